What follows belongs to an exercise in optimizing a design on an open flow for small area, a short achievable clock period and few clock cycles per item; a production flow would make more cautious choices.
Where RTL was checked, it was by simulation tests only, not by an equivalence proof against the original.
Runs are listed by start time; runs that overlapped did not see each other's results, and the first one shown may already differ from the original design.
The series may have gaps, and a smaller design here may also do less where the tests do not look.
For runs 2 and 4, only the layout was checked, not whether the RTL still works.

[flow/config.mk]
export PLATFORM = sky130hd
export DESIGN_NAME = idct_top
export DESIGN_NICKNAME = idct_top
export VERILOG_FILES = /design/flow/design.v
export SDC_FILE = /design/flow/constraint.sdc
export NUM_CORES = 4
export LEC_CHECK = 0
export CAP_MARGIN = 20
export CORE_MARGIN = 2
export CORE_UTILIZATION = 40
export SLEW_MARGIN = 20
[flow/constraint.sdc]
create_clock -name core_clock -period 14.0 [get_ports {Clock}]
set_input_delay 2.8000 -clock core_clock [delete_from_list [all_inputs] [get_ports {Clock}]]
set_output_delay 2.8000 -clock core_clock [all_outputs]
set_load 0.01 [all_outputs]
[flow/design.v]
`timescale 1ns/100ps
package idct_pkg;
	typedef logic [17:0] sram_addr_t;
	typedef logic [15:0] sram_word_t;
	typedef logic signed [15:0] coeff_t;   
	typedef logic signed [31:0] acc_t;     
	typedef logic [7:0] pixel_t;
	typedef logic [5:0] blk_col_t;   
	typedef logic [4:0] blk_row_t;   
	typedef logic [4:0] sp_addr_t;    
	typedef logic [5:0] t_addr_t;     
	typedef logic [31:0] ram_word_t;
	localparam sram_addr_t PRE_IDCT_BASE = 18'd76800;
	localparam sram_addr_t Y_OUT_BASE = 18'd0;
	localparam sram_addr_t COEFF_ROW_STRIDE = 18'd320;   
	localparam sram_addr_t PIXEL_ROW_STRIDE = 18'd160;   
	localparam int BLOCK_SIZE = 8;
	localparam int T_SHIFT = 8;
	localparam int S_SHIFT = 16;
	localparam int SRAM_READ_LATENCY = 2;   
	typedef enum logic [2:0] {
		IDLE,
		FETCH,
		ROW_PASS,
		COL_PASS,
		DRAIN,
		FINISH
	} idct_phase_t;
endpackage
`timescale 1ns/100ps
module dual_port_ram (
	input logic Clock,
	input idct_pkg::t_addr_t rd_addr,
	output idct_pkg::ram_word_t rd_data,   
	input idct_pkg::t_addr_t wr_addr,
	input idct_pkg::ram_word_t wr_data,
	input logic wr_en   
);
	idct_pkg::ram_word_t mem [0:63];
	always_ff @(posedge Clock) begin
		if (wr_en) begin
			mem[wr_addr] <= wr_data;
		end
		rd_data <= mem[rd_addr];   
	end
endmodule
`timescale 1ns/100ps
module dct_coeff_rom (
	input logic [5:0] coef_sel_a,
	input logic [5:0] coef_sel_b,
	output idct_pkg::coeff_t coef_a,
	output idct_pkg::coeff_t coef_b
);
	function automatic idct_pkg::coeff_t cos_entry(input logic [5:0] idx);
		logic [6:0] prod;
		logic [4:0] ang;
		logic [4:0] fold;
		logic [4:0] mag_sel;
		logic neg;
		idct_pkg::coeff_t mag;
		prod = {3'b000, idx[2:0], 1'b1} * {4'b0000, idx[5:3]};   
		ang = prod[4:0];                       
		fold = ang[4] ? (5'd0 - ang) : ang;    
		neg = (fold > 5'd8);                   
		mag_sel = neg ? (5'd16 - fold) : fold;
		case (mag_sel)
			5'd1: mag = 16'sd2008;
			5'd2: mag = 16'sd1892;
			5'd3: mag = 16'sd1702;
			5'd4: mag = 16'sd1448;
			5'd5: mag = 16'sd1137;
			5'd6: mag = 16'sd783;
			5'd7: mag = 16'sd399;
			default: mag = 16'sd1448;   
		endcase
		cos_entry = neg ? -mag : mag;
	endfunction
	assign coef_a = cos_entry(coef_sel_a);
	assign coef_b = cos_entry(coef_sel_b);
endmodule
`timescale 1ns/100ps
module block_fetch (
	input logic Clock,
	input logic resetn,
	input logic fetch_go,
	input idct_pkg::blk_col_t block_col,
	input idct_pkg::blk_row_t block_row,
	input idct_pkg::sram_word_t SRAM_read_data,
	output idct_pkg::sram_addr_t fetch_addr,
	output logic fetch_done,
	output idct_pkg::t_addr_t sp_wr_addr,
	output idct_pkg::ram_word_t sp_wr_data,
	output logic sp_wr_en
);
	logic active;
	logic [2:0] col;
	logic [2:0] row;
	idct_pkg::sram_addr_t row_base;
	logic [idct_pkg::SRAM_READ_LATENCY-1:0] rd_pipe;   
	logic data_valid;
	logic [5:0] rx_cnt;   
	idct_pkg::sram_word_t even_hold;
	idct_pkg::sp_addr_t pair_addr;
	assign fetch_addr = row_base + idct_pkg::sram_addr_t'(col);
	assign data_valid = rd_pipe[idct_pkg::SRAM_READ_LATENCY-1];
	assign pair_addr = rx_cnt[5:1];
	always_ff @(posedge Clock or negedge resetn) begin
		if (!resetn) begin
			active <= 1'b0;
			col <= 3'd0;
			row <= 3'd0;
			row_base <= '0;
			rd_pipe <= '0;
			rx_cnt <= 6'd0;
			sp_wr_en <= 1'b0;
			fetch_done <= 1'b0;
		end else begin
			rd_pipe <= {rd_pipe[idct_pkg::SRAM_READ_LATENCY-2:0], active};
			sp_wr_en <= data_valid && rx_cnt[0];   
			fetch_done <= data_valid && (rx_cnt == 6'd63);
			if (data_valid) begin
				rx_cnt <= rx_cnt + 6'd1;
			end
			if (fetch_go) begin
				active <= 1'b1;
				col <= 3'd0;
				row <= 3'd0;
				rx_cnt <= 6'd0;
				row_base <= idct_pkg::PRE_IDCT_BASE
					+ idct_pkg::sram_addr_t'({block_row, 3'b000}) * idct_pkg::COEFF_ROW_STRIDE
					+ idct_pkg::sram_addr_t'({block_col, 3'b000});
			end else if (active) begin
				if (col == 3'(idct_pkg::BLOCK_SIZE - 1)) begin
					col <= 3'd0;
					row <= row + 3'd1;
					row_base <= row_base + idct_pkg::COEFF_ROW_STRIDE;   
					if (row == 3'(idct_pkg::BLOCK_SIZE - 1)) begin
						active <= 1'b0;
					end
				end else begin
					col <= col + 3'd1;
				end
			end
		end
	end
	always_ff @(posedge Clock) begin
		if (data_valid) begin
			if (!rx_cnt[0]) begin
				even_hold <= SRAM_read_data;
			end else begin
				sp_wr_data <= {even_hold, SRAM_read_data};   
				sp_wr_addr <= {1'b0, pair_addr};
			end
		end
	end
endmodule
`timescale 1ns/100ps
module matrix_mac (
	input logic Clock,
	input logic resetn,
	input logic row_go,
	input logic col_go,
	output logic pass_done,
	output logic pix_valid,
	output idct_pkg::pixel_t [1:0] pix_pair,
	output logic [4:0] pix_index,
	output logic [5:0] coef_sel_a,
	output logic [5:0] coef_sel_b,
	input idct_pkg::coeff_t coef_a,
	input idct_pkg::coeff_t coef_b,
	output idct_pkg::t_addr_t sp_rd_addr,
	input idct_pkg::ram_word_t sp_rd_data,
	output idct_pkg::t_addr_t t_wr_addr,
	output idct_pkg::ram_word_t t_wr_data,
	output logic t_wr_en,
	output idct_pkg::t_addr_t t_rd_addr,
	input idct_pkg::ram_word_t t_rd_data
);
	logic run;
	logic is_col;   
	logic [1:0] beat;
	logic [5:0] elem;
	logic v1;
	logic [1:0] beat1;
	logic [5:0] elem1;
	logic last_beat;
	logic [2:0] sel_col;
	idct_pkg::sp_addr_t sp_addr;
	idct_pkg::coeff_t op_a;
	idct_pkg::coeff_t op_b;
	idct_pkg::acc_t prod_a;
	idct_pkg::acc_t prod_b;
	idct_pkg::acc_t acc;
	idct_pkg::acc_t sum;
	idct_pkg::acc_t t_shift;
	idct_pkg::acc_t s_shift;
	idct_pkg::coeff_t t_sat;
	idct_pkg::coeff_t t_hold;
	idct_pkg::pixel_t pix;
	idct_pkg::pixel_t pix_hold;
	assign sp_addr = {elem[5:4], elem[0], beat};
	assign sp_rd_addr = {1'b0, sp_addr};
	assign t_rd_addr = {1'b0, beat, elem[2:0]};   
	assign sel_col = is_col ? elem[5:3] : elem[3:1];
	assign op_a = is_col ? t_rd_data[31:16] : sp_rd_data[31:16];
	assign op_b = is_col ? t_rd_data[15:0] : sp_rd_data[15:0];
	assign prod_a = idct_pkg::acc_t'(op_a) * idct_pkg::acc_t'(coef_a);
	assign prod_b = idct_pkg::acc_t'(op_b) * idct_pkg::acc_t'(coef_b);
	assign sum = ((beat1 == 2'd0) ? idct_pkg::acc_t'(0) : acc) + prod_a + prod_b;
	assign last_beat = v1 && (beat1 == 2'd3);
	assign t_shift = sum >>> idct_pkg::T_SHIFT;
	assign s_shift = sum >>> idct_pkg::S_SHIFT;
	always_comb begin
		if (t_shift > 32'sd32767)
			t_sat = 16'sh7fff;   
		else if (t_shift < -32'sd32768)
			t_sat = 16'sh8000;
		else
			t_sat = t_shift[15:0];
	end
	always_comb begin
		if (s_shift[31])
			pix = 8'd0;
		else if (s_shift > 32'sd255)
			pix = 8'd255;
		else
			pix = s_shift[7:0];   
	end
	always_ff @(posedge Clock or negedge resetn) begin
		if (!resetn) begin
			run <= 1'b0;
			is_col <= 1'b0;
			beat <= 2'd0;
			elem <= 6'd0;
			v1 <= 1'b0;
			beat1 <= 2'd0;
			elem1 <= 6'd0;
			t_wr_en <= 1'b0;
			pix_valid <= 1'b0;
			pass_done <= 1'b0;
		end else begin
			v1 <= run;
			beat1 <= beat;
			elem1 <= elem;
			t_wr_en <= last_beat && !is_col && elem1[0];   
			pix_valid <= last_beat && is_col && elem1[0];    
			pass_done <= last_beat && (elem1 == 6'd63);
			if (row_go || col_go) begin
				run <= 1'b1;
				is_col <= col_go;
				beat <= 2'd0;
				elem <= 6'd0;
			end else if (run) begin
				beat <= beat + 2'd1;
				if (beat == 2'd3) begin
					elem <= elem + 6'd1;
					if (elem == 6'd63) begin
						run <= 1'b0;
					end
				end
			end
		end
	end
	always_ff @(posedge Clock) begin
		coef_sel_a <= {beat, 1'b0, sel_col};   
		coef_sel_b <= {beat, 1'b1, sel_col};   
		if (v1) begin
			acc <= sum;
		end
		if (last_beat) begin
			if (!elem1[0]) begin
				t_hold <= t_sat;
				pix_hold <= pix;
			end
			t_wr_data <= {t_hold, t_sat};
			t_wr_addr <= {1'b0, elem1[5:4], elem1[3:1]};
			pix_pair <= {pix_hold, pix};   
			pix_index <= elem1[5:1];
		end
	end
endmodule
`timescale 1ns/100ps
module block_writeback (
	input logic Clock,
	input logic resetn,
	input logic pix_valid,
	input idct_pkg::pixel_t [1:0] pix_pair,
	input logic [4:0] pix_index,
	input idct_pkg::blk_col_t block_col,
	input idct_pkg::blk_row_t block_row,
	output idct_pkg::sram_addr_t wb_addr,
	output idct_pkg::sram_word_t wb_data,
	output logic wb_we,
	output logic wb_idle
);
	logic [7:0] pix_row;   
	logic [7:0] pix_word;   
	assign pix_row = {block_row, pix_index[4:2]};
	assign pix_word = {block_col, pix_index[1:0]};
	assign wb_idle = !wb_we;
	always_ff @(posedge Clock or negedge resetn) begin
		if (!resetn) begin
			wb_we <= 1'b0;
			wb_addr <= '0;
		end else begin
			wb_we <= pix_valid;   
			if (pix_valid) begin
				wb_addr <= idct_pkg::Y_OUT_BASE
					+ idct_pkg::sram_addr_t'(pix_row) * idct_pkg::PIXEL_ROW_STRIDE
					+ idct_pkg::sram_addr_t'(pix_word);
			end
		end
	end
	always_ff @(posedge Clock) begin
		if (pix_valid) begin
			wb_data <= {pix_pair[1], pix_pair[0]};   
		end
	end
endmodule
`timescale 1ns/100ps
module idct_ctrl (
	input logic Clock,
	input logic resetn,
	input logic start,
	input logic fetch_done,
	input logic pass_done,
	input logic wb_idle,
	input idct_pkg::sram_addr_t fetch_addr,
	input idct_pkg::sram_addr_t wb_addr,
	input idct_pkg::sram_word_t wb_data,
	input logic wb_we,
	output logic fetch_go,
	output logic row_go,
	output logic col_go,
	output idct_pkg::sram_addr_t SRAM_address,
	output idct_pkg::sram_word_t SRAM_write_data,
	output logic SRAM_we_n,
	output logic done
);
	idct_pkg::idct_phase_t state;
	assign SRAM_address = (state == idct_pkg::FETCH) ? fetch_addr : wb_addr;
	assign SRAM_write_data = wb_data;
	assign SRAM_we_n = (state == idct_pkg::FETCH) ? 1'b1 : !wb_we;
	always_ff @(posedge Clock or negedge resetn) begin
		if (!resetn) begin
			state <= idct_pkg::IDLE;
			fetch_go <= 1'b0;
			row_go <= 1'b0;
			col_go <= 1'b0;
			done <= 1'b0;
		end else begin
			fetch_go <= 1'b0;
			row_go <= 1'b0;
			col_go <= 1'b0;
			done <= 1'b0;
			case (state)
				idct_pkg::IDLE: begin
					if (start) begin
						fetch_go <= 1'b1;
						state <= idct_pkg::FETCH;
					end
				end
				idct_pkg::FETCH: begin
					if (fetch_done) begin
						row_go <= 1'b1;   
						state <= idct_pkg::ROW_PASS;
					end
				end
				idct_pkg::ROW_PASS: begin
					if (pass_done) begin
						col_go <= 1'b1;   
						state <= idct_pkg::COL_PASS;
					end
				end
				idct_pkg::COL_PASS: begin
					if (pass_done) state <= idct_pkg::DRAIN;
				end
				idct_pkg::DRAIN: begin
					if (wb_idle) state <= idct_pkg::FINISH;   
				end
				idct_pkg::FINISH: begin
					done <= 1'b1;
					state <= idct_pkg::IDLE;
				end
				default: state <= idct_pkg::IDLE;
			endcase
		end
	end
endmodule
`timescale 1ns/100ps
module idct_top (
	input logic Clock,
	input logic resetn,
	input logic start,
	input idct_pkg::blk_col_t block_col,
	input idct_pkg::blk_row_t block_row,
	input idct_pkg::sram_word_t SRAM_read_data,
	output idct_pkg::sram_word_t SRAM_write_data,
	output idct_pkg::sram_addr_t SRAM_address,
	output logic SRAM_we_n,
	output logic done
);
	logic fetch_go;
	logic row_go;
	logic col_go;
	logic fetch_done;
	logic pass_done;
	logic wb_idle;
	logic wb_we;
	logic pix_valid;
	idct_pkg::sram_addr_t fetch_addr;
	idct_pkg::sram_addr_t wb_addr;
	idct_pkg::sram_word_t wb_data;
	idct_pkg::pixel_t [1:0] pix_pair;
	logic [4:0] pix_index;
	logic [5:0] coef_sel_a;
	logic [5:0] coef_sel_b;
	idct_pkg::coeff_t coef_a;
	idct_pkg::coeff_t coef_b;
	idct_pkg::t_addr_t sp_rd_addr;
	idct_pkg::ram_word_t sp_rd_data;
	idct_pkg::t_addr_t sp_wr_addr;
	idct_pkg::ram_word_t sp_wr_data;
	logic sp_wr_en;
	idct_pkg::t_addr_t t_rd_addr;
	idct_pkg::ram_word_t t_rd_data;
	idct_pkg::t_addr_t t_wr_addr;
	idct_pkg::ram_word_t t_wr_data;
	logic t_wr_en;
	idct_ctrl ctrl_unit (
		.Clock(Clock), .resetn(resetn), .start(start),
		.fetch_done(fetch_done), .pass_done(pass_done), .wb_idle(wb_idle),
		.fetch_addr(fetch_addr), .wb_addr(wb_addr), .wb_data(wb_data), .wb_we(wb_we),
		.fetch_go(fetch_go), .row_go(row_go), .col_go(col_go),
		.SRAM_address(SRAM_address), .SRAM_write_data(SRAM_write_data),
		.SRAM_we_n(SRAM_we_n), .done(done)
	);
	block_fetch fetch_unit (
		.Clock(Clock), .resetn(resetn), .fetch_go(fetch_go),
		.block_col(block_col), .block_row(block_row), .SRAM_read_data(SRAM_read_data),
		.fetch_addr(fetch_addr), .fetch_done(fetch_done),
		.sp_wr_addr(sp_wr_addr), .sp_wr_data(sp_wr_data), .sp_wr_en(sp_wr_en)
	);
	matrix_mac mac_unit (
		.Clock(Clock), .resetn(resetn), .row_go(row_go), .col_go(col_go),
		.pass_done(pass_done), .pix_valid(pix_valid), .pix_pair(pix_pair),
		.pix_index(pix_index), .coef_sel_a(coef_sel_a), .coef_sel_b(coef_sel_b),
		.coef_a(coef_a), .coef_b(coef_b),
		.sp_rd_addr(sp_rd_addr), .sp_rd_data(sp_rd_data),
		.t_wr_addr(t_wr_addr), .t_wr_data(t_wr_data), .t_wr_en(t_wr_en),
		.t_rd_addr(t_rd_addr), .t_rd_data(t_rd_data)
	);
	block_writeback wb_unit (
		.Clock(Clock), .resetn(resetn), .pix_valid(pix_valid), .pix_pair(pix_pair),
		.pix_index(pix_index), .block_col(block_col), .block_row(block_row),
		.wb_addr(wb_addr), .wb_data(wb_data), .wb_we(wb_we), .wb_idle(wb_idle)
	);
	dual_port_ram sp_ram (
		.Clock(Clock), .rd_addr(sp_rd_addr), .rd_data(sp_rd_data),
		.wr_addr(sp_wr_addr), .wr_data(sp_wr_data), .wr_en(sp_wr_en)
	);
	dual_port_ram t_ram (
		.Clock(Clock), .rd_addr(t_rd_addr), .rd_data(t_rd_data),
		.wr_addr(t_wr_addr), .wr_data(t_wr_data), .wr_en(t_wr_en)
	);
	dct_coeff_rom coeff_rom (
		.coef_sel_a(coef_sel_a), .coef_sel_b(coef_sel_b),
		.coef_a(coef_a), .coef_b(coef_b)
	);
endmodule
[flow/run.sh]
#!/bin/bash
# synth_recipe.tcl (not shown) runs the flow's synth.tcl, then flattens the netlist and writes it again
# the make line also repeats each setting of config.mk as NAME=value (left out here)
make -C /OpenROAD-flow-scripts/flow DESIGN_CONFIG=/design/flow/config.mk WORK_HOME=/design/flow/orfs CLKGATE_MAP_FILE= SYNTH_SCRIPT=/design/flow/synth_recipe.tcl finish
==> run_results.csv, run 1 <==
group,metric,value,unit
logic_synthesis,synth_area_leader_cell,"edfxtp_1",
logic_synthesis,synth_flop_cell,"edfxtp_1",
grt,grt_max_degree,102,
setup_path,cp-end-kind,"flop",
sta,rsz0062_at_grt,"no",
setup_path,path_class,"flop to flop",
clock_tree,clock-root-buffer,"clkbuf_16",
grt,grt-ovfl-total,0,
place,placed_area,116000,um^2
sta,min_period_over_period,0.911,
layout,postLayoutCoreUtil,0.450,
sta,slew_viol_final,0,
logic_synthesis,syn_inst,6024,
setup_path,critical-path-slowest-cell,"nor3_1",
layout,instances_no_fill,9998,
sta,worst_pin_slew,1150,ps
logic_synthesis,avgSynthCellArea,18.3,um^2
layout,drive_gt1_frac,0.211,
place,gp_congestion,0.892,
logic_synthesis,yosysMostFrequentCell,"edfxtp_1",
route,drt_pass1_iterations,6,
logic_synthesis,syn-num-nets,6840,
logic_synthesis,synth_cell_type_count,82,
setup_path,critPathLaunchType,"flop",
logic_synthesis,synth_edf_count,2226,
route,drtIter0Drc,5384,
grt,grt_first_pass_wirelength,408,mm
clock_tree,cts.path.max_buffers,4,
logic_synthesis,ys_warn_count,6,
sta,finClkSkew,65.5,ps
route,wire_per_inst,28.2,um
clock_tree,cts_buffers,231,
grt,antenna_found_initial,12,
route,vias_per_cell,5.47,
clock_tree,clk_pin_slew,60,ps
logic_synthesis,synth_area,110000,um^2
floorplan,fp.coreArea,274000,um^2
place,place_inst,9574,
setup_path,crit_required,14540,ps
logic_synthesis,netlist.area_leader.share,0.607,
layout,num-nets-final,7040,
sta,final.setup.tns,0,ps
route,drcViolationCount,0,
setup_path,arrival,13290,ps
layout,area_growth_syn_to_layout,11.9,%
min_path,hold_class,"flop to flop",
floorplan,io_pins,66,
logic_synthesis,synthArstFlopShare,0.0333,
floorplan,std_cell_rows,192,
setup_path,max_stage_delay,870,ps
logic_synthesis,post_synth_most_frequent_cells,"2226 x edfxtp_1, 794 x inv_1, 640 x mux4_2",
route,wl,281,mm
floorplan,die_x,529,um
sta,setup_viol,0,
layout,n_fill_cell,23211,
logic_synthesis,synth.yosys.seq_area_share,0.637,
logic_synthesis,synth-seq-cells,2374,
setup_path,crit_fanout,37,
clock_tree,holdBufCountCts,0,
sta,hold_violations,0,
clock_tree,htreeDepth,4,
grt,grt_pass1_vias,57309,
sta,fin_crit,12760,ps
setup_path,cp_common_cell,"fa_1",
layout,design_area,123000,um^2
place,io_buffers,65,
route,num_vias,54699,
place,dp_hpwl,169,mm
clock_tree,ctsResizeCount,0,
floorplan,initial_utilization,0.402,
route,antenna_violating_nets_post_route,0,
clock_tree,cts_tree,"built",
clock_tree,clock_latency,890,ps
job,drv_cap,0,
clock_tree,cts.sinks,2374,
floorplan,die-area,280000,um^2
floorplan,chipHeight,529,um
grt,grt.total_usage,0.202,
sta,slew-limit-headroom,0.215,
status,status,"complete, no violations",
sta,fmax,0.0784,GHz
logic_synthesis,ys_top_cells_by_area,"edfxtp_1 61%, mux4_2 13%, fa_1 11%, inv_1 2.7%, ha_1 2.1%",
clock_tree,cts_setup_buffers,0,
==> registers in the layout (all words and copies together), names as in the netlist, 8 cells and up <==
signal / cells
fetch_unit.even_hold: 16
fetch_unit.row_base: 15
fetch_unit.sp_wr_data: 32
mac_unit.acc: 32
mac_unit.pix_hold: 8
mac_unit.pix_pair: 16
mac_unit.t_hold: 16
mac_unit.t_wr_data: 32
sp_ram.mem: 1024
sp_ram.rd_data: 32
t_ram.mem: 1024
t_ram.rd_data: 32
wb_unit.wb_addr: 17
wb_unit.wb_data: 16
==> routing by layer <==
metal	track usage	wire length, um	vias up
met3	0.0248	16000	346
met1	0.286	120000	29893
li1	-	-	22624
met4	0.0447	6280	0
met5	0	0	-
met2	0.336	139000	1836
==> placed cells by master (no fill, tap or decap), drive strengths merged, types with 4 or more instances in the layout <==
cell / instances
a21o: 13
a21oi: 56
a31oi: 8
and2: 17
and3: 9
buf: 128
bufinv: 19
clkbuf: 290
clkdlybuf4s50: 64
clkinv: 95
clkinvlp: 9
dfrtp: 79
dfxtp: 69
edfxtp: 2226
fa: 605
ha: 181
inv: 802
mux2: 130
mux2i: 39
mux4: 640
nand2: 325
nand2b: 19
nand3: 22
nand3b: 10
nor2: 267
nor2b: 43
nor3: 15
o211ai: 4
o21a: 4
o21ai: 57
o41ai: 4
or2: 7
or3: 7
xnor2: 70
xor2: 30
==> logic make-up after synthesis <==
family,synth area share
AO/OA/AOI/OAI,0.0108
XOR/XNOR,0.00856
adder cells (fa/ha/maj),0.131
buffers and inverters,0.0351
flip-flops,0.637
multiplexers,0.148
AND/OR/NAND/NOR,0.0296
==> path summary, 6_finish.rpt <==
| check | from | to | slack, ps | cells after the start |
|---|---|---|---|---|
| min | fetch_unit.rd_pipe[0]$_DFF_PN0_ | fetch_unit.rd_pipe[1]$_DFF_PN0_ | 410 | 0 |
| min reg2reg | fetch_unit.rd_pipe[0]$_DFF_PN0_ | fetch_unit.rd_pipe[1]$_DFF_PN0_ | 410 | 0 |
| min in group asynchronous | resetn | wb_unit.wb_addr[10]$_DFFE_PN0P_ | 1910 | 1 |
| max reg2reg | mac_unit.coef_sel_b[4]$_DFF_P_ | mac_unit.t_wr_data[0]$_DFFE_PP_ | 1240 | 37 |
| max in group asynchronous | resetn | mac_unit.elem[4]$_DFFE_PN0P_ | 11040 | 2 |
| max | mac_unit.coef_sel_b[4]$_DFF_P_ | mac_unit.t_wr_data[0]$_DFFE_PP_ | 1240 | 37 |
==> layout make-up <==
class | instances | area, um^2 | share of cell area
Antenna cell | 1 | 2.50 | 0.0000203
Timing Repair Buffer | 192 | 1670 | 0.0135
Clock inverter | 127 | 1110 | 0.00901
Tap cell | 3589 | 4490 | 0.0364
Multi-Input combinational cell | 2627 | 36600 | 0.297
Clock buffer | 290 | 6140 | 0.0498
Inverter | 798 | 3000 | 0.0243
Sequential cell | 2374 | 70200 | 0.570
==> worst max-delay path: cells and delay by family (launching register included) <==
kind / cells / cell delay (ps)
DFF: 1 / 610
adders and majority gates: 12 / 5380
AOI/OAI and AO/OA: 8 / 2360
and+or+nand+nor: 8 / 1890
xor gates and xnor gates: 2 / 900
buffers and inverters: 7 / 1250
==> per-stage QoR <==
step | setup WS (ps) | hold slack (ps)
after floorplan | 3270 | 331
after global placement | 1650 | 403
after global routing | 455 | 424
final | 1240 | 413
after detailed placement | 1360 | 376
after CTS | 1300 | 408
Testbench counts, summed over its fixed seeds: cycles 151,040, blocks 256.
Power of run 1 is not shown: default switching activity piles up to over one toggle a cycle in this logic, so the estimate is an artifact.
==> run 2: changes to the inputs <==
==> flow/design.v (replaced) <==
`timescale 1ns/100ps
module idct_top (
	input logic Clock,
	input logic resetn,
	input logic start,
	input logic [5:0] block_col,
	input logic [4:0] block_row,
	input logic [15:0] SRAM_read_data,
	output logic [15:0] SRAM_write_data,
	output logic [17:0] SRAM_address,
	output logic SRAM_we_n,
	output logic done
);
	function automatic logic [11:0] cosv(input logic [2:0] k, input logic [2:0] j);
		case ({k, j})
			6'o00: cosv = 12'h5a8;   
			6'o01: cosv = 12'h5a8;   
			6'o02: cosv = 12'h5a8;   
			6'o03: cosv = 12'h5a8;   
			6'o04: cosv = 12'h5a8;   
			6'o05: cosv = 12'h5a8;   
			6'o06: cosv = 12'h5a8;   
			6'o07: cosv = 12'h5a8;   
			6'o10: cosv = 12'h7d8;   
			6'o11: cosv = 12'h6a6;   
			6'o12: cosv = 12'h471;   
			6'o13: cosv = 12'h18f;   
			6'o14: cosv = 12'he71;   
			6'o15: cosv = 12'hb8f;   
			6'o16: cosv = 12'h95a;   
			6'o17: cosv = 12'h828;   
			6'o20: cosv = 12'h764;   
			6'o21: cosv = 12'h30f;   
			6'o22: cosv = 12'hcf1;   
			6'o23: cosv = 12'h89c;   
			6'o24: cosv = 12'h89c;   
			6'o25: cosv = 12'hcf1;   
			6'o26: cosv = 12'h30f;   
			6'o27: cosv = 12'h764;   
			6'o30: cosv = 12'h6a6;   
			6'o31: cosv = 12'he71;   
			6'o32: cosv = 12'h828;   
			6'o33: cosv = 12'hb8f;   
			6'o34: cosv = 12'h471;   
			6'o35: cosv = 12'h7d8;   
			6'o36: cosv = 12'h18f;   
			6'o37: cosv = 12'h95a;   
			6'o40: cosv = 12'h5a8;   
			6'o41: cosv = 12'ha58;   
			6'o42: cosv = 12'ha58;   
			6'o43: cosv = 12'h5a8;   
			6'o44: cosv = 12'h5a8;   
			6'o45: cosv = 12'ha58;   
			6'o46: cosv = 12'ha58;   
			6'o47: cosv = 12'h5a8;   
			6'o50: cosv = 12'h471;   
			6'o51: cosv = 12'h828;   
			6'o52: cosv = 12'h18f;   
			6'o53: cosv = 12'h6a6;   
			6'o54: cosv = 12'h95a;   
			6'o55: cosv = 12'he71;   
			6'o56: cosv = 12'h7d8;   
			6'o57: cosv = 12'hb8f;   
			6'o60: cosv = 12'h30f;   
			6'o61: cosv = 12'h89c;   
			6'o62: cosv = 12'h764;   
			6'o63: cosv = 12'hcf1;   
			6'o64: cosv = 12'hcf1;   
			6'o65: cosv = 12'h764;   
			6'o66: cosv = 12'h89c;   
			6'o67: cosv = 12'h30f;   
			6'o70: cosv = 12'h18f;   
			6'o71: cosv = 12'hb8f;   
			6'o72: cosv = 12'h6a6;   
			6'o73: cosv = 12'h828;   
			6'o74: cosv = 12'h7d8;   
			6'o75: cosv = 12'h95a;   
			6'o76: cosv = 12'h471;   
			6'o77: cosv = 12'he71;   
			default: cosv = 12'h000;
		endcase
	endfunction
	function automatic logic [8:0] mul40(input logic [2:0] r);
		mul40 = {1'b0, r, 5'd0} + {3'd0, r, 3'd0};
	endfunction
	typedef struct packed {
		logic v;
		logic isrow;    
		logic [2:0] k;  
		logic [2:0] m;  
		logic [1:0] p;  
		logic first;
		logic last;
		logic fin;      
	} desc_t;
	localparam logic [1:0] S_IDLE = 2'd0, S_ROW = 2'd2, S_COL = 2'd3;
	logic [1:0] state;
	logic [1:0] pass;
	logic [5:0] bcol;
	logic [4:0] brow;
	logic [13:0] base;       
	logic [63:0] mask;       
	logic [7:0] rmask;       
	logic [5:0] cur;         
	logic cur_v;
	logic [2:0] kcur;        
	logic [1:0] ci;          
	logic bubble;
	desc_t q1, q2, q3, q4, q5, q6, q7;
	desc_t d0;
	logic [63:0] emask;
	logic [63:0] rcand;
	logic [5:0] nxt;
	logic nxt_v;
	logic [5:0] first_nz;
	assign emask = (pass == 2'd0) ? '1 : mask;
	always_comb begin
		for (int n = 0; n < 64; n++)
			rcand[n] = emask[n] && (6'(n) > cur);
		nxt = 6'd0;
		for (int n = 63; n >= 0; n--)
			if (rcand[n]) nxt = 6'(n);
		nxt_v = |rcand;
		first_nz = 6'd0;
		for (int n = 63; n >= 0; n--)
			if (mask[n]) first_nz = 6'(n);
	end
	logic [7:0] kcand;
	logic [2:0] knxt;
	logic knxt_v;
	always_comb begin
		for (int n = 0; n < 8; n++)
			rmask[n] = (n == 0) || (|mask[n*8 +: 8]);
		for (int n = 0; n < 8; n++)
			kcand[n] = rmask[n] && (3'(n) > kcur);
		knxt = 3'd0;
		for (int n = 7; n >= 0; n--)
			if (kcand[n]) knxt = 3'(n);
		knxt_v = |kcand;
	end
	logic hold_v;
	logic commit_col;
	logic port_next;      
	logic mask_pending;   
	logic t_hazard;
	logic issue_row;
	logic issue_col;
	logic rfirst;         
	assign commit_col = q7.v && !q7.isrow && q7.last;
	assign port_next = commit_col || (q6.v && !q6.isrow && q6.last);
	assign mask_pending = (q1.v && q1.isrow) || (q2.v && q2.isrow) || (q3.v && q3.isrow)
		|| (q4.v && q4.isrow);
	assign t_hazard = (q1.v && q1.isrow && q1.last && q1.k == kcur)
		|| (q2.v && q2.isrow && q2.last && q2.k == kcur)
		|| (q3.v && q3.isrow && q3.last && q3.k == kcur);
	assign issue_row = (state == S_ROW) && !port_next && cur_v;
	assign issue_col = (state == S_COL) && !bubble && !t_hazard
		&& !((pass == 2'd0) && mask_pending);
	always_comb begin
		d0 = '0;
		if (issue_row) begin
			d0.v = 1'b1;
			d0.isrow = 1'b1;
			d0.k = cur[5:3];
			d0.m = cur[2:0];
			d0.p = pass;
			d0.first = rfirst;
			d0.last = !nxt_v || (nxt[5:3] != cur[5:3]);
		end else if (issue_col) begin
			d0.v = 1'b1;
			d0.k = kcur;
			d0.m = {1'b0, ci};
			d0.p = pass;
			d0.first = (kcur == 3'd0);
			d0.last = !knxt_v;
			d0.fin = !knxt_v && (ci == 2'd3) && (pass == 2'd3);
		end
	end
	always_ff @(posedge Clock or negedge resetn) begin
		if (!resetn) begin
			state <= S_IDLE;
			pass <= 2'd0;
			cur <= 6'd0;
			cur_v <= 1'b0;
			rfirst <= 1'b1;
			kcur <= 3'd0;
			ci <= 2'd0;
			bubble <= 1'b0;
			q1 <= '0;
			q2 <= '0;
			q3 <= '0;
			q4 <= '0;
			q5 <= '0;
			q6 <= '0;
			q7 <= '0;
		end else begin
			q1 <= d0;
			q2 <= q1;
			q3 <= q2;
			q4 <= q3;
			q5 <= q4;
			q6 <= q5;
			q7 <= q6;
			bubble <= 1'b0;
			case (state)
				S_ROW: begin
					if (issue_row) begin
						cur <= nxt;
						cur_v <= nxt_v;
						rfirst <= (nxt[5:3] != cur[5:3]);
						if (!nxt_v) begin
							state <= S_COL;
							kcur <= 3'd0;
							ci <= 2'd0;
						end
					end else if (!cur_v) begin
						state <= S_COL;
						kcur <= 3'd0;
						ci <= 2'd0;
					end
				end
				S_COL: begin
					if (issue_col) begin
						if (!knxt_v) begin
							kcur <= 3'd0;
							bubble <= (kcur == 3'd0);   
							ci <= ci + 2'd1;
							if (ci == 2'd3) begin
								if (pass == 2'd3) begin
									state <= S_IDLE;
								end else begin
									pass <= pass + 2'd1;
									state <= S_ROW;
									cur <= first_nz;
									cur_v <= |mask;
									rfirst <= 1'b1;
								end
							end
						end else begin
							kcur <= knxt;
						end
					end
				end
				default: begin
					if (start) begin
						state <= S_ROW;
						pass <= 2'd0;
						cur <= 6'd0;
						cur_v <= 1'b1;
						rfirst <= 1'b1;
					end
				end
			endcase
		end
	end
	always_ff @(posedge Clock) begin
		if (state == S_IDLE && start) begin
			bcol <= block_col;
			brow <= block_row;
		end
		base <= {brow, 8'd0} + {3'd0, brow, 6'd0} + {8'd0, bcol};
	end
	logic [15:0] tbuf_a [0:7];
	logic [15:0] tbuf_b [0:7];
	logic signed [15:0] op_a;
	logic signed [15:0] op_b;
	logic [11:0] c_a;
	logic [11:0] c_b;
	always_ff @(posedge Clock) begin
		if (!q4.v) begin
			op_a <= 16'd0;
			op_b <= 16'd0;
		end else if (q4.isrow) begin
			op_a <= SRAM_read_data;
			op_b <= SRAM_read_data;
		end else begin
			op_a <= tbuf_a[q4.k];
			op_b <= tbuf_b[q4.k];
		end
		if (q4.isrow) begin
			c_a <= cosv(q4.m, {q4.p, 1'b0});
			c_b <= cosv(q4.m, {q4.p, 1'b1});
		end else begin
			c_a <= cosv(q4.k, q4.m);
			c_b <= cosv(q4.k, q4.m);
		end
		if (q4.v && q4.isrow && q4.p == 2'd0) begin
			mask <= {(SRAM_read_data != 16'd0), mask[63:1]};
		end
	end
	logic signed [21:0] ph_a;
	logic signed [22:0] pl_a;
	logic signed [21:0] ph_b;
	logic signed [22:0] pl_b;
	always_ff @(posedge Clock) begin
		ph_a <= op_a * $signed(c_a[11:6]);
		pl_a <= op_a * $signed({1'b0, c_a[5:0]});
		ph_b <= op_b * $signed(c_b[11:6]);
		pl_b <= op_b * $signed({1'b0, c_b[5:0]});
	end
	logic signed [30:0] acc_a;
	logic signed [30:0] acc_am;
	logic signed [30:0] acc_b;
	logic signed [30:0] acc_bm;
	logic signed [30:0] xha;
	logic signed [30:0] xla;
	logic signed [30:0] xhb;
	logic signed [30:0] xlb;
	logic kodd;
	assign kodd = q6.k[0];
	assign xha = {ph_a[21], ph_a[21], ph_a[21], ph_a, 6'd0};
	assign xla = {{8{pl_a[22]}}, pl_a};
	assign xhb = {ph_b[21], ph_b[21], ph_b[21], ph_b, 6'd0};
	assign xlb = {{8{pl_b[22]}}, pl_b};
	always_ff @(posedge Clock) begin
		acc_a <= (q6.first ? 31'sd0 : acc_a) + xha + xla;
		acc_b <= (q6.first ? 31'sd0 : acc_b) + xhb + xlb;
		acc_am <= (q6.first ? 31'sd0 : acc_am) + (kodd ? ~xha : xha) + (kodd ? ~xla : xla)
			+ (kodd ? 31'sd2 : 31'sd0);
		acc_bm <= (q6.first ? 31'sd0 : acc_bm) + (kodd ? ~xhb : xhb) + (kodd ? ~xlb : xlb)
			+ (kodd ? 31'sd2 : 31'sd0);
	end
	function automatic logic [15:0] sat16(input logic signed [30:0] a);
		if (!a[30] && (|a[29:23])) sat16 = 16'h7fff;
		else if (a[30] && !(&a[29:23])) sat16 = 16'h8000;
		else sat16 = a[23:8];
	endfunction
	function automatic logic [7:0] clip8(input logic signed [30:0] a);
		if (a[30]) clip8 = 8'd0;
		else if (|a[29:24]) clip8 = 8'd255;
		else clip8 = a[23:16];
	endfunction
	always_ff @(posedge Clock) begin
		if (q7.v && q7.isrow && q7.last) begin
			tbuf_a[q7.k] <= sat16(acc_a);
			tbuf_b[q7.k] <= sat16(acc_b);
		end
	end
	logic [15:0] hold_data;
	logic [15:0] hold_addr;
	logic hold_fin;
	logic [13:0] w1_hi;
	logic [13:0] w2_hi;
	logic [14:0] rd_hi;
	assign w1_hi = base + 14'(mul40(q7.m));
	assign w2_hi = base + 14'(mul40(3'd7 - q7.m));
	assign rd_hi = 15'(base) + 15'd9600 + 15'(mul40(q1.k));
	always_ff @(posedge Clock or negedge resetn) begin
		if (!resetn) begin
			SRAM_we_n <= 1'b1;
			done <= 1'b0;
			hold_v <= 1'b0;
			hold_fin <= 1'b0;
		end else begin
			SRAM_we_n <= 1'b1;
			done <= 1'b0;
			hold_v <= 1'b0;
			if (commit_col) begin
				SRAM_we_n <= 1'b0;
				hold_v <= 1'b1;
				hold_fin <= q7.fin;
			end else if (hold_v) begin
				SRAM_we_n <= 1'b0;
				done <= hold_fin;
			end
		end
	end
	always_ff @(posedge Clock) begin
		if (commit_col) begin
			SRAM_address <= {2'b00, w1_hi, q7.p};
			SRAM_write_data <= {clip8(acc_a), clip8(acc_b)};
			hold_addr <= {w2_hi, q7.p};
			hold_data <= {clip8(acc_am), clip8(acc_bm)};
		end else if (hold_v) begin
			SRAM_address <= {2'b00, hold_addr};
			SRAM_write_data <= hold_data;
		end else if (q1.v && q1.isrow) begin
			SRAM_address <= {rd_hi, q1.m};
		end
	end
endmodule
==> run 2 against run 1 <==
Effect of this change:
- critical path depth fell by 20
- die area fell by 52%
- global-route usage fell by 0.99 points
- worst setup slack improved by 7100 ps
- core utilization fell by 0.55 points
- non-clock buffer count fell by 87
- via count fell by 33%
- clock skew fell by 29 ps
- first-iteration DRC count fell by 50%
- still clean
- highest routed layer is now met5
- flip-flop and latch count fell by 1581
==> run_results.csv, run 2 <==
group,metric,value,unit
layout,final_common_cell,"nand2_1",
setup_path,critPathTopFamily,"adder cells",
clock_tree,cts_setup_buffers,0,
setup_path,arrival,6210,ps
route,drt_pass1_iterations,5,
min_path,hold_class,"flop to flop",
logic_synthesis,synthArstFlopShare,0.141,
floorplan,std_cell_rows,133,
floorplan,io_pins,66,
status,status,"complete, no violations",
grt,grt_pass1_vias,36606,
floorplan,initial_utilization,0.402,
sta,finClkSkew,36.6,ps
sta,worst_pin_slew,1130,ps
clock_tree,holdBufCountCts,0,
logic_synthesis,ys_warn_count,1,
sta,slew-limit-headroom,0.249,
sta,rsz0062_at_grt,"no",
layout,layout_common_cells,"460 x nand2_1, 395 x edfxtp_1, 386 x inv_1",
grt,antenna_found_initial,14,
floorplan,fp.coreArea,131000,um^2
logic_synthesis,yosysMostFrequentCell,"nand2_1",
sta,fin_crit,5640,ps
clock_tree,ctsResizeCount,0,
logic_synthesis,ys_top_cells_by_area,"edfxtp_1 22%, fa_1 14%, dfxtp_1 11%, ha_1 8.3%, dfrtp_1 5.2%",
layout,multi_input_area,30200,um^2
logic_synthesis,avgSynthCellArea,10.5,um^2
place,gp_congestion,0.894,
clock_tree,cts_buffers,90,
clock_tree,clk_pin_slew,60,ps
sta,min_period_over_period,0.403,
logic_synthesis,synth_area,52800,um^2
logic_synthesis,synth_flop_cell,"edfxtp_1",
setup_path,crit_fanout,17,
logic_synthesis,post_synth_most_frequent_cells,"460 x nand2_1, 395 x edfxtp_1, 386 x inv_1",
place,placed_area,55200,um^2
layout,drive_gt1_frac,0.0653,
route,drcViolationCount,0,
logic_synthesis,synth_area_leader_cell,"edfxtp_1",
place,post-place-ws,8400,ps
grt,grt.total_usage,0.192,
clock_tree,cts_tree,"built",
route,wl,129,mm
floorplan,chipHeight,367,um
floorplan,die_x,367,um
setup_path,max_stage_delay,790,ps
route,wire_per_inst,18.9,um
route,num_vias,36735,
clock_tree,htreeDepth,3,
clock_tree,clock_latency,700,ps
route,route.met2.wl,59.4,mm
route,drt-met1-wl,58.2,mm
clock_tree,cts.sinks,793,
sta,timing.hold.ws,341,ps
setup_path,cp_common_cell,"fa_1",
layout,n_fill_cell,12214,
route,vias_per_cell,5.37,
grt,grt_max_degree,78,
place,dp_hpwl,94.3,mm
setup_path,cp-end-kind,"flop",
layout,num-nets-final,5758,
logic_synthesis,synth_edf_count,395,
clock_tree,clock-root-buffer,"clkbuf_16",
sta,setup_viol,0,
place,io_buffers,65,
logic_synthesis,synth_cell_type_count,96,
setup_path,path_class,"flop to flop",
grt,grt-ovfl-total,0,
layout,area_growth_syn_to_layout,10.6,%
logic_synthesis,syn_inst,5017,
sta,hold_violations,0,
setup_path,path_cells,"nand2b_1 > fa_1 > fa_1 > fa_1 > inv_1 > fa_1 > ha_1 > a21o_1 > a21oi_1 > o21bai_1 > a2111oi_0 > nor2_1 > a211oi_1 > nor3_1 > nor2_1 > a21oi_1 > xnor2_1",
setup_path,crit_required,14570,ps
floorplan,die-area,135000,um^2
layout,design_area,58400,um^2
sta,fin_ws,8360,ps
logic_synthesis,netlist.area_leader.share,0.225,
setup_path,critPathLaunchType,"flop",
setup_path,critical-path-slowest-cell,"dfxtp_1",
sta,slew_viol_final,0,
sta,fmax,0.177,GHz
grt,grt_first_pass_wirelength,206,mm
layout,reg_top3,"tbuf_a: 128 flops, tbuf_b: 128 flops, mask: 64 flops",
layout,register_area,20400,um^2
logic_synthesis,synth.yosys.seq_area_share,0.386,
setup_path,critical_path_buf_inv_count,1,
logic_synthesis,synth-seq-cells,793,
logic_synthesis,syn-num-nets,5770,
route,drtIter0Drc,2673,
sta,final.setup.tns,0,ps
job,drv_cap,0,
route,antenna_violating_nets_post_route,0,
clock_tree,cts.path.max_buffers,3,
route,highest_layer,"met5",
route,wl_met3,7.24,mm
[run 2: final timing paths]
path                              startpoint            endpoint  slack (ps)  cells past startpoint
setup / recovery             c_a[11]$_DFF_P_    ph_a[21]$_DFF_P_        8360                     17
hold / removal             bcol[3]$_DFFE_PP_     base[3]$_DFF_P_         340                      0
setup reg to reg             c_a[11]$_DFF_P_    ph_a[21]$_DFF_P_        8360                     17
hold reg to reg            bcol[3]$_DFFE_PP_     base[3]$_DFF_P_         340                      0
max in group asynchronous             resetn    q4[10]$_DFF_PN0_       10490                      2
min in group asynchronous             resetn  cur[1]$_DFFE_PN0P_        2160                      1
[run 2: final cells by class]
| class | count | share of cell area |
|---|---|---|
| antenna | 1 | 0.0000428 |
| clock inverter | 47 | 0.0104 |
| clock buffer | 121 | 0.0444 |
| sequential | 793 | 0.349 |
| timing repair buffer | 105 | 0.0162 |
| tap | 1755 | 0.0376 |
| multi-input combinational | 3620 | 0.517 |
| inverter | 395 | 0.0254 |
[run 2: per-stage QoR]
stage,util,std cells
final,0.445,6837
after global placement,0.420,6668
after detailed placement,0.421,6668
after CTS,0.445,6836
after floorplan,-,5017
after global routing,0.445,6836
[run 2: worst register-to-register path: stages (launching register included)]
cell       delay (ps)
dfxtp_1           790
nand2b_1          180
fa_1              540
fa_1              520
fa_1              550
inv_1              50
fa_1              500
ha_1              310
a21o_1            160
a21oi_1           220
o21bai_1          110
a2111oi_0         570
nor2_1            140
a211oi_1          360
nor3_1            110
nor2_1            170
a21oi_1           110
xnor2_1           130
[run 2: cells by family (layout without fill, tap and decap cells)]
group	after synthesis	count (layout)	synth area share
compound gates	1004	1004	0.123
xor+xnor	329	329	0.0546
fa+ha+maj	723	723	0.224
buf+inv	604	668	0.0437
flops	793	793	0.386
mux	91	91	0.0329
other cells	0	1	0
simple gates	1473	1473	0.136
[run 2: routing by layer]
metal	GRT usage	vias to the layer above
li1	-	17378
met1	0.268	18139
met2	0.304	987
met3	0.0277	225
met4	0.0668	6
met5	0.00534	-
Power of run 2 is left out for the same reason.
==> run 3: changes to the inputs <==
--- a/flow/design.v
+++ b/flow/design.v
@@ -292,11 +292,19 @@
 	logic signed [22:0] pl_a;
 	logic signed [21:0] ph_b;
 	logic signed [22:0] pl_b;
+	logic signed [5:0] ch_a;
+	logic signed [6:0] cl_a;
+	logic signed [5:0] ch_b;
+	logic signed [6:0] cl_b;
+	assign ch_a = c_a[11:6];
+	assign cl_a = {1'b0, c_a[5:0]};
+	assign ch_b = c_b[11:6];
+	assign cl_b = {1'b0, c_b[5:0]};
 	always_ff @(posedge Clock) begin
-		ph_a <= op_a * $signed(c_a[11:6]);
-		pl_a <= op_a * $signed({1'b0, c_a[5:0]});
-		ph_b <= op_b * $signed(c_b[11:6]);
-		pl_b <= op_b * $signed({1'b0, c_b[5:0]});
+		ph_a <= op_a * ch_a;
+		pl_a <= op_a * cl_a;
+		ph_b <= op_b * ch_b;
+		pl_b <= op_b * cl_b;
 	end
 	logic signed [30:0] acc_a;
 	logic signed [30:0] acc_am;
==> run 3 against run 2 <==
Effect of this change:
- still clean on timing, DRC and antenna
- area after synthesis unchanged
- routed wire length is the same
- sequential share of layout area stayed put
- non-clock buffer count did not move
- fmax is the same
- first-iteration DRC count unchanged
- clock skew stayed put
- via count unchanged
- flip-flop and latch count unchanged
- count of clock-buffer cells in the layout unchanged
- cell count unchanged
- critical path type unchanged
- critical endpoint unchanged
==> run_results.csv, run 3 <==
group,metric,value,unit
grt,grt.total_usage,0.192,
place,dp_hpwl,94.3,mm
sta,fin_crit,5640,ps
place,gp_congestion,0.894,
logic_synthesis,synth_flop_cell,"edfxtp_1",
layout,n_fill_cell,12214,
clock_tree,cts.path.max_buffers,3,
floorplan,fp.coreArea,131000,um^2
setup_path,crit_start,"c_a[11]$_DFF_P_",
grt,antenna_found_initial,14,
floorplan,die_x,367,um
floorplan,chipHeight,367,um
sta,fin_ws,8360,ps
setup_path,path_class,"flop to flop",
layout,num-nets-final,5758,
layout,postLayoutCoreUtil,0.445,
logic_synthesis,post_synth_most_frequent_cells,"460 x nand2_1, 395 x edfxtp_1, 386 x inv_1",
route,drcViolationCount,0,
job,drv_cap,0,
setup_path,crit_required,14570,ps
clock_tree,clock-root-buffer,"clkbuf_16",
layout,reg_top3,"tbuf_a: 128 flops, tbuf_b: 128 flops, mask: 64 flops",
grt,grt_max_degree,78,
sta,worst_pin_slew,1130,ps
route,num_vias,36735,
setup_path,rr_startpoint,"c_a[11]$_DFF_P_",
logic_synthesis,synth_area,52800,um^2
setup_path,arrival,6210,ps
sta,final.setup.tns,0,ps
layout,final_common_cell,"nand2_1",
clock_tree,holdBufCountCts,0,
logic_synthesis,synth-seq-cells,793,
logic_synthesis,ys_warn_count,1,
route,vias_per_cell,5.37,
route,drtIter0Drc,2673,
sta,fmax,0.177,GHz
floorplan,initial_utilization,0.402,
sta,min_period_over_period,0.403,
sta,slew_viol_final,0,
logic_synthesis,yosysMostFrequentCell,"nand2_1",
sta,slew-limit-headroom,0.249,
layout,layout_common_cells,"460 x nand2_1, 395 x edfxtp_1, 386 x inv_1",
grt,grt_pass1_vias,36606,
logic_synthesis,avgSynthCellArea,10.5,um^2
layout,instances_no_fill,6837,
layout,area_growth_syn_to_layout,10.6,%
floorplan,io_pins,66,
layout,drive_gt1_frac,0.0653,
logic_synthesis,synthArstFlopShare,0.141,
route,antenna_violating_nets_post_route,0,
setup_path,critPathLaunchType,"flop",
clock_tree,cts_setup_buffers,0,
logic_synthesis,syn-num-nets,5770,
status,status,"complete, no violations",
logic_synthesis,synth.yosys.seq_area_share,0.386,
grt,grt-ovfl-total,0,
min_path,holdCritStartpoint,"bcol[3]$_DFFE_PP_",
setup_path,cp-end-kind,"flop",
floorplan,die-area,135000,um^2
sta,rsz0062_at_grt,"no",
clock_tree,ctsResizeCount,0,
sta,finClkSkew,36.6,ps
route,drt_pass1_iterations,5,
place,place_inst,6668,
route,wire_per_inst,18.9,um
place,io_buffers,65,
clock_tree,cts_buffers,90,
clock_tree,cts.sinks,793,
sta,hold_violations,0,
logic_synthesis,netlist.area_leader.share,0.225,
logic_synthesis,ys_top_cells_by_area,"edfxtp_1 22%, fa_1 14%, dfxtp_1 11%, ha_1 8.3%, dfrtp_1 5.2%",
clock_tree,clk_pin_slew,60,ps
grt,grt_first_pass_wirelength,206,mm
clock_tree,clock_latency,700,ps
min_path,hold_class,"flop to flop",
floorplan,std_cell_rows,133,
route,wl,129,mm
logic_synthesis,synth_cell_type_count,96,
sta,setup_viol,0,
setup_path,crit_fanout,17,
logic_synthesis,synth_edf_count,395,
place,post-place-ws,8400,ps
logic_synthesis,synth_area_leader_cell,"edfxtp_1",
clock_tree,htreeDepth,3,
logic_synthesis,syn_inst,5017,
clock_tree,cts_tree,"built",
## run 3: cell counts after synthesis
Identical to the previous run, type by type.
## run 3: cell type report
| cell class | count | area [um^2] | area share |
|---|---|---|---|
| timing repair buffer | 105 | 948 | 0.0162 |
| clock buffer | 121 | 2590 | 0.0444 |
| inverter | 395 | 1480 | 0.0254 |
| clock inverter | 47 | 609 | 0.0104 |
| tap | 1755 | 2200 | 0.0376 |
| sequential | 793 | 20400 | 0.349 |
| multi-input combinational | 3620 | 30200 | 0.517 |
| antenna | 1 | 2.50 | 0.0000428 |
## run 3: per-layer routing
layer / GRT usage / vias to the layer above / share of wire
met4: 0.0668 / 6 / 0.033
met3: 0.0277 / 225 / 0.056
met2: 0.304 / 987 / 0.46
met5: 0.00534 / - / 0.00093
met1: 0.268 / 18139 / 0.45
li1: - / 17378 / -
## run 3: worst max-delay path, stage by stage (launching register included)
cell and delay (ps):
dfxtp_1 790, nand2b_1 180, fa_1 540, fa_1 520
fa_1 550, inv_1 50, fa_1 500, ha_1 310
a21o_1 160, a21oi_1 220, o21bai_1 110, a2111oi_0 570
nor2_1 140, a211oi_1 360, nor3_1 110, nor2_1 170
a21oi_1 110, xnor2_1 130
## run 3: cells by family after synthesis
logic type / count (synthesis) / synth area share
AND/OR/NAND/NOR: 1473 / 0.136
AO/OA/AOI/OAI: 1004 / 0.123
flip-flops: 793 / 0.386
adder cells (fa/ha/maj): 723 / 0.224
buffers and inverters: 604 / 0.0437
XOR/XNOR: 329 / 0.0546
multiplexers: 91 / 0.0329
## run 3: final timing paths
kind / slack (ps) / to / cells after the start
worst max-delay path: 8360 / ph_a[21]$_DFF_P_ / 17
min in group asynchronous: 2160 / cur[1]$_DFFE_PN0P_ / 1
worst max register to register: 8360 / ph_a[21]$_DFF_P_ / 17
worst min register to register: 340 / base[3]$_DFF_P_ / 0
max in group asynchronous: 10490 / q4[10]$_DFF_PN0_ / 2
worst min-delay path: 340 / base[3]$_DFF_P_ / 0
## run 3: metrics by stage
stage	hold slack [ps]	cell area [um^2]
final	341	58400
after global routing	351	58400
after CTS	342	58400
after detailed placement	328	55200
after global placement	330	55200
after floorplan	323	52800
Testbench counts for the RTL of run 3, summed over its fixed seeds: cycles 52,353, blocks 256.
Power of run 3 is left out for the same reason.
==> run 4: changes to the inputs <==
--- a/flow/design.v
+++ b/flow/design.v
@@ -83,6 +83,15 @@
 	function automatic logic [8:0] mul40(input logic [2:0] r);
 		mul40 = {1'b0, r, 5'd0} + {3'd0, r, 3'd0};
 	endfunction
+	function automatic logic [2:0] ffs8(input logic [7:0] v);
+		ffs8 = 3'd0;
+		for (int n = 7; n >= 0; n--)
+			if (v[n]) ffs8 = 3'(n);
+	endfunction
+	function automatic logic [7:0] above(input logic [2:0] r);
+		for (int n = 0; n < 8; n++)
+			above[n] = (3'(n) > r);
+	endfunction
 	typedef struct packed {
 		logic v;
 		logic isrow;    
@@ -101,43 +110,41 @@
 	logic [13:0] base;       
 	logic [63:0] mask;       
 	logic [7:0] rmask;       
-	logic [5:0] cur;         
+	logic [7:0] rnz;         
+	logic [2:0] crow;        
+	logic [7:0] colrem;      
 	logic cur_v;
+	logic rfirst;            
 	logic [2:0] kcur;        
 	logic [1:0] ci;          
 	logic bubble;
 	desc_t q1, q2, q3, q4, q5, q6, q7;
 	desc_t d0;
-	logic [63:0] emask;
-	logic [63:0] rcand;
-	logic [5:0] nxt;
-	logic nxt_v;
-	logic [5:0] first_nz;
-	assign emask = (pass == 2'd0) ? '1 : mask;
+	logic [7:0] erows;       
+	logic [2:0] ccol;
+	logic [7:0] colrem_n;
+	logic row_done;
+	logic [7:0] rows_after;
+	logic [2:0] nrow;
+	logic [2:0] frow;
 	always_comb begin
-		for (int n = 0; n < 64; n++)
-			rcand[n] = emask[n] && (6'(n) > cur);
-		nxt = 6'd0;
-		for (int n = 63; n >= 0; n--)
-			if (rcand[n]) nxt = 6'(n);
-		nxt_v = |rcand;
-		first_nz = 6'd0;
-		for (int n = 63; n >= 0; n--)
-			if (mask[n]) first_nz = 6'(n);
+		for (int n = 0; n < 8; n++)
+			rnz[n] = |mask[n*8 +: 8];
+		rmask = rnz | 8'd1;
+		erows = (pass == 2'd0) ? 8'hff : rnz;
+		ccol = ffs8(colrem);
+		colrem_n = colrem & ~(8'd1 << ccol);
+		row_done = (colrem_n == 8'd0);
+		rows_after = erows & above(crow);
+		nrow = ffs8(rows_after);
+		frow = ffs8(rnz);
 	end
 	logic [7:0] kcand;
 	logic [2:0] knxt;
 	logic knxt_v;
-	always_comb begin
-		for (int n = 0; n < 8; n++)
-			rmask[n] = (n == 0) || (|mask[n*8 +: 8]);
-		for (int n = 0; n < 8; n++)
-			kcand[n] = rmask[n] && (3'(n) > kcur);
-		knxt = 3'd0;
-		for (int n = 7; n >= 0; n--)
-			if (kcand[n]) knxt = 3'(n);
-		knxt_v = |kcand;
-	end
+	assign kcand = rmask & above(kcur);
+	assign knxt = ffs8(kcand);
+	assign knxt_v = |kcand;
 	logic hold_v;
 	logic commit_col;
 	logic port_next;      
@@ -145,7 +152,6 @@
 	logic t_hazard;
 	logic issue_row;
 	logic issue_col;
-	logic rfirst;         
 	assign commit_col = q7.v && !q7.isrow && q7.last;
 	assign port_next = commit_col || (q6.v && !q6.isrow && q6.last);
 	assign mask_pending = (q1.v && q1.isrow) || (q2.v && q2.isrow) || (q3.v && q3.isrow)
@@ -161,11 +167,11 @@
 		if (issue_row) begin
 			d0.v = 1'b1;
 			d0.isrow = 1'b1;
-			d0.k = cur[5:3];
-			d0.m = cur[2:0];
+			d0.k = crow;
+			d0.m = ccol;
 			d0.p = pass;
 			d0.first = rfirst;
-			d0.last = !nxt_v || (nxt[5:3] != cur[5:3]);
+			d0.last = row_done;
 		end else if (issue_col) begin
 			d0.v = 1'b1;
 			d0.k = kcur;
@@ -180,7 +186,8 @@
 		if (!resetn) begin
 			state <= S_IDLE;
 			pass <= 2'd0;
-			cur <= 6'd0;
+			crow <= 3'd0;
+			colrem <= 8'd0;
 			cur_v <= 1'b0;
 			rfirst <= 1'b1;
 			kcur <= 3'd0;
@@ -205,13 +212,19 @@
 			case (state)
 				S_ROW: begin
 					if (issue_row) begin
-						cur <= nxt;
-						cur_v <= nxt_v;
-						rfirst <= (nxt[5:3] != cur[5:3]);
-						if (!nxt_v) begin
-							state <= S_COL;
-							kcur <= 3'd0;
-							ci <= 2'd0;
+						if (row_done) begin
+							crow <= nrow;
+							colrem <= (pass == 2'd0) ? 8'hff : mask[{nrow, 3'b000} +: 8];
+							rfirst <= 1'b1;
+							if (rows_after == 8'd0) begin
+								cur_v <= 1'b0;
+								state <= S_COL;
+								kcur <= 3'd0;
+								ci <= 2'd0;
+							end
+						end else begin
+							colrem <= colrem_n;
+							rfirst <= 1'b0;
 						end
 					end else if (!cur_v) begin
 						state <= S_COL;
@@ -231,8 +244,9 @@
 								end else begin
 									pass <= pass + 2'd1;
 									state <= S_ROW;
-									cur <= first_nz;
-									cur_v <= |mask;
+									crow <= frow;
+									colrem <= mask[{frow, 3'b000} +: 8];
+									cur_v <= |rnz;
 									rfirst <= 1'b1;
 								end
 							end
@@ -245,7 +259,8 @@
 					if (start) begin
 						state <= S_ROW;
 						pass <= 2'd0;
-						cur <= 6'd0;
+						crow <= 3'd0;
+						colrem <= 8'hff;
 						cur_v <= 1'b1;
 						rfirst <= 1'b1;
 					end
@@ -262,8 +277,8 @@
 	end
 	logic [15:0] tbuf_a [0:7];
 	logic [15:0] tbuf_b [0:7];
-	logic signed [15:0] op_a;
-	logic signed [15:0] op_b;
+	logic [15:0] op_a;
+	logic [15:0] op_b;
 	logic [11:0] c_a;
 	logic [11:0] c_b;
 	always_ff @(posedge Clock) begin
@@ -288,52 +303,83 @@
 			mask <= {(SRAM_read_data != 16'd0), mask[63:1]};
 		end
 	end
-	logic signed [21:0] ph_a;
-	logic signed [22:0] pl_a;
-	logic signed [21:0] ph_b;
-	logic signed [22:0] pl_b;
-	logic signed [5:0] ch_a;
-	logic signed [6:0] cl_a;
-	logic signed [5:0] ch_b;
-	logic signed [6:0] cl_b;
-	assign ch_a = c_a[11:6];
-	assign cl_a = {1'b0, c_a[5:0]};
-	assign ch_b = c_b[11:6];
-	assign cl_b = {1'b0, c_b[5:0]};
+	function automatic logic [61:0] mul_cs(input logic [15:0] x, input logic [11:0] c);
+		logic [30:0] pp [0:6];
+		logic [30:0] s1, c1, s2, c2, s3, c3, s4, c4, s5, c5;
+		logic [2:0] bits;
+		logic [17:0] mag;
+		logic [17:0] sel;
+		logic neg;
+		pp[6] = 31'd0;
+		for (int i = 0; i < 6; i++) begin
+			bits = {c[2*i+1], c[2*i], (i == 0) ? 1'b0 : c[2*i-1]};
+			case (bits)
+				3'b001, 3'b010: mag = {{2{x[15]}}, x};
+				3'b011: mag = {x[15], x, 1'b0};
+				3'b100: mag = {x[15], x, 1'b0};
+				3'b101, 3'b110: mag = {{2{x[15]}}, x};
+				default: mag = 18'd0;
+			endcase
+			neg = bits[2] && (bits != 3'b111);
+			sel = neg ? ~mag : mag;
+			pp[i] = 31'({{13{sel[17]}}, sel} << (2 * i));
+			pp[6][2*i] = neg;
+		end
+		s1 = pp[0] ^ pp[1] ^ pp[2];
+		c1 = ((pp[0] & pp[1]) | (pp[0] & pp[2]) | (pp[1] & pp[2])) << 1;
+		s2 = pp[3] ^ pp[4] ^ pp[5];
+		c2 = ((pp[3] & pp[4]) | (pp[3] & pp[5]) | (pp[4] & pp[5])) << 1;
+		s3 = s1 ^ c1 ^ s2;
+		c3 = ((s1 & c1) | (s1 & s2) | (c1 & s2)) << 1;
+		s4 = c2 ^ pp[6] ^ s3;
+		c4 = ((c2 & pp[6]) | (c2 & s3) | (pp[6] & s3)) << 1;
+		s5 = s4 ^ c4 ^ c3;
+		c5 = ((s4 & c4) | (s4 & c3) | (c4 & c3)) << 1;
+		mul_cs = {s5, c5};
+	endfunction
+	logic [30:0] ps_a;
+	logic [30:0] pc_a;
+	logic [30:0] ps_b;
+	logic [30:0] pc_b;
 	always_ff @(posedge Clock) begin
-		ph_a <= op_a * ch_a;
-		pl_a <= op_a * cl_a;
-		ph_b <= op_b * ch_b;
-		pl_b <= op_b * cl_b;
+		{ps_a, pc_a} <= mul_cs(op_a, c_a);
+		{ps_b, pc_b} <= mul_cs(op_b, c_b);
 	end
-	logic signed [30:0] acc_a;
-	logic signed [30:0] acc_am;
-	logic signed [30:0] acc_b;
-	logic signed [30:0] acc_bm;
-	logic signed [30:0] xha;
-	logic signed [30:0] xla;
-	logic signed [30:0] xhb;
-	logic signed [30:0] xlb;
+	function automatic logic [30:0] acc3(input logic [30:0] acc, input logic [30:0] s,
+		input logic [30:0] c, input logic neg);
+		logic [30:0] xs, xc, t, u;
+		xs = s ^ {31{neg}};
+		xc = c ^ {31{neg}};
+		t = acc ^ xs ^ xc;
+		u = {((acc[29:0] & xs[29:0]) | (acc[29:0] & xc[29:0]) | (xs[29:0] & xc[29:0])), neg};
+		acc3 = t + u + {30'd0, neg};
+	endfunction
+	logic [30:0] acc_a;
+	logic [30:0] acc_am;
+	logic [30:0] acc_b;
+	logic [30:0] acc_bm;
+	logic [30:0] acc_a0;
+	logic [30:0] acc_am0;
+	logic [30:0] acc_b0;
+	logic [30:0] acc_bm0;
 	logic kodd;
 	assign kodd = q6.k[0];
-	assign xha = {ph_a[21], ph_a[21], ph_a[21], ph_a, 6'd0};
-	assign xla = {{8{pl_a[22]}}, pl_a};
-	assign xhb = {ph_b[21], ph_b[21], ph_b[21], ph_b, 6'd0};
-	assign xlb = {{8{pl_b[22]}}, pl_b};
+	assign acc_a0 = q6.first ? 31'd0 : acc_a;
+	assign acc_am0 = q6.first ? 31'd0 : acc_am;
+	assign acc_b0 = q6.first ? 31'd0 : acc_b;
+	assign acc_bm0 = q6.first ? 31'd0 : acc_bm;
 	always_ff @(posedge Clock) begin
-		acc_a <= (q6.first ? 31'sd0 : acc_a) + xha + xla;
-		acc_b <= (q6.first ? 31'sd0 : acc_b) + xhb + xlb;
-		acc_am <= (q6.first ? 31'sd0 : acc_am) + (kodd ? ~xha : xha) + (kodd ? ~xla : xla)
-			+ (kodd ? 31'sd2 : 31'sd0);
-		acc_bm <= (q6.first ? 31'sd0 : acc_bm) + (kodd ? ~xhb : xhb) + (kodd ? ~xlb : xlb)
-			+ (kodd ? 31'sd2 : 31'sd0);
+		acc_a <= acc3(acc_a0, ps_a, pc_a, 1'b0);
+		acc_b <= acc3(acc_b0, ps_b, pc_b, 1'b0);
+		acc_am <= acc3(acc_am0, ps_a, pc_a, kodd);
+		acc_bm <= acc3(acc_bm0, ps_b, pc_b, kodd);
 	end
-	function automatic logic [15:0] sat16(input logic signed [30:0] a);
+	function automatic logic [15:0] sat16(input logic [30:0] a);
 		if (!a[30] && (|a[29:23])) sat16 = 16'h7fff;
 		else if (a[30] && !(&a[29:23])) sat16 = 16'h8000;
 		else sat16 = a[23:8];
 	endfunction
-	function automatic logic [7:0] clip8(input logic signed [30:0] a);
+	function automatic logic [7:0] clip8(input logic [30:0] a);
 		if (a[30]) clip8 = 8'd0;
 		else if (|a[29:24]) clip8 = 8'd255;
 		else clip8 = a[23:16];
==> run 4 against run 3 <==
Effect of this change:
- flip-flop and latch count is 27 higher
- non-clock buffer count is 21 higher
- highest routed layer unchanged
- die area is 6.1% lower
- worst setup slack better by 100 ps
==> run_results.csv, run 4 <==
group,metric,value,unit
status,status,"complete, no violations",
layout,final_common_cell,"edfxtp_1",
route,vias_per_cell,5.49,
route,drtIter0Drc,3147,
setup_path,cp-end-kind,"flop",
layout,area_growth_syn_to_layout,10.7,%
setup_path,cp_common_cell,"a21oi_1",
logic_synthesis,yosysMostFrequentCell,"nor2_1",
floorplan,fp.coreArea,123000,um^2
sta,rsz0062_at_grt,"no",
grt,antenna_found_initial,4,
layout,reg_top3,"tbuf_a: 128 flops, tbuf_b: 128 flops, mask: 64 flops",
clock_tree,clock_latency,710,ps
sta,timing.hold.ws,340,ps
floorplan,die_x,356,um
logic_synthesis,post_synth_most_frequent_cells,"397 x nor2_1, 395 x edfxtp_1, 330 x nand2_1",
min_path,hold_class,"flop to flop",
setup_path,path_cells,"buf_4 > xor2_1 > fa_1 > ha_1 > a21o_1 > o21ai_0 > a21oi_1 > o31ai_1 > o211ai_1 > o41ai_1 > o211a_1 > o21bai_1 > a21oi_1 > xnor2_1",
clock_tree,htreeDepth,3,
place,place_inst,6095,
floorplan,io_pins,66,
sta,fin_crit,5540,ps
setup_path,path_class,"flop to flop",
route,drcViolationCount,0,
layout,instances_no_fill,6267,
layout,layout_common_cells,"395 x edfxtp_1, 386 x nor2_1, 330 x nand2_1",
sta,setup_viol,0,
logic_synthesis,syn_inst,4603,
clock_tree,cts_setup_buffers,0,
floorplan,std_cell_rows,129,
logic_synthesis,synth_cell_type_count,96,
logic_synthesis,synth_edf_count,395,
layout,num-nets-final,5095,
logic_synthesis,synth_area_leader_cell,"edfxtp_1",
floorplan,initial_utilization,0.402,
route,num_vias,34381,
sta,finClkSkew,61.6,ps
setup_path,crit_fanout,68,
route,antenna_violating_nets_post_route,0,
logic_synthesis,synthArstFlopShare,0.143,
logic_synthesis,avgSynthCellArea,10.8,um^2
place,io_buffers,65,
clock_tree,clock-root-buffer,"clkbuf_16",
setup_path,ff2ff_path_depth,14,
setup_path,critical-path-slowest-cell,"dfrtp_4",
sta,hold_violations,0,
logic_synthesis,syn-num-nets,5148,
sta,min_period_over_period,0.396,
sta,fmax,0.181,GHz
logic_synthesis,ys_warn_count,3,
clock_tree,cts_tree,"built",
logic_synthesis,synth_area,49600,um^2
logic_synthesis,synth.yosys.seq_area_share,0.423,
clock_tree,holdBufCountCts,0,
route,wl,129,mm
setup_path,crit_required,14610,ps
place,dp_hpwl,92.9,mm
floorplan,die-area,127000,um^2
clock_tree,cts.sinks,820,
clock_tree,cts.path.max_buffers,3,
clock_tree,clk_pin_slew,60,ps
setup_path,max_stage_delay,940,ps
sta,slew-limit-headroom,0.228,
logic_synthesis,synth_flop_cell,"edfxtp_1",
sta,worst_pin_slew,1150,ps
grt,grt_first_pass_wirelength,202,mm
clock_tree,cts_buffers,89,
job,drv_cap,0,
grt,grt-ovfl-total,0,
grt,grt.total_usage,0.203,
setup_path,critPathLaunchType,"flop",
logic_synthesis,netlist.area_leader.share,0.239,
sta,slew_viol_final,0,
route,drt_pass1_iterations,5,
route,wire_per_inst,20.6,um
grt,grt_pass1_vias,33673,
logic_synthesis,synth-seq-cells,820,
setup_path,arrival,6150,ps
min_path,min_path_cells,0,
grt,grt_max_degree,76,
clock_tree,ctsResizeCount,0,
layout,drive_gt1_frac,0.0722,
sta,final.setup.tns,0,ps
floorplan,chipHeight,356,um
place,gp_congestion,0.903,
logic_synthesis,ys_top_cells_by_area,"edfxtp_1 24%, dfxtp_1 12%, fa_1 11%, ha_1 6.2%, dfrtp_1 5.8%",
==> run 4: cell count changes in the layout (fill, tap and decap cells not counted), sizes merged, moves of 55 or more <==
cell,delta
nand2,-133
xor2,+125
nand2b,-55
nor2,+65
inv,-173
and2,-168
fa,-102
ha,-106
==> run 4: critical path, delay by kind of cell (launching register included) <==
kind | cells | cell delay, ps
AO/OA/AOI/OAI | 9 | 2370
adder cells (fa/ha/maj) | 2 | 860
XOR/XNOR | 2 | 410
flip-flops | 1 | 940
buffers and inverters | 1 | 880
==> run 4: kinds of logic after synthesis <==
family                   Yosys count  share of synthesized area
flip-flops                       820                      0.423
AND/OR/NAND/NOR                 1161                      0.109
XOR/XNOR                         429                     0.0758
adder cells (fa/ha/maj)          518                      0.172
multiplexers                     147                     0.0469
AO/OA/AOI/OAI                   1042                      0.136
buffers and inverters            486                     0.0372
==> run 4: worst paths after layout <==
kind,from,endpoint,slack [ps]
setup reg to reg,q6[8]$_DFF_PN0_,acc_bm[29]$_DFF_P_,8460
max in group asynchronous,resetn,q4[10]$_DFF_PN0_,10690
setup / recovery,q6[8]$_DFF_PN0_,acc_bm[29]$_DFF_P_,8460
min in group asynchronous,resetn,colrem[7]$_DFFE_PN0P_,2050
hold / removal,q6[6]$_DFF_PN0_,q7[6]$_DFF_PN0_,340
hold reg to reg,q6[6]$_DFF_PN0_,q7[6]$_DFF_PN0_,340
==> run 4: layer usage <==
| metal | wire (um) | up-vias | global-route usage |
|---|---|---|---|
| li1 | - | 16167 | - |
| met1 | 59300 | 16902 | 0.294 |
| met2 | 59100 | 1126 | 0.320 |
| met3 | 7620 | 184 | 0.0279 |
| met4 | 2940 | 2 | 0.0500 |
| met5 | 11 | - | 0 |
==> run 4: cell type report <==
| cell class | instances | area (um^2) |
|---|---|---|
| inverter | 216 | 811 |
| sequential | 820 | 21000 |
| multi-input combinational | 3297 | 26900 |
| clock buffer | 132 | 2620 |
| antenna | 3 | 7.51 |
| timing repair buffer | 126 | 1110 |
| tap | 1637 | 2050 |
| clock inverter | 36 | 415 |
| fill | 11467 | 68500 |
==> run 4: through the flow <==
stage          cell area [um^2]  setup slack, ps   util
6_report                  54900             8460  0.445
3_3_place_gp              51800             8570  0.420
3_5_place_dp              51800             8470  0.420
5_1_grt                   54800             8010  0.445
4_1_cts                   54800             8440  0.445
2_1_floorplan             49600             9210      -
Power of run 4 is left out for the same reason.
==> run 5: changes to the inputs <==
--- a/flow/design.v
+++ b/flow/design.v
@@ -128,8 +128,6 @@
 	logic [2:0] nrow;
 	logic [2:0] frow;
 	always_comb begin
-		for (int n = 0; n < 8; n++)
-			rnz[n] = |mask[n*8 +: 8];
 		rmask = rnz | 8'd1;
 		erows = (pass == 2'd0) ? 8'hff : rnz;
 		ccol = ffs8(colrem);
@@ -154,8 +152,8 @@
 	logic issue_col;
 	assign commit_col = q7.v && !q7.isrow && q7.last;
 	assign port_next = commit_col || (q6.v && !q6.isrow && q6.last);
-	assign mask_pending = (q1.v && q1.isrow) || (q2.v && q2.isrow) || (q3.v && q3.isrow)
-		|| (q4.v && q4.isrow);
+	assign mask_pending = ((q1.v && q1.isrow) || (q2.v && q2.isrow) || (q3.v && q3.isrow)
+		|| (q4.v && q4.isrow)) && (kcand[6:0] == 7'd0);
 	assign t_hazard = (q1.v && q1.isrow && q1.last && q1.k == kcur)
 		|| (q2.v && q2.isrow && q2.last && q2.k == kcur)
 		|| (q3.v && q3.isrow && q3.last && q3.k == kcur);
@@ -193,21 +191,21 @@
 			kcur <= 3'd0;
 			ci <= 2'd0;
 			bubble <= 1'b0;
-			q1 <= '0;
-			q2 <= '0;
-			q3 <= '0;
-			q4 <= '0;
-			q5 <= '0;
-			q6 <= '0;
-			q7 <= '0;
+			q1.v <= 1'b0;
+			q2.v <= 1'b0;
+			q3.v <= 1'b0;
+			q4.v <= 1'b0;
+			q5.v <= 1'b0;
+			q6.v <= 1'b0;
+			q7.v <= 1'b0;
 		end else begin
-			q1 <= d0;
-			q2 <= q1;
-			q3 <= q2;
-			q4 <= q3;
-			q5 <= q4;
-			q6 <= q5;
-			q7 <= q6;
+			q1.v <= d0.v;
+			q2.v <= q1.v;
+			q3.v <= q2.v;
+			q4.v <= q3.v;
+			q5.v <= q4.v;
+			q6.v <= q5.v;
+			q7.v <= q6.v;
 			bubble <= 1'b0;
 			case (state)
 				S_ROW: begin
@@ -269,6 +267,22 @@
 		end
 	end
 	always_ff @(posedge Clock) begin
+		{q1.isrow, q1.k, q1.m, q1.p, q1.first, q1.last, q1.fin}
+			<= {d0.isrow, d0.k, d0.m, d0.p, d0.first, d0.last, d0.fin};
+		{q2.isrow, q2.k, q2.m, q2.p, q2.first, q2.last, q2.fin}
+			<= {q1.isrow, q1.k, q1.m, q1.p, q1.first, q1.last, q1.fin};
+		{q3.isrow, q3.k, q3.m, q3.p, q3.first, q3.last, q3.fin}
+			<= {q2.isrow, q2.k, q2.m, q2.p, q2.first, q2.last, q2.fin};
+		{q4.isrow, q4.k, q4.m, q4.p, q4.first, q4.last, q4.fin}
+			<= {q3.isrow, q3.k, q3.m, q3.p, q3.first, q3.last, q3.fin};
+		{q5.isrow, q5.k, q5.m, q5.p, q5.first, q5.last, q5.fin}
+			<= {q4.isrow, q4.k, q4.m, q4.p, q4.first, q4.last, q4.fin};
+		{q6.isrow, q6.k, q6.m, q6.p, q6.first, q6.last, q6.fin}
+			<= {q5.isrow, q5.k, q5.m, q5.p, q5.first, q5.last, q5.fin};
+		{q7.isrow, q7.k, q7.m, q7.p, q7.first, q7.last, q7.fin}
+			<= {q6.isrow, q6.k, q6.m, q6.p, q6.first, q6.last, q6.fin};
+	end
+	always_ff @(posedge Clock) begin
 		if (state == S_IDLE && start) begin
 			bcol <= block_col;
 			brow <= block_row;
@@ -301,6 +315,7 @@
 		end
 		if (q4.v && q4.isrow && q4.p == 2'd0) begin
 			mask <= {(SRAM_read_data != 16'd0), mask[63:1]};
+			rnz[q4.k] <= (SRAM_read_data != 16'd0) || (rnz[q4.k] && q4.m != 3'd0);
 		end
 	end
 	function automatic logic [61:0] mul_cs(input logic [15:0] x, input logic [11:0] c);
@@ -391,13 +406,14 @@
 		end
 	end
 	logic [15:0] hold_data;
-	logic [15:0] hold_addr;
+	logic [2:0] hold_m;
+	logic [1:0] hold_p;
 	logic hold_fin;
 	logic [13:0] w1_hi;
 	logic [13:0] w2_hi;
 	logic [14:0] rd_hi;
 	assign w1_hi = base + 14'(mul40(q7.m));
-	assign w2_hi = base + 14'(mul40(3'd7 - q7.m));
+	assign w2_hi = base + 14'(mul40(hold_m));
 	assign rd_hi = 15'(base) + 15'd9600 + 15'(mul40(q1.k));
 	always_ff @(posedge Clock or negedge resetn) begin
 		if (!resetn) begin
@@ -408,11 +424,10 @@
 		end else begin
 			SRAM_we_n <= 1'b1;
 			done <= 1'b0;
-			hold_v <= 1'b0;
+			hold_v <= commit_col;
+			hold_fin <= commit_col && q7.fin;
 			if (commit_col) begin
 				SRAM_we_n <= 1'b0;
-				hold_v <= 1'b1;
-				hold_fin <= q7.fin;
 			end else if (hold_v) begin
 				SRAM_we_n <= 1'b0;
 				done <= hold_fin;
@@ -420,16 +435,18 @@
 		end
 	end
 	always_ff @(posedge Clock) begin
+		hold_m <= 3'd7 - q7.m;
+		hold_p <= q7.p;
+		hold_data <= {clip8(acc_am), clip8(acc_bm)};
 		if (commit_col) begin
 			SRAM_address <= {2'b00, w1_hi, q7.p};
 			SRAM_write_data <= {clip8(acc_a), clip8(acc_b)};
-			hold_addr <= {w2_hi, q7.p};
-			hold_data <= {clip8(acc_am), clip8(acc_bm)};
 		end else if (hold_v) begin
-			SRAM_address <= {2'b00, hold_addr};
+			SRAM_address <= {2'b00, w2_hi, hold_p};
 			SRAM_write_data <= hold_data;
-		end else if (q1.v && q1.isrow) begin
+		end else begin
 			SRAM_address <= {rd_hi, q1.m};
+			SRAM_write_data <= hold_data;
 		end
 	end
 endmodule
==> flow/flow/run.sh (new file) <==
#!/bin/bash
set -euo pipefail
cd "$(dirname "${BASH_SOURCE[0]}")/.."
bash standard.sh SETUP_SLACK_MARGIN=9.8 finish > flow_standard.log 2>&1
==> flow/standard.sh (new file) <==
#!/bin/bash
# synth_recipe.tcl (not shown) runs the flow's synth.tcl, then flattens the netlist and writes it again
# the make line also repeats each setting of config.mk as NAME=value (left out here)
make -C /OpenROAD-flow-scripts/flow DESIGN_CONFIG=/design/flow/config.mk WORK_HOME=/design/flow/orfs CLKGATE_MAP_FILE= SYNTH_SCRIPT=/design/flow/synth_recipe.tcl "${@:-finish}"
--- a/flow/config.mk
+++ b/flow/config.mk
@@ -5,6 +5,7 @@
 export SDC_FILE = /design/flow/constraint.sdc
 export NUM_CORES = 4
 export LEC_CHECK = 0
+export ABC_AREA = 1
 export CAP_MARGIN = 20
 export CORE_MARGIN = 2
 export CORE_UTILIZATION = 40
removed: flow/run.sh
==> run 5 against run 4 <==
Effect of this change:
- flip-flop and latch count up 9
- cell count up 10%
- die area is 2.5% lower
- core utilization is 0.47 points higher
- first-iteration DRC count increased by 3.4%
- non-clock buffer count fell by 19
==> run_results.csv, run 5 <==
group,metric,value,unit
place,io_buffers,65,
logic_synthesis,synth_area,48300,um^2
setup_path,cp-end-kind,"primary output",
route,wl,131,mm
logic_synthesis,yosysMostFrequentCell,"nand2_1",
layout,final_common_cell,"nand2_1",
setup_path,path_class,"flop to primary output",
sta,finClkSkew,35.2,ps
logic_synthesis,synth_area_leader_cell,"edfxtp_1",
sta,final.setup.tns,0,ps
logic_synthesis,synth.yosys.seq_area_share,0.417,
layout,multi_input_area,25000,um^2
layout,drive_gt1_frac,0.0512,
clock_tree,cts.sinks,829,
floorplan,chipHeight,352,um
setup_path,arrival,1410,ps
layout,n_fill_cell,11420,
setup_path,critPathLaunchType,"flop",
setup_path,crit_fanout,1,
floorplan,std_cell_rows,127,
layout,reg_top3,"tbuf_a: 128 flops, tbuf_b: 128 flops, mask: 64 flops",
layout,instances_no_fill,6925,
clock_tree,clock-root-buffer,"clkbuf_16",
setup_path,crit_required,11200,ps
logic_synthesis,synthArstFlopShare,0.0410,
floorplan,die_x,352,um
route,antenna_violating_nets_post_route,0,
route,wire_per_inst,18.9,um
clock_tree,cts_tree,"built",
sta,slew_viol_final,0,
sta,rsz0062_at_grt,"yes",
sta,fin_crit,4210,ps
place,placed_area,50600,um^2
clock_tree,clock_latency,680,ps
logic_synthesis,synth_edf_count,339,
sta,fmax,0.237,GHz
setup_path,path_cells,"buf_6",
setup_path,max_stage_delay,620,ps
clock_tree,clk_pin_slew,60,ps
sta,worst_pin_slew,1240,ps
logic_synthesis,post_synth_most_frequent_cells,"653 x nand2_1, 633 x inv_1, 542 x nor2_1",
place,gp_congestion,0.915,
min_path,hold_class,"flop to flop",
floorplan,initial_utilization,0.403,
sta,setup_viol,0,
clock_tree,cts.path.max_buffers,3,
grt,grt_first_pass_wirelength,205,mm
grt,grt_max_degree,95,
sta,slew-limit-headroom,0.172,
clock_tree,cts_buffers,93,
place,dp_hpwl,95.8,mm
layout,area_growth_syn_to_layout,11.6,%
status,status,"complete, no violations",
logic_synthesis,syn-num-nets,5788,
floorplan,fp.coreArea,120000,um^2
floorplan,io_pins,66,
grt,grt-ovfl-total,0,
clock_tree,htreeDepth,3,
logic_synthesis,synth_cell_type_count,64,
setup_path,critPathTopFamily,"flip-flops",
setup_path,critical_path_buf_inv_count,1,
logic_synthesis,syn_inst,5242,
logic_synthesis,ys_warn_count,3,
grt,grt_pass1_vias,35845,
clock_tree,holdBufCountCts,0,
grt,antenna_found_initial,3,
sta,hold_violations,0,
layout,register_area,20200,um^2
place,place_inst,6747,
layout,postLayoutCoreUtil,0.449,
logic_synthesis,avgSynthCellArea,9.22,um^2
grt,grt.total_usage,0.212,
logic_synthesis,synth-seq-cells,829,
logic_synthesis,synth_flop_cell,"dfxtp_1",
route,drcViolationCount,0,
layout,num-nets-final,5780,
logic_synthesis,ys_top_cells_by_area,"edfxtp_1 21%, dfxtp_1 19%, fa_1 11%, xor2_1 6.9%, ha_1 6.3%",
setup_path,critical-path-slowest-cell,"dfstp_2",
route,vias_per_cell,5.26,
sta,min_period_over_period,0.301,
job,drv_cap,0,
route,drt_pass1_iterations,5,
logic_synthesis,netlist.area_leader.share,0.211,
layout,design_area,53900,um^2
floorplan,die-area,124000,um^2
route,num_vias,36437,
route,drtIter0Drc,3254,
layout,layout_common_cells,"653 x nand2_1, 632 x inv_1, 532 x nor2_1",
[run 5: cell types whose count changed in the layout (fill, tap and decap cells not counted), sizes merged, moves of 146 or more]
cell,previous run,this run
inv,219,656
nand2,331,657
o22ai,16,211
xor2,229,381
nor2b,151,0
dfxtp,308,456
nor2,400,546
[run 5: final timing paths]
check	startpoint	slack, ps	to	depth (start not counted)
max in group asynchronous	resetn	11220	colrem[1]$_DFFE_PN0P_	1
hold / removal	q3[4]$_DFF_P_	320	q4[4]$_DFF_P_	0
setup reg to reg	c_b[1]$_DFF_P_	10050	ps_b[27]$_DFF_P_	9
min in group asynchronous	resetn	2220	done$_DFF_PN0_	1
setup / recovery	SRAM_we_n$_DFF_PN1_	9790	SRAM_we_n	1
hold reg to reg	q3[4]$_DFF_P_	320	q4[4]$_DFF_P_	0
[run 5: cell families (layout without fill, tap and decap cells)]
family	after synthesis	in the layout	synth area share
flip-flops	829	829	0.417
XOR/XNOR	437	437	0.0792
multiplexers	1	1	0.000207
adder cells (fa/ha/maj)	518	518	0.176
buffers and inverters	865	934	0.0682
AND/OR/NAND/NOR	1545	1545	0.133
other	0	2	0
AO/OA/AOI/OAI	1047	1047	0.126
[run 5: final cells by class]
| type | instances | area share |
|---|---|---|
| diodes | 2 | 0.0000928 |
| clock buffers | 124 | 0.0484 |
| clock inverters | 48 | 0.0115 |
| inverters | 655 | 0.0456 |
| multi-input cells | 3548 | 0.464 |
| flip-flops and latches | 829 | 0.374 |
| well taps | 1612 | 0.0374 |
| repair buffers | 107 | 0.0185 |
[run 5: metal layers]
layer / GRT usage / part of all wire
met1: 0.309 / 0.47
met2: 0.326 / 0.44
met3: 0.0283 / 0.064
met4: 0.0618 / 0.026
met5: 0 / 0
[run 5: per-stage QoR]
| step | setup WS [ps] | hold WS [ps] |
|---|---|---|
| 6_report | 9790 | 320 |
| 5_1_grt | 9760 | 325 |
| 4_1_cts | 9600 | 321 |
| 3_5_place_dp | 9120 | 312 |
| 3_3_place_gp | 9140 | 310 |
| 2_1_floorplan | 9880 | 310 |
[run 5: timing repair]
action                                 4_1_cts  5_1_grt
resized for setup                           46       12
setup buffers                                1        2
endpoints found under the hold margin        0        0
setup endpoints to repair                   71       27
Testbench counts for the RTL of run 5, summed over its fixed seeds: cycles 51,417, blocks 256.
Power of run 5 is left out for the same reason.
==> run 6: changes to the inputs <==
--- a/flow/design.v
+++ b/flow/design.v
@@ -100,7 +100,6 @@
 		logic [1:0] p;  
 		logic first;
 		logic last;
-		logic fin;      
 	} desc_t;
 	localparam logic [1:0] S_IDLE = 2'd0, S_ROW = 2'd2, S_COL = 2'd3;
 	logic [1:0] state;
@@ -177,7 +176,6 @@
 			d0.p = pass;
 			d0.first = (kcur == 3'd0);
 			d0.last = !knxt_v;
-			d0.fin = !knxt_v && (ci == 2'd3) && (pass == 2'd3);
 		end
 	end
 	always_ff @(posedge Clock or negedge resetn) begin
@@ -267,20 +265,20 @@
 		end
 	end
 	always_ff @(posedge Clock) begin
-		{q1.isrow, q1.k, q1.m, q1.p, q1.first, q1.last, q1.fin}
-			<= {d0.isrow, d0.k, d0.m, d0.p, d0.first, d0.last, d0.fin};
-		{q2.isrow, q2.k, q2.m, q2.p, q2.first, q2.last, q2.fin}
-			<= {q1.isrow, q1.k, q1.m, q1.p, q1.first, q1.last, q1.fin};
-		{q3.isrow, q3.k, q3.m, q3.p, q3.first, q3.last, q3.fin}
-			<= {q2.isrow, q2.k, q2.m, q2.p, q2.first, q2.last, q2.fin};
-		{q4.isrow, q4.k, q4.m, q4.p, q4.first, q4.last, q4.fin}
-			<= {q3.isrow, q3.k, q3.m, q3.p, q3.first, q3.last, q3.fin};
-		{q5.isrow, q5.k, q5.m, q5.p, q5.first, q5.last, q5.fin}
-			<= {q4.isrow, q4.k, q4.m, q4.p, q4.first, q4.last, q4.fin};
-		{q6.isrow, q6.k, q6.m, q6.p, q6.first, q6.last, q6.fin}
-			<= {q5.isrow, q5.k, q5.m, q5.p, q5.first, q5.last, q5.fin};
-		{q7.isrow, q7.k, q7.m, q7.p, q7.first, q7.last, q7.fin}
-			<= {q6.isrow, q6.k, q6.m, q6.p, q6.first, q6.last, q6.fin};
+		{q1.isrow, q1.k, q1.m, q1.p, q1.first, q1.last}
+			<= {d0.isrow, d0.k, d0.m, d0.p, d0.first, d0.last};
+		{q2.isrow, q2.k, q2.m, q2.p, q2.first, q2.last}
+			<= {q1.isrow, q1.k, q1.m, q1.p, q1.first, q1.last};
+		{q3.isrow, q3.k, q3.m, q3.p, q3.first, q3.last}
+			<= {q2.isrow, q2.k, q2.m, q2.p, q2.first, q2.last};
+		{q4.isrow, q4.k, q4.m, q4.p, q4.first, q4.last}
+			<= {q3.isrow, q3.k, q3.m, q3.p, q3.first, q3.last};
+		{q5.isrow, q5.k, q5.m, q5.p, q5.first, q5.last}
+			<= {q4.isrow, q4.k, q4.m, q4.p, q4.first, q4.last};
+		{q6.isrow, q6.k, q6.m, q6.p, q6.first, q6.last}
+			<= {q5.isrow, q5.k, q5.m, q5.p, q5.first, q5.last};
+		{q7.isrow, q7.k, q7.m, q7.p, q7.first, q7.last}
+			<= {q6.isrow, q6.k, q6.m, q6.p, q6.first, q6.last};
 	end
 	always_ff @(posedge Clock) begin
 		if (state == S_IDLE && start) begin
@@ -325,7 +323,7 @@
 		logic [17:0] mag;
 		logic [17:0] sel;
 		logic neg;
-		pp[6] = 31'd0;
+		pp[6] = 31'h75560000;   
 		for (int i = 0; i < 6; i++) begin
 			bits = {c[2*i+1], c[2*i], (i == 0) ? 1'b0 : c[2*i-1]};
 			case (bits)
@@ -337,7 +335,7 @@
 			endcase
 			neg = bits[2] && (bits != 3'b111);
 			sel = neg ? ~mag : mag;
-			pp[i] = 31'({{13{sel[17]}}, sel} << (2 * i));
+			pp[i] = 31'({~sel[17], sel[16:0]} << (2 * i));
 			pp[6][2*i] = neg;
 		end
 		s1 = pp[0] ^ pp[1] ^ pp[2];
@@ -409,29 +407,23 @@
 	logic [2:0] hold_m;
 	logic [1:0] hold_p;
 	logic hold_fin;
-	logic [13:0] w1_hi;
-	logic [13:0] w2_hi;
+	logic [13:0] w_hi;
 	logic [14:0] rd_hi;
-	assign w1_hi = base + 14'(mul40(q7.m));
-	assign w2_hi = base + 14'(mul40(hold_m));
+	assign w_hi = base + 14'(mul40(commit_col ? q7.m : hold_m));
 	assign rd_hi = 15'(base) + 15'd9600 + 15'(mul40(q1.k));
+	logic we;
+	assign SRAM_we_n = !we;
 	always_ff @(posedge Clock or negedge resetn) begin
 		if (!resetn) begin
-			SRAM_we_n <= 1'b1;
+			we <= 1'b0;
 			done <= 1'b0;
 			hold_v <= 1'b0;
 			hold_fin <= 1'b0;
 		end else begin
-			SRAM_we_n <= 1'b1;
-			done <= 1'b0;
+			we <= commit_col || hold_v;
+			done <= hold_v && hold_fin;
 			hold_v <= commit_col;
-			hold_fin <= commit_col && q7.fin;
-			if (commit_col) begin
-				SRAM_we_n <= 1'b0;
-			end else if (hold_v) begin
-				SRAM_we_n <= 1'b0;
-				done <= hold_fin;
-			end
+			hold_fin <= commit_col && q7.m[1:0] == 2'd3 && q7.p == 2'd3;
 		end
 	end
 	always_ff @(posedge Clock) begin
@@ -439,10 +431,10 @@
 		hold_p <= q7.p;
 		hold_data <= {clip8(acc_am), clip8(acc_bm)};
 		if (commit_col) begin
-			SRAM_address <= {2'b00, w1_hi, q7.p};
+			SRAM_address <= {2'b00, w_hi, q7.p};
 			SRAM_write_data <= {clip8(acc_a), clip8(acc_b)};
 		end else if (hold_v) begin
-			SRAM_address <= {2'b00, w2_hi, hold_p};
+			SRAM_address <= {2'b00, w_hi, hold_p};
 			SRAM_write_data <= hold_data;
 		end else begin
 			SRAM_address <= {rd_hi, q1.m};
==> flow/flow/run.sh (replaced) <==
#!/bin/bash
# Own layout flow: the standard ORFS flow (standard.sh: unchanged synthesis, floorplan,
# placement, CTS and routing) with two make variables changed:
#  - SETUP_SLACK_MARGIN: the timing-repair steps keep working until the setup slack is this
#    large, so paths are repaired well inside the 14 ns clock;
set -euo pipefail
cd "$(dirname "${BASH_SOURCE[0]}")/.."
bash standard.sh SETUP_SLACK_MARGIN=9.95 "BUFFER_PORTS_ARGS=-buffer_cell sky130_fd_sc_hd__buf_2" finish > flow_standard.log 2>&1
--- a/flow/config.mk
+++ b/flow/config.mk
@@ -8,5 +8,5 @@
 export ABC_AREA = 1
 export CAP_MARGIN = 20
 export CORE_MARGIN = 2
-export CORE_UTILIZATION = 40
+export CORE_UTILIZATION = 65
 export SLEW_MARGIN = 20
==> run 6 against run 5 <==
Effect of this change:
- fmax grew 5.6%
- sequential share of layout area grew 1.6 points
- first-iteration DRC count shrank 2.9%
- cell area is 5.2% lower
- clock skew rose by 35 ps
- worst setup slack better by 220 ps
- flip-flop and latch count shrank 11
- via count fell by 1.4%
- synthesized cell count fell by 3.0%
- count of clock-buffer cells in the layout shrank 13
- critical path type unchanged
==> run_results.csv, run 6 <==
group,metric,value,unit
logic_synthesis,syn-num-nets,5599,
layout,drive_gt1_frac,0.0655,
floorplan,fp.coreArea,71400,um^2
logic_synthesis,syn_inst,5084,
sta,rsz0062_at_grt,"no",
layout,n_fill_cell,5474,
layout,reg_top3,"tbuf_a: 128 flops, tbuf_b: 128 flops, mask: 64 flops",
sta,timing.hold.ws,320,ps
logic_synthesis,synth_area_leader_cell,"edfxtp_1",
sta,hold_violations,0,
sta,setup_viol,0,
logic_synthesis,avgSynthCellArea,9.21,um^2
route,drcViolationCount,0,
sta,slew-limit-headroom,0.242,
floorplan,die_x,272,um
route,wire_per_inst,19.9,um
place,gp_congestion,0.980,
grt,grt.total_usage,0.328,
min_path,hold_class,"flop to flop",
floorplan,io_pins,66,
route,antenna_violating_nets_post_route,0,
clock_tree,htreeDepth,3,
floorplan,chipHeight,272,um
sta,slew_viol_final,0,
clock_tree,cts_buffers,86,
sta,fmax,0.251,GHz
grt,grt-ovfl-total,0,
logic_synthesis,synth.yosys.seq_area_share,0.426,
job,drv_cap,0,
logic_synthesis,synth_area,46800,um^2
layout,area_growth_syn_to_layout,9.24,%
logic_synthesis,synth_flop_cell,"dfxtp_1",
clock_tree,clk_pin_slew,60,ps
layout,layout_common_cells,"668 x nand2_1, 576 x inv_1, 529 x nor2_1",
place,io_buffers,65,
floorplan,initial_utilization,0.656,
logic_synthesis,synth_cell_type_count,65,
setup_path,crit_fanout,1,
logic_synthesis,synth_edf_count,339,
setup_path,cp-end-kind,"primary output",
route,drt_pass1_iterations,6,
route,num_vias,35936,
setup_path,critPathLaunchType,"flop",
clock_tree,cts.path.max_buffers,3,
grt,antenna_found_initial,1,
grt,grt_max_degree,79,
clock_tree,clock_latency,690,ps
logic_synthesis,ys_warn_count,3,
setup_path,r2r_setup_slack,10050,ps
floorplan,std_cell_rows,98,
grt,grt_first_pass_wirelength,191,mm
setup_path,path_class,"flop to primary output",
route,vias_per_cell,5.88,
grt,grt_pass1_vias,34812,
sta,worst_pin_slew,1140,ps
clock_tree,holdBufCountCts,0,
logic_synthesis,yosysMostFrequentCell,"nand2_1",
route,drtIter0Drc,3160,
clock_tree,cts_tree,"built",
layout,diodes,0,
logic_synthesis,ys_top_cells_by_area,"edfxtp_1 22%, dfxtp_1 19%, fa_1 9.7%, xor2_1 7.1%, ha_1 6.9%",
sta,min_period_over_period,0.285,
sta,fin_crit,3990,ps
setup_path,arrival,1190,ps
clock_tree,cts.sinks,818,
sta,final.setup.tns,0,ps
logic_synthesis,post_synth_most_frequent_cells,"668 x nand2_1, 578 x inv_1, 537 x nor2_1",
sta,finClkSkew,70.5,ps
logic_synthesis,synthArstFlopShare,0.0416,
setup_path,crit_required,11200,ps
logic_synthesis,synth-seq-cells,818,
place,dp_hpwl,87.1,mm
logic_synthesis,netlist.area_leader.share,0.217,
layout,num-nets-final,5605,
status,status,"complete, no violations",
route,wl,121,mm
floorplan,die-area,74200,um^2
clock_tree,clock-root-buffer,"clkbuf_16",
layout,final_common_cell,"nand2_1",
## run 6: worst max-delay path, cell delays in order (launching register included)
cell     delay, ps
dfrtp_1        360
inv_1           40
buf_2          120
## run 6: logic make-up (layout without fill, tap and decap cells)
logic type,after synthesis,count (layout),synth area share
AOI/OAI and AO/OA,1035,1035,0.128
xor gates and xnor gates,430,430,0.0804
adders and majority gates,485,485,0.166
buffers and inverters,802,881,0.0661
DFF,818,818,0.426
and+or+nand+nor,1514,1514,0.134
## run 6: metal layers
metal / wire [um] / part of all wire / global-route usage / vias up
li1: - / - / - / 17025
met1: 52700 / 0.43 / 0.468 / 17035
met2: 54600 / 0.45 / 0.510 / 1611
met3: 10100 / 0.083 / 0.0542 / 263
met4: 4040 / 0.033 / 0.117 / 2
met5: 16 / 0.00013 / 0 / -
## run 6: final cells by class
type                       instances  area, um^2  area share
timing repair buffer             120         790      0.0154
clock inverter                    50         717      0.0140
inverter                         600        2270      0.0443
tap                              950        1190      0.0232
sequential                       818       20000       0.390
multi-input combinational       3464       23900       0.467
clock buffer                     111        2360      0.0461
## run 6: stage by stage
stage / cell area (um^2) / worst slack (ps) / instances / util
floorplan: 46800 / 10100 / 5084 / -
global placement: 47900 / 9530 / 5941 / 0.671
detailed placement: 47900 / 9370 / 5941 / 0.671
CTS: 51000 / 9980 / 6103 / 0.715
global route: 51100 / 9950 / 6113 / 0.717
finish: 51100 / 10010 / 6113 / 0.717
## run 6: path summary, 6_finish.rpt
path	startpoint	to	cells after the start
max	we$_DFF_PN0_	SRAM_we_n	2
max reg2reg	c_a[1]$_DFF_P_	ps_a[10]$_DFF_P_	10
max in group asynchronous	resetn	pass[0]$_DFFE_PN0P_	1
min	q3[3]$_DFF_P_	q4[3]$_DFF_P_	0
min in group asynchronous	resetn	crow[1]$_DFFE_PN0P_	1
min reg2reg	q3[3]$_DFF_P_	q4[3]$_DFF_P_	0
## run 6: repair_timing
action	in CTS	in global routing
endpoints found under the setup margin	57	36
setup buffers	1	10
gates cloned	0	0
pin swaps	0	0
resized for setup	8	11
Testbench counts for the RTL of run 6, summed over its fixed seeds: cycles 51,417, blocks 256.
Power of run 6 is left out for the same reason.
==> run 7: changes to the inputs <==
--- a/flow/design.v
+++ b/flow/design.v
@@ -117,7 +117,7 @@
 	logic [2:0] kcur;        
 	logic [1:0] ci;          
 	logic bubble;
-	desc_t q1, q2, q3, q4, q5, q6, q7;
+	desc_t q1, q2, q3, q4, q5, q6;
 	desc_t d0;
 	logic [7:0] erows;       
 	logic [2:0] ccol;
@@ -144,19 +144,19 @@
 	assign knxt_v = |kcand;
 	logic hold_v;
 	logic commit_col;
-	logic port_next;      
+	logic port_busy;      
 	logic mask_pending;   
 	logic t_hazard;
 	logic issue_row;
 	logic issue_col;
-	assign commit_col = q7.v && !q7.isrow && q7.last;
-	assign port_next = commit_col || (q6.v && !q6.isrow && q6.last);
-	assign mask_pending = ((q1.v && q1.isrow) || (q2.v && q2.isrow) || (q3.v && q3.isrow)
-		|| (q4.v && q4.isrow)) && (kcand[6:0] == 7'd0);
+	assign commit_col = q6.v && !q6.isrow && q6.last;
+	assign port_busy = commit_col || hold_v;
+	assign mask_pending = ((q1.v && q1.isrow) || (q2.v && q2.isrow) || (q3.v && q3.isrow))
+		&& (kcand[6:0] == 7'd0);
 	assign t_hazard = (q1.v && q1.isrow && q1.last && q1.k == kcur)
 		|| (q2.v && q2.isrow && q2.last && q2.k == kcur)
 		|| (q3.v && q3.isrow && q3.last && q3.k == kcur);
-	assign issue_row = (state == S_ROW) && !port_next && cur_v;
+	assign issue_row = (state == S_ROW) && !port_busy && cur_v;
 	assign issue_col = (state == S_COL) && !bubble && !t_hazard
 		&& !((pass == 2'd0) && mask_pending);
 	always_comb begin
@@ -195,7 +195,6 @@
 			q4.v <= 1'b0;
 			q5.v <= 1'b0;
 			q6.v <= 1'b0;
-			q7.v <= 1'b0;
 		end else begin
 			q1.v <= d0.v;
 			q2.v <= q1.v;
@@ -203,7 +202,6 @@
 			q4.v <= q3.v;
 			q5.v <= q4.v;
 			q6.v <= q5.v;
-			q7.v <= q6.v;
 			bubble <= 1'b0;
 			case (state)
 				S_ROW: begin
@@ -277,8 +275,6 @@
 			<= {q4.isrow, q4.k, q4.m, q4.p, q4.first, q4.last};
 		{q6.isrow, q6.k, q6.m, q6.p, q6.first, q6.last}
 			<= {q5.isrow, q5.k, q5.m, q5.p, q5.first, q5.last};
-		{q7.isrow, q7.k, q7.m, q7.p, q7.first, q7.last}
-			<= {q6.isrow, q6.k, q6.m, q6.p, q6.first, q6.last};
 	end
 	always_ff @(posedge Clock) begin
 		if (state == S_IDLE && start) begin
@@ -294,26 +290,26 @@
 	logic [11:0] c_a;
 	logic [11:0] c_b;
 	always_ff @(posedge Clock) begin
-		if (!q4.v) begin
+		if (!q3.v) begin
 			op_a <= 16'd0;
 			op_b <= 16'd0;
-		end else if (q4.isrow) begin
+		end else if (q3.isrow) begin
 			op_a <= SRAM_read_data;
 			op_b <= SRAM_read_data;
 		end else begin
-			op_a <= tbuf_a[q4.k];
-			op_b <= tbuf_b[q4.k];
+			op_a <= tbuf_a[q3.k];
+			op_b <= tbuf_b[q3.k];
 		end
-		if (q4.isrow) begin
-			c_a <= cosv(q4.m, {q4.p, 1'b0});
-			c_b <= cosv(q4.m, {q4.p, 1'b1});
+		if (q3.isrow) begin
+			c_a <= cosv(q3.m, {q3.p, 1'b0});
+			c_b <= cosv(q3.m, {q3.p, 1'b1});
 		end else begin
-			c_a <= cosv(q4.k, q4.m);
-			c_b <= cosv(q4.k, q4.m);
+			c_a <= cosv(q3.k, q3.m);
+			c_b <= cosv(q3.k, q3.m);
 		end
-		if (q4.v && q4.isrow && q4.p == 2'd0) begin
+		if (q3.v && q3.isrow && q3.p == 2'd0) begin
 			mask <= {(SRAM_read_data != 16'd0), mask[63:1]};
-			rnz[q4.k] <= (SRAM_read_data != 16'd0) || (rnz[q4.k] && q4.m != 3'd0);
+			rnz[q3.k] <= (SRAM_read_data != 16'd0) || (rnz[q3.k] && q3.m != 3'd0);
 		end
 	end
 	function automatic logic [61:0] mul_cs(input logic [15:0] x, input logic [11:0] c);
@@ -376,11 +372,11 @@
 	logic [30:0] acc_b0;
 	logic [30:0] acc_bm0;
 	logic kodd;
-	assign kodd = q6.k[0];
-	assign acc_a0 = q6.first ? 31'd0 : acc_a;
-	assign acc_am0 = q6.first ? 31'd0 : acc_am;
-	assign acc_b0 = q6.first ? 31'd0 : acc_b;
-	assign acc_bm0 = q6.first ? 31'd0 : acc_bm;
+	assign kodd = q5.k[0];
+	assign acc_a0 = q5.first ? 31'd0 : acc_a;
+	assign acc_am0 = q5.first ? 31'd0 : acc_am;
+	assign acc_b0 = q5.first ? 31'd0 : acc_b;
+	assign acc_bm0 = q5.first ? 31'd0 : acc_bm;
 	always_ff @(posedge Clock) begin
 		acc_a <= acc3(acc_a0, ps_a, pc_a, 1'b0);
 		acc_b <= acc3(acc_b0, ps_b, pc_b, 1'b0);
@@ -398,9 +394,9 @@
 		else clip8 = a[23:16];
 	endfunction
 	always_ff @(posedge Clock) begin
-		if (q7.v && q7.isrow && q7.last) begin
-			tbuf_a[q7.k] <= sat16(acc_a);
-			tbuf_b[q7.k] <= sat16(acc_b);
+		if (q6.v && q6.isrow && q6.last) begin
+			tbuf_a[q6.k] <= sat16(acc_a);
+			tbuf_b[q6.k] <= sat16(acc_b);
 		end
 	end
 	logic [15:0] hold_data;
@@ -409,8 +405,9 @@
 	logic hold_fin;
 	logic [13:0] w_hi;
 	logic [14:0] rd_hi;
-	assign w_hi = base + 14'(mul40(commit_col ? q7.m : hold_m));
-	assign rd_hi = 15'(base) + 15'd9600 + 15'(mul40(q1.k));
+	assign w_hi = base + 14'(mul40(commit_col ? q6.m : hold_m));
+	assign rd_hi = {2'b00, brow, 8'd0} + {4'd0, brow, 6'd0} + {9'd0, bcol}
+		+ 15'd9600 + 15'(mul40(crow));
 	logic we;
 	assign SRAM_we_n = !we;
 	always_ff @(posedge Clock or negedge resetn) begin
@@ -423,21 +420,21 @@
 			we <= commit_col || hold_v;
 			done <= hold_v && hold_fin;
 			hold_v <= commit_col;
-			hold_fin <= commit_col && q7.m[1:0] == 2'd3 && q7.p == 2'd3;
+			hold_fin <= commit_col && q6.m[1:0] == 2'd3 && q6.p == 2'd3;
 		end
 	end
 	always_ff @(posedge Clock) begin
-		hold_m <= 3'd7 - q7.m;
-		hold_p <= q7.p;
+		hold_m <= 3'd7 - q6.m;
+		hold_p <= q6.p;
 		hold_data <= {clip8(acc_am), clip8(acc_bm)};
 		if (commit_col) begin
-			SRAM_address <= {2'b00, w_hi, q7.p};
+			SRAM_address <= {2'b00, w_hi, q6.p};
 			SRAM_write_data <= {clip8(acc_a), clip8(acc_b)};
 		end else if (hold_v) begin
 			SRAM_address <= {2'b00, w_hi, hold_p};
 			SRAM_write_data <= hold_data;
 		end else begin
-			SRAM_address <= {rd_hi, q1.m};
+			SRAM_address <= {rd_hi, ccol};
 			SRAM_write_data <= hold_data;
 		end
 	end
--- a/flow/flow/run.sh
+++ b/flow/flow/run.sh
@@ -5,4 +5,4 @@
 #    large, so paths are repaired well inside the 14 ns clock;
 set -euo pipefail
 cd "$(dirname "${BASH_SOURCE[0]}")/.."
-bash standard.sh SETUP_SLACK_MARGIN=9.95 "BUFFER_PORTS_ARGS=-buffer_cell sky130_fd_sc_hd__buf_2" finish > flow_standard.log 2>&1
+bash standard.sh SETUP_SLACK_MARGIN=10.0 "BUFFER_PORTS_ARGS=-buffer_cell sky130_fd_sc_hd__buf_2" finish > flow_standard.log 2>&1
--- a/flow/config.mk
+++ b/flow/config.mk
@@ -8,5 +8,5 @@
 export ABC_AREA = 1
 export CAP_MARGIN = 20
 export CORE_MARGIN = 2
-export CORE_UTILIZATION = 65
+export CORE_UTILIZATION = 70
 export SLEW_MARGIN = 20
==> run 7 against run 6 <==
Effect of this change:
- area after synthesis up 0.35%
- cell count is 0.28% lower
- fmax fell by 0.20%
- global-route usage up 3.1 points
- worst setup slack worse by 8.1 ps
- synthesized cell count is 1.8% higher
- core utilization grew 5.3 points
- register-to-register slack improved by 170 ps
- largest cell class unchanged
==> run_results.csv, run 7 <==
group,metric,value,unit
status,status,"complete, no violations",
clock_tree,htreeDepth,3,
route,vias_per_cell,6.09,
logic_synthesis,synth_area_leader_cell,"edfxtp_1",
sta,hold_violations,0,
sta,fmax,0.250,GHz
logic_synthesis,avgSynthCellArea,9.08,um^2
layout,drive_gt1_frac,0.0610,
sta,setup_viol,0,
logic_synthesis,yosysMostFrequentCell,"nand2_1",
logic_synthesis,netlist.area_leader.share,0.217,
floorplan,chipHeight,263,um
clock_tree,clock_latency,680,ps
setup_path,critPathLaunchType,"flop",
setup_path,crit_fanout,1,
setup_path,path_class,"flop to primary output",
clock_tree,cts_buffers,83,
setup_path,critPathTopFamily,"flip-flops",
logic_synthesis,synth-seq-cells,806,
floorplan,io_pins,66,
setup_path,cp-end-kind,"primary output",
logic_synthesis,post_synth_most_frequent_cells,"719 x nand2_1, 615 x inv_1, 548 x nor2_1",
route,num_vias,37125,
layout,reg_top3,"tbuf_a: 128 flops, tbuf_b: 128 flops, mask: 64 flops",
grt,grt.total_usage,0.359,
setup_path,arrival,1200,ps
clock_tree,clock-root-buffer,"clkbuf_16",
route,wl,125,mm
logic_synthesis,synth_cell_type_count,66,
place,io_buffers,65,
layout,layout_common_cells,"719 x nand2_1, 614 x inv_1, 537 x nor2_1",
floorplan,std_cell_rows,94,
floorplan,initial_utilization,0.711,
place,dp_hpwl,89.5,mm
clock_tree,cts_tree,"built",
route,drtIter0Drc,4538,
setup_path,crit_required,11200,ps
setup_path,max_stage_delay,360,ps
setup_path,path_cells,"inv_1 > buf_2",
sta,rsz0062_at_grt,"yes",
sta,finClkSkew,59.6,ps
logic_synthesis,ys_warn_count,3,
route,wire_per_inst,20.5,um
min_path,hold_class,"flop to flop",
layout,area_growth_syn_to_layout,8.32,%
logic_synthesis,syn_inst,5176,
sta,fin_crit,4000,ps
clock_tree,cts.path.max_buffers,3,
layout,n_fill_cell,4542,
grt,grt_max_degree,87,
grt,grt-ovfl-total,0,
grt,antenna_found_initial,2,
logic_synthesis,syn-num-nets,5694,
logic_synthesis,synth_flop_cell,"dfxtp_1",
clock_tree,holdBufCountCts,0,
logic_synthesis,synth_edf_count,339,
route,drt_pass1_iterations,7,
floorplan,fp.coreArea,66100,um^2
sta,worst_pin_slew,1170,ps
logic_synthesis,synth.yosys.seq_area_share,0.419,
grt,grt_first_pass_wirelength,195,mm
setup_path,critical-path-slowest-cell,"dfrtp_1",
setup_path,critical_path_buf_inv_count,2,
clock_tree,clk_pin_slew,60,ps
route,drcViolationCount,0,
sta,min_period_over_period,0.286,
sta,slew_viol_final,0,
sta,final.setup.tns,0,ps
clock_tree,cts.sinks,806,
logic_synthesis,synth_area,47000,um^2
place,gp_congestion,0.972,
logic_synthesis,ys_top_cells_by_area,"edfxtp_1 22%, dfxtp_1 18%, fa_1 9.7%, xor2_1 7.0%, ha_1 6.9%",
logic_synthesis,synthArstFlopShare,0.0409,
grt,grt_pass1_vias,35860,
route,antenna_violating_nets_post_route,0,
layout,num-nets-final,5678,
job,drv_cap,0,
sta,slew-limit-headroom,0.219,
floorplan,die-area,69200,um^2
floorplan,die_x,263,um
layout,final_common_cell,"nand2_1",
run 7: cell types whose count changed after synthesis, sizes merged, moves of 15 or more:
cell / delta
inv: +38
nand2: +54
nor3: +32
a21oi: -15
nor2: +15
o21ai: -36
a31oi: -16
run 7: timing repair:
| item | in CTS | in global routing |
|---|---|---|
| pin swaps | 0 | 1 |
| setup endpoints to repair | 69 | 44 |
| endpoints found under the hold margin | 0 | 0 |
| setup buffers | 2 | 2 |
| resized for setup | 11 | 15 |
run 7: worst paths after layout:
kind | endpoint | startpoint | cells past startpoint | slack, ps
max in group asynchronous | q2[11]$_DFF_PN0_ | resetn | 1 | 11290
max reg2reg | ps_a[10]$_DFF_P_ | c_a[9]$_DFF_P_ | 10 | 10220
min | q5[7]$_DFF_P_ | q4[7]$_DFF_P_ | 0 | 330
min in group asynchronous | hold_fin$_DFF_PN0_ | resetn | 1 | 2210
min reg2reg | q5[7]$_DFF_P_ | q4[7]$_DFF_P_ | 0 | 330
max | SRAM_we_n | we$_DFF_PN0_ | 2 | 10000
run 7: area by class of cell:
class	count	area (um^2)	area share
inverters	637	2400	0.0472
clock inverters	38	488	0.00959
clock buffers	118	2340	0.0460
repair buffers	105	689	0.0135
well taps	864	1080	0.0212
multi-input cells	3527	24200	0.475
flip-flops and latches	806	19700	0.387
diodes	1	2.50	0.0000492
run 7: routing by layer:
layer	up-vias	part of all wire	track usage	wire length [um]
met1	17609	0.40	0.483	50100
met4	2	0.042	0.143	5240
met2	1947	0.46	0.576	57400
li1	17257	-	-	-
met3	310	0.097	0.0702	12100
met5	-	0.00010	0	13
run 7: stage by stage:
| stage | utilization | cell area [um^2] | hold slack (ps) | cells | setup slack [ps] |
|---|---|---|---|---|---|
| global placement | 0.725 | 47900 | 311 | 5934 | 9410 |
| global route | 0.770 | 50900 | 330 | 6095 | 9950 |
| CTS | 0.769 | 50800 | 326 | 6092 | 9970 |
| floorplan | - | 47000 | 310 | 5176 | 9940 |
| detailed placement | 0.725 | 47900 | 312 | 5934 | 9380 |
| finish | 0.770 | 50900 | 327 | 6096 | 10000 |
run 7: cells by family after synthesis:
family / Yosys count / synth area share
adder cells (fa/ha/maj): 488 / 0.166
buffers and inverters: 843 / 0.0692
XOR/XNOR: 416 / 0.0776
AO/OA/AOI/OAI: 992 / 0.124
AND/OR/NAND/NOR: 1631 / 0.144
flip-flops: 806 / 0.419
Testbench counts for the RTL of run 7, summed over its fixed seeds: cycles 51,086, blocks 256.
Power of run 7 is left out for the same reason.
==> run 8: changes to the inputs <==
--- a/flow/design.v
+++ b/flow/design.v
@@ -312,14 +312,14 @@
 			rnz[q3.k] <= (SRAM_read_data != 16'd0) || (rnz[q3.k] && q3.m != 3'd0);
 		end
 	end
-	function automatic logic [61:0] mul_cs(input logic [15:0] x, input logic [11:0] c);
-		logic [30:0] pp [0:6];
-		logic [30:0] s1, c1, s2, c2, s3, c3, s4, c4, s5, c5;
+	function automatic logic [59:0] mul_cs(input logic [15:0] x, input logic [11:0] c);
+		logic [29:0] pp [0:6];
+		logic [29:0] s1, c1, s2, c2, s3, c3, s4, c4, s5, c5;
 		logic [2:0] bits;
 		logic [17:0] mag;
 		logic [17:0] sel;
 		logic neg;
-		pp[6] = 31'h75560000;   
+		pp[6] = 30'h35560000;   
 		for (int i = 0; i < 6; i++) begin
 			bits = {c[2*i+1], c[2*i], (i == 0) ? 1'b0 : c[2*i-1]};
 			case (bits)
@@ -331,7 +331,7 @@
 			endcase
 			neg = bits[2] && (bits != 3'b111);
 			sel = neg ? ~mag : mag;
-			pp[i] = 31'({~sel[17], sel[16:0]} << (2 * i));
+			pp[i] = 30'({~sel[17], sel[16:0]} << (2 * i));
 			pp[6][2*i] = neg;
 		end
 		s1 = pp[0] ^ pp[1] ^ pp[2];
@@ -346,51 +346,51 @@
 		c5 = ((s4 & c4) | (s4 & c3) | (c4 & c3)) << 1;
 		mul_cs = {s5, c5};
 	endfunction
-	logic [30:0] ps_a;
-	logic [30:0] pc_a;
-	logic [30:0] ps_b;
-	logic [30:0] pc_b;
+	logic [29:0] ps_a;
+	logic [29:0] pc_a;
+	logic [29:0] ps_b;
+	logic [29:0] pc_b;
 	always_ff @(posedge Clock) begin
 		{ps_a, pc_a} <= mul_cs(op_a, c_a);
 		{ps_b, pc_b} <= mul_cs(op_b, c_b);
 	end
-	function automatic logic [30:0] acc3(input logic [30:0] acc, input logic [30:0] s,
-		input logic [30:0] c, input logic neg);
-		logic [30:0] xs, xc, t, u;
-		xs = s ^ {31{neg}};
-		xc = c ^ {31{neg}};
+	function automatic logic [29:0] acc3(input logic [29:0] acc, input logic [29:0] s,
+		input logic [29:0] c, input logic neg);
+		logic [29:0] xs, xc, t, u;
+		xs = s ^ {30{neg}};
+		xc = c ^ {30{neg}};
 		t = acc ^ xs ^ xc;
-		u = {((acc[29:0] & xs[29:0]) | (acc[29:0] & xc[29:0]) | (xs[29:0] & xc[29:0])), neg};
-		acc3 = t + u + {30'd0, neg};
+		u = {((acc[28:0] & xs[28:0]) | (acc[28:0] & xc[28:0]) | (xs[28:0] & xc[28:0])), neg};
+		acc3 = t + u + {29'd0, neg};
 	endfunction
-	logic [30:0] acc_a;
-	logic [30:0] acc_am;
-	logic [30:0] acc_b;
-	logic [30:0] acc_bm;
-	logic [30:0] acc_a0;
-	logic [30:0] acc_am0;
-	logic [30:0] acc_b0;
-	logic [30:0] acc_bm0;
+	logic [29:0] acc_a;
+	logic [29:0] acc_am;
+	logic [29:0] acc_b;
+	logic [29:0] acc_bm;
+	logic [29:0] acc_a0;
+	logic [29:0] acc_am0;
+	logic [29:0] acc_b0;
+	logic [29:0] acc_bm0;
 	logic kodd;
 	assign kodd = q5.k[0];
-	assign acc_a0 = q5.first ? 31'd0 : acc_a;
-	assign acc_am0 = q5.first ? 31'd0 : acc_am;
-	assign acc_b0 = q5.first ? 31'd0 : acc_b;
-	assign acc_bm0 = q5.first ? 31'd0 : acc_bm;
+	assign acc_a0 = q5.first ? 30'd0 : acc_a;
+	assign acc_am0 = q5.first ? 30'd0 : acc_am;
+	assign acc_b0 = q5.first ? 30'd0 : acc_b;
+	assign acc_bm0 = q5.first ? 30'd0 : acc_bm;
 	always_ff @(posedge Clock) begin
 		acc_a <= acc3(acc_a0, ps_a, pc_a, 1'b0);
 		acc_b <= acc3(acc_b0, ps_b, pc_b, 1'b0);
 		acc_am <= acc3(acc_am0, ps_a, pc_a, kodd);
 		acc_bm <= acc3(acc_bm0, ps_b, pc_b, kodd);
 	end
-	function automatic logic [15:0] sat16(input logic [30:0] a);
-		if (!a[30] && (|a[29:23])) sat16 = 16'h7fff;
-		else if (a[30] && !(&a[29:23])) sat16 = 16'h8000;
+	function automatic logic [15:0] sat16(input logic [29:0] a);
+		if (!a[29] && (|a[28:23])) sat16 = 16'h7fff;
+		else if (a[29] && !(&a[28:23])) sat16 = 16'h8000;
 		else sat16 = a[23:8];
 	endfunction
-	function automatic logic [7:0] clip8(input logic [30:0] a);
-		if (a[30]) clip8 = 8'd0;
-		else if (|a[29:24]) clip8 = 8'd255;
+	function automatic logic [7:0] clip8(input logic [29:0] a);
+		if (a[29]) clip8 = 8'd0;
+		else if (|a[28:24]) clip8 = 8'd255;
 		else clip8 = a[23:16];
 	endfunction
 	always_ff @(posedge Clock) begin
==> run 8 against run 7 <==
Effect of this change:
- core utilization shrank 0.17 points
- critical path type unchanged
- routed wire length decreased by 2.0%
- register-to-register slack hardly changed
==> run_results.csv, run 8 <==
group,metric,value,unit
grt,grt_pass1_vias,34831,
sta,fmax,0.250,GHz
setup_path,r2r_setup_slack,10210,ps
logic_synthesis,avgSynthCellArea,9.16,um^2
status,status,"complete, no violations",
clock_tree,cts.sinks,802,
floorplan,initial_utilization,0.707,
sta,final.setup.tns,0,ps
layout,reg_top3,"tbuf_a: 128 flops, tbuf_b: 128 flops, mask: 64 flops",
setup_path,path_class,"flop to primary output",
job,drv_cap,0,
logic_synthesis,synth_area_leader_cell,"edfxtp_1",
layout,drive_gt1_frac,0.0695,
clock_tree,cts_tree,"built",
sta,slew_viol_final,0,
logic_synthesis,synth_cell_type_count,69,
route,num_vias,36291,
grt,grt_first_pass_wirelength,188,mm
setup_path,critical-path-slowest-cell,"dfrtp_1",
setup_path,critPathLaunchType,"flop",
sta,min_period_over_period,0.285,
logic_synthesis,synth-seq-cells,802,
grt,grt_max_degree,78,
floorplan,fp.coreArea,65600,um^2
floorplan,chipHeight,261,um
route,vias_per_cell,6.06,
setup_path,max_stage_delay,360,ps
logic_synthesis,netlist.area_leader.share,0.219,
setup_path,critical_path_buf_inv_count,2,
route,drt-met1-wl,50.7,mm
setup_path,arrival,1190,ps
setup_path,path_cells,"inv_1 > buf_2",
route,wire_per_inst,20.4,um
setup_path,critPathTopFamily,"flip-flops",
logic_synthesis,synth_area,46400,um^2
floorplan,io_pins,66,
layout,n_fill_cell,4501,
setup_path,cp-endpoint,"SRAM_we_n",
floorplan,die-area,68300,um^2
logic_synthesis,syn_inst,5062,
place,dp_hpwl,85.9,mm
setup_path,ff2ff_path_depth,11,
grt,grt-ovfl-total,0,
sta,slew-limit-headroom,0.226,
setup_path,crit_start,"we$_DFF_PN0_",
sta,setup_viol,0,
sta,rsz0062_at_grt,"yes",
place,gp_congestion,0.965,
clock_tree,holdBufCountCts,0,
floorplan,die_x,261,um
logic_synthesis,synth.yosys.seq_area_share,0.423,
route,drtIter0Drc,3883,
clock_tree,clock_latency,690,ps
sta,hold_violations,0,
logic_synthesis,synth_edf_count,339,
layout,final_common_cell,"nand2_1",
grt,grt.total_usage,0.356,
clock_tree,htreeDepth,3,
sta,finClkSkew,56.3,ps
logic_synthesis,synthArstFlopShare,0.0411,
clock_tree,cts_buffers,83,
layout,layout_common_cells,"681 x nand2_1, 579 x inv_1, 505 x nor2_1",
setup_path,crit_required,11200,ps
logic_synthesis,post_synth_most_frequent_cells,"682 x nand2_1, 582 x inv_1, 516 x nor2_1",
floorplan,std_cell_rows,94,
logic_synthesis,syn-num-nets,5572,
route,drcViolationCount,0,
setup_path,crit_cells,2,
clock_tree,cts.path.max_buffers,3,
route,drt_pass1_iterations,7,
grt,antenna_found_initial,5,
min_path,hold_class,"flop to flop",
route,route.met2.wl,56.0,mm
logic_synthesis,yosysMostFrequentCell,"nand2_1",
layout,area_growth_syn_to_layout,8.68,%
setup_path,timing.rr.end,"ps_a[17]$_DFF_P_",
logic_synthesis,ys_top_cells_by_area,"edfxtp_1 22%, dfxtp_1 19%, fa_1 9.8%, xor2_1 6.8%, ha_1 6.8%",
route,wl_met3,11.9,mm
logic_synthesis,ys_warn_count,3,
setup_path,crit_fanout,1,
setup_path,rr_startpoint,"c_a[1]$_DFF_P_",
place,io_buffers,65,
clock_tree,clk_pin_slew,60,ps
route,highest_layer,"met4",
layout,num-nets-final,5566,
route,antenna_violating_nets_post_route,0,
setup_path,cp-end-kind,"primary output",
route,wl,122,mm
sta,worst_pin_slew,1160,ps
clock_tree,clock-root-buffer,"clkbuf_16",
sta,fin_crit,3990,ps
logic_synthesis,synth_flop_cell,"dfxtp_1",
==> run 8: stage by stage <==
step	setup slack, ps	cells	util	hold WS, ps	area [um^2]
floorplan	10030	5062	-	310	46400
global placement	9090	5825	0.721	310	47300
detailed placement	9090	5825	0.721	312	47300
CTS	9980	5982	0.766	323	50300
global route	9970	5990	0.768	327	50400
finish	10010	5990	0.768	322	50400
==> run 8: cell type report <==
class                           instances  area, um^2  share of cell area
Inverter                              615        2330              0.0462
Clock inverter                         35         437             0.00866
Timing Repair Buffer                  113         773              0.0153
Tap cell                              864        1080              0.0214
Antenna cell                            1        2.50           0.0000496
Multi-Input combinational cell       3440       23700               0.470
Clock buffer                          119        2450              0.0487
Timing Repair inverter                  1        5.00           0.0000993
Sequential cell                       802       19600               0.389
==> run 8: how the worst min path moves through the flow <==
stage | startpoint | to | slack (ps) | depth (start not counted)
2_1_floorplan | q1[1]$_DFF_P_ | q2[1]$_DFF_P_ | 310 | 0
3_3_place_gp | q5[3]$_DFF_P_ | q6[3]$_DFF_P_ | 310 | 0
3_5_place_dp | q3[1]$_DFF_P_ | q4[1]$_DFF_P_ | 310 | 0
4_1_cts | q3[1]$_DFF_P_ | q4[1]$_DFF_P_ | 320 | 0
5_1_grt | q4[6]$_DFF_P_ | q5[6]$_DFF_P_ | 330 | 0
6_report | q4[6]$_DFF_P_ | q5[6]$_DFF_P_ | 320 | 0
==> run 8: worst reg2reg max path: cells and delay by family (launching register included) <==
kind	cells	cell delay, ps
AND/OR/NAND/NOR	2	460
adder cells (fa/ha/maj)	4	1630
AO/OA/AOI/OAI	1	340
buffers and inverters	3	240
XOR/XNOR	1	410
flip-flops	1	580
==> run 8: kinds of logic (layout without fill, tap and decap cells) <==
| group | count (synthesis) | count (layout) | synth area share |
|---|---|---|---|
| compound gates | 1063 | 1063 | 0.132 |
| xor+xnor | 414 | 414 | 0.0782 |
| fa+ha+maj | 480 | 480 | 0.166 |
| buf+inv | 820 | 883 | 0.0687 |
| flops | 802 | 802 | 0.423 |
| other cells | 0 | 1 | 0 |
| simple gates | 1483 | 1483 | 0.132 |
==> run 8: per-layer routing <==
metal  vias up  GRT usage
met1     17345      0.500
li1      16888          -
met3       281     0.0675
met5         -          0
met4         0      0.119
met2      1777      0.559
==> run 8: what timing repair did <==
| action | in CTS | in global routing |
|---|---|---|
| pin swaps | 1 | 0 |
| gates resized for setup | 12 | 10 |
| setup buffers | 2 | 5 |
| gates cloned | 1 | 1 |
| endpoints found under the setup margin | 85 | 36 |
Testbench counts for the RTL of run 8, summed over its fixed seeds: cycles 51,086, blocks 256.
Power of run 8 is left out for the same reason.
==> run 9: changes to the inputs <==
--- a/flow/config.mk
+++ b/flow/config.mk
@@ -9,4 +9,6 @@
 export CAP_MARGIN = 20
 export CORE_MARGIN = 2
 export CORE_UTILIZATION = 70
+export CTS_CLUSTER_DIAMETER = 200
+export CTS_CLUSTER_SIZE = 20
 export SLEW_MARGIN = 20
==> run 9 against run 8 <==
Effect of this change:
- cell area shrank 3.1%
- synthesized cell count unchanged
- flip-flop and latch count unchanged
- clock skew down 34 ps
- count of clock-buffer cells in the layout down 46
- highest routed layer unchanged
- hold slack improved by 5.9 ps
- fmax up 1.2%
- worst setup slack improved by 49 ps
- cell count down 1.3%
- sequential share of layout area grew 1.3 points
- critical path depth did not move
- largest cell class unchanged
==> run_results.csv, run 9 <==
group,metric,value,unit
setup_path,crit_start,"we$_DFF_PN0_",
setup_path,ff2ff_path_depth,10,
clock_tree,cts_buffers,46,
floorplan,die-area,68300,um^2
clock_tree,clock-root-buffer,"clkbuf_16",
logic_synthesis,synthArstFlopShare,0.0411,
layout,drive_gt1_frac,0.0527,
grt,grt_first_pass_wirelength,184,mm
logic_synthesis,synth_mux_area_frac,0,
grt,antenna_found_initial,2,
sta,fin_crit,3950,ps
logic_synthesis,yosysMostFrequentCell,"nand2_1",
logic_synthesis,synth_area,46400,um^2
floorplan,std_cell_rows,94,
floorplan,initial_utilization,0.707,
layout,reg_top3,"tbuf_a: 128 flops, tbuf_b: 128 flops, mask: 64 flops",
logic_synthesis,netlist.area_leader.share,0.219,
route,drtIter0Drc,3619,
place,post-place-ws,9090,ps
clock_tree,cts.sinks,802,
min_path,hold_class,"flop to flop",
logic_synthesis,synth-compound-area-share,0.132,
route,wl,119,mm
setup_path,cp-end-kind,"primary output",
grt,grt-ovfl-total,0,
logic_synthesis,synthXorXnorAreaFrac,0.0782,
floorplan,fp.coreArea,65600,um^2
setup_path,path_class,"flop to primary output",
status,status,"complete, no violations",
place,dp_hpwl,85.9,mm
layout,area_growth_syn_to_layout,5.27,%
layout,num-nets-final,5527,
setup_path,crit_required,11200,ps
min_path,holdCritStartpoint,"q5[6]$_DFF_P_",
setup_path,timing.rr.end,"ps_a[10]$_DFF_P_",
logic_synthesis,ys_warn_count,3,
logic_synthesis,syn-num-nets,5572,
floorplan,io_pins,66,
layout,register_area,19600,um^2
job,drv_cap,0,
grt,grt.total_usage,0.345,
sta,hold_violations,0,
logic_synthesis,synth_area_leader_cell,"edfxtp_1",
setup_path,cp-endpoint,"SRAM_we_n",
sta,min_period_over_period,0.282,
sta,final.setup.tns,0,ps
grt,grt_pass1_vias,33995,
logic_synthesis,synth_edf_count,339,
floorplan,chipHeight,261,um
setup_path,rr_startpoint,"c_a[1]$_DFF_P_",
sta,finClkSkew,21.8,ps
clock_tree,cts.path.max_buffers,3,
clock_tree,cts_tree,"built",
setup_path,r2r_setup_slack,10240,ps
setup_path,arrival,1140,ps
route,drt_pass1_iterations,8,
logic_synthesis,synth_cell_type_count,69,
logic_synthesis,synth_simple_gate_area_frac,0.132,
sta,fmax,0.253,GHz
setup_path,critPathLaunchType,"flop",
logic_synthesis,synth-seq-cells,802,
route,drcViolationCount,0,
sta,worst_pin_slew,1250,ps
logic_synthesis,synthAdderAreaFrac,0.166,
clock_tree,htreeDepth,2,
layout,multi_input_area,23700,um^2
layout,layout_common_cells,"681 x nand2_1, 580 x inv_1, 505 x nor2_1",
sta,fin_ws,10060,ps
grt,grt_max_degree,78,
clock_tree,clk_pin_slew,90,ps
route,wire_per_inst,20.1,um
setup_path,crit_fanout,1,
floorplan,die_x,261,um
logic_synthesis,synth.yosys.seq_area_share,0.423,
sta,rsz0062_at_grt,"no",
logic_synthesis,post_synth_most_frequent_cells,"682 x nand2_1, 582 x inv_1, 516 x nor2_1",
logic_synthesis,ys_top_cells_by_area,"edfxtp_1 22%, dfxtp_1 19%, fa_1 9.8%, xor2_1 6.8%, ha_1 6.8%",
sta,setup_viol,0,
route,antenna_violating_nets_post_route,0,
place,gp_congestion,0.965,
sta,slew_viol_final,0,
sta,slew-limit-headroom,0.167,
place,io_buffers,65,
logic_synthesis,syn_inst,5062,
route,num_vias,35685,
route,vias_per_cell,6.04,
logic_synthesis,synth_flop_cell,"dfxtp_1",
logic_synthesis,avgSynthCellArea,9.16,um^2
layout,n_fill_cell,4815,
logic_synthesis,synth_comb_area_leader,"adder cells",
clock_tree,clock_latency,620,ps
layout,final_common_cell,"nand2_1",
run 9: kinds of logic after synthesis:
logic type / count (synthesis)
simple gates: 1483
flops: 802
compound gates: 1063
fa+ha+maj: 480
xor+xnor: 414
buf+inv: 820
run 9: critical path: stages, from the launching register on:
cell and delay [ps]:
dfrtp_1 360, inv_1 50, buf_2 120
run 9: timing repair:
action | 4_1_cts | 5_1_grt
hold buffers | 0 | 0
setup endpoints to repair | 86 | 30
resized for setup | 12 | 11
setup buffers | 2 | 5
gates cloned | 1 | 0
pin swaps | 1 | 0
run 9: worst min-delay path by stage:
stage | depth (start not counted) | to
2_1_floorplan | 0 | q2[1]$_DFF_P_
3_3_place_gp | 0 | q6[3]$_DFF_P_
3_5_place_dp | 0 | q4[1]$_DFF_P_
4_1_cts | 0 | q2[5]$_DFF_P_
5_1_grt | 0 | q6[6]$_DFF_P_
6_report | 0 | q6[6]$_DFF_P_
run 9: area by class of cell:
type,count,share of cell area
multi-input cells,3440,0.486
flip-flops and latches,802,0.402
inverters,615,0.0477
clock buffers,73,0.0261
well taps,864,0.0221
repair buffers,111,0.0152
clock inverters,3,0.00108
repair inverters,1,0.000102
diodes,1,0.0000512
run 9: metrics by stage:
stage / cells / area, um^2 / util / hold WS, ps
global placement: 5825 / 47300 / 0.721 / 310
detailed placement: 5825 / 47300 / 0.721 / 312
global route: 5909 / 48800 / 0.744 / 326
floorplan: 5062 / 46400 / - / 310
finish: 5910 / 48800 / 0.744 / 328
CTS: 5904 / 48700 / 0.742 / 323
run 9: per-layer routing:
layer / wire length, um / track usage / vias to the layer above
met5: 0 / 0 / -
met4: 3590 / 0.0966 / 0
met3: 11300 / 0.0553 / 276
met2: 53800 / 0.547 / 1627
met1: 50200 / 0.496 / 16999
li1: - / - / 16783
Power of run 9 is left out for the same reason.

==> separate check: timing with driven ports <==
How much do the figures lean on ideal ports? The routed layouts below were timed once more, with nothing changed but the port constraints.
Step 1: set_driving_cell puts a clkbuf_16 on Clock and a buf_2 on each other input, an assumption about the parent block.
Step 2 times the ports against the registers' clock, not the clock port: input delays grow and output delays shrink by t, the midpoint of the rising clock arrivals with the driver on.
Three values: ideal ports, drivers, drivers and shift; two values: the first two.
| run | t, ns | slack for setup (ns) | cell pins on the clock port's net |
|---|---|---|---|
| run 1 | 0.945 | 1.242 / 1.242 / 1.242 | 1 |
| run 2 | 0.753 | 8.360 / 8.360 / 8.360 | 1 |
| run 3 | 0.753 | 8.360 / 8.360 / 8.360 | 1 |
| run 4 | 0.750 | 8.461 / 8.461 / 8.461 | 1 |
| run 5 | 0.738 | 9.787 / 9.712 / 9.360 | 1 |
| run 6 | 0.719 | 10.011 / 9.942 / 9.620 | 1 |
| run 7 | 0.712 | 10.003 / 9.940 / 9.526 | 1 |
| run 8 | 0.726 | 10.006 / 9.940 / 9.425 | 1 |
| run 9 | 0.677 | 10.055 / 9.990 / 9.482 | 1 |
After both steps setup and hold are still met in every run listed. For run 8, which loses most, drivers alone change the setup slack by -0.066 ns; drivers and shift together by -0.581 ns.
